What follows belongs to an exercise in optimizing a design on an open flow for small area, a short achievable clock period and few clock cycles per item; a production flow would make more cautious choices. At most, simulation tests tie the RTL to the original design; equivalence was not proved. The runs stand in the order in which they began. Some may have run side by side, so a run need not build on the results above it, and the first need not be the original design. Some runs may be left out. An edit can pass the tests and still lose a function that they never use. For run 4, only the layout was checked, not whether the RTL still works.

## flow/config.mk

```make
export PLATFORM = sky130hd
export DESIGN_NAME = coordinate_seeded_lcg_picker
export DESIGN_NICKNAME = coordinate_seeded_lcg_picker
export VERILOG_FILES = /design/flow/design.v
export SDC_FILE = /design/flow/constraint.sdc
export NUM_CORES = 4
export LEC_CHECK = 0
export CAP_MARGIN = 20
export CORE_MARGIN = 2
export CORE_UTILIZATION = 40
export SLEW_MARGIN = 20
```

## flow/constraint.sdc

```tcl
create_clock -name core_clock -period 14.5 [get_ports {clk}]
set_input_delay 2.9000 -clock core_clock [delete_from_list [all_inputs] [get_ports {clk}]]
set_output_delay 2.9000 -clock core_clock [all_outputs]
set_load 0.01 [all_outputs]
```

## flow/design.v

```verilog
package lcp_pkg;
	localparam logic [63:0] LCG_MUL      = 64'h5851F42D4C957F2D;
	localparam logic [63:0] LCG_ADD      = 64'h14057B7EF767814F;
	localparam logic [63:0] HASH_MUL     = 64'd1284865837;
	localparam logic [63:0] HASH_SUB_NEG = 64'd0 - 64'd144211633;
	localparam logic [2:0] OP_POS   = 3'd0;
	localparam logic [2:0] OP_DRAW  = 3'd1;
	localparam logic [2:0] OP_PICK2 = 3'd2;
	localparam logic [2:0] OP_PICK4 = 3'd3;
	localparam logic [2:0] OP_MODE  = 3'd4;
	localparam logic REG_SALT  = 1'b0;
	localparam logic REG_WORLD = 1'b1;
	localparam logic [4:0] STEP_DERIVE_FIRST = 5'd0;
	localparam logic [4:0] STEP_DERIVE_LAST  = 5'd11;
	localparam logic [4:0] STEP_POS_FIRST    = 5'd12;
	localparam logic [4:0] STEP_POS_LAST     = 5'd21;
	localparam logic [4:0] STEP_DRAW_FIRST   = 5'd22;
	localparam logic [4:0] STEP_DRAW_LAST    = 5'd23;
	typedef struct packed {
		logic        start;
		logic [63:0] x;
		logic [63:0] y;
		logic [63:0] z;
	} mac_req_t;
	function automatic logic [8:0] mode_of(input logic [7:0] i, input logic [7:0] j,
		input logic [7:0] k, input logic [7:0] l);
		logic [8:0] r;
		r = {1'b0, 8'd0};
		if (j == k && k == l) r = {1'b1, j};
		else if (i == j && j == k) r = {1'b1, i};
		else if (i == j && j == l) r = {1'b1, i};
		else if (i == k && k == l) r = {1'b1, i};
		else if (i == j && k != l) r = {1'b1, i};
		else if (i == k && j != l) r = {1'b1, i};
		else if (i == l && j != k) r = {1'b1, i};
		else if (j == k && i != l) r = {1'b1, j};
		else if (j == l && i != k) r = {1'b1, j};
		else if (k == l && i != j) r = {1'b1, k};
		mode_of = r;
	endfunction
endpackage
module lcp_mac (
	input  logic             clk,
	input  logic             arst_n,
	input  lcp_pkg::mac_req_t req,
	output logic             done,
	output logic [63:0]      acc
);
	logic        busy_q;
	logic [1:0]  phase_q;
	logic        done_q;
	logic [63:0] acc_q;
	logic [31:0] ma;
	logic [31:0] mb;
	logic [63:0] prod;
	always_comb begin
		case (phase_q)
			2'd0: begin
				ma = req.x[31:0];
				mb = req.y[31:0];
			end
			2'd1: begin
				ma = req.x[31:0];
				mb = req.y[63:32];
			end
			default: begin
				ma = req.x[63:32];
				mb = req.y[31:0];
			end
		endcase
	end
	assign prod = {32'd0, ma} * {32'd0, mb};
	always_ff @(posedge clk or negedge arst_n) begin
		if (!arst_n) begin
			busy_q  <= 1'b0;
			phase_q <= 2'd0;
			done_q  <= 1'b0;
		end else begin
			done_q <= 1'b0;
			if (busy_q) begin
				if (phase_q == 2'd2) begin
					busy_q <= 1'b0;
					done_q <= 1'b1;
				end
				phase_q <= phase_q + 2'd1;
			end else if (req.start) begin
				busy_q  <= 1'b1;
				phase_q <= 2'd0;
			end
		end
	end
	always_ff @(posedge clk) begin
		if (busy_q) begin
			if (phase_q == 2'd0) acc_q <= req.z + prod;
			else acc_q <= acc_q + {prod[31:0], 32'd0};
		end
	end
	assign done = done_q;
	assign acc  = acc_q;
endmodule
module coordinate_seeded_lcg_picker #(
	parameter int MAX_BOUND = 4096
) (
	input  logic        clk,
	input  logic        arst_n,
	input  logic        cfg_valid,
	output logic        cfg_ready,
	input  logic        cfg_index,
	input  logic [63:0] cfg_data,
	input  logic        in_valid,
	output logic        in_ready,
	input  logic [2:0]  operation,
	input  logic signed [31:0] pos_x,
	input  logic signed [31:0] pos_y,
	input  logic [12:0] bound,
	input  logic [7:0]  value_a,
	input  logic [7:0]  value_b,
	input  logic [7:0]  value_c,
	input  logic [7:0]  value_d,
	output logic        out_valid,
	input  logic        out_ready,
	output logic [11:0] result_value
);
	localparam logic [16:0] MaxB    = 17'(MAX_BOUND);
	localparam int          DivBits = 40;
	typedef enum logic [3:0] {
		ST_IDLE  = 4'b0001,
		ST_ISSUE = 4'b0010,
		ST_WAIT  = 4'b0100,
		ST_DIV   = 4'b1000
	} state_t;
	typedef enum logic [2:0] {
		DST_T, DST_V, DST_U, DST_MIX, DST_SEED, DST_RUN
	} dst_t;
	state_t      state_q;
	logic [4:0]  step_q;
	logic [63:0] salt_q, wseed_q, mix_q, seed_q, run_q;
	logic [63:0] xi_q, yi_q, t_q, v_q, u_q;
	logic [2:0]  op_q;
	logic [7:0]  a_q, b_q, c_q, d_q;
	logic [12:0] bnd_q;
	logic [39:0] dq_q;
	logic [12:0] rem_q;
	logic        neg_q;
	logic [5:0]  cnt_q;
	logic [11:0] res_q;
	logic        res_valid_q;
	lcp_pkg::mac_req_t req;
	dst_t        dst;
	logic        mac_done;
	logic [63:0] mac_acc;
	logic        in_acc, cfg_acc;
	logic [8:0]  mode_r;
	logic [12:0] eff_bnd;
	logic [39:0] sh, mag;
	logic [13:0] tr;
	logic [12:0] rem_d, r_d;
	logic [11:0] pick_d;
	logic        last_step;
	logic        res_fire;
	lcp_mac u_mac (
		.clk    (clk),
		.arst_n (arst_n),
		.req    (req),
		.done   (mac_done),
		.acc    (mac_acc)
	);
	assign cfg_ready = (state_q == ST_IDLE);
	assign in_ready  = (state_q == ST_IDLE) && !cfg_valid && (!res_valid_q || out_ready);
	assign cfg_acc   = cfg_valid && cfg_ready;
	assign in_acc    = in_valid && in_ready;
	assign out_valid = res_valid_q;
	assign result_value = res_q;
	assign mode_r = lcp_pkg::mode_of(value_a, value_b, value_c, value_d);
	always_comb begin
		if (bound == 13'd0) eff_bnd = 13'd1;
		else if ({4'd0, bound} > MaxB) eff_bnd = MaxB[12:0];
		else eff_bnd = bound;
	end
	assign sh  = run_q[63:24];
	assign mag = run_q[63] ? (40'd0 - sh) : sh;
	assign tr    = {rem_q, dq_q[39]};
	assign rem_d = (tr >= {1'b0, bnd_q}) ? 13'(tr - {1'b0, bnd_q}) : tr[12:0];
	assign r_d   = neg_q ? ((rem_d == 13'd0) ? 13'd0 : bnd_q - rem_d) : rem_d;
	always_comb begin
		case (op_q)
			lcp_pkg::OP_DRAW:  pick_d = r_d[11:0];
			lcp_pkg::OP_PICK2: pick_d = {4'd0, (r_d == 13'd0) ? a_q : b_q};
			default: begin
				case (r_d[1:0])
					2'd0:    pick_d = {4'd0, a_q};
					2'd1:    pick_d = {4'd0, b_q};
					2'd2:    pick_d = {4'd0, c_q};
					default: pick_d = {4'd0, d_q};
				endcase
			end
		endcase
	end
	always_comb begin
		req.start = (state_q == ST_ISSUE);
		req.x = lcp_pkg::LCG_MUL;
		req.y = v_q;
		req.z = lcp_pkg::LCG_ADD;
		dst   = DST_T;
		unique case (step_q)
			5'd0:  req.y = salt_q;
			5'd1:  begin req.x = salt_q; req.y = t_q; req.z = salt_q; dst = DST_V; end
			5'd2:  ;
			5'd3:  begin req.x = t_q; req.y = v_q; req.z = salt_q; dst = DST_V; end
			5'd4:  ;
			5'd5:  begin req.x = v_q; req.y = t_q; req.z = salt_q; dst = DST_MIX; end
			5'd6:  req.y = {wseed_q[31:0], wseed_q[31:0]};
			5'd7:  begin req.x = wseed_q; req.y = t_q; req.z = mix_q; dst = DST_V; end
			5'd8:  ;
			5'd9:  begin req.x = v_q; req.y = t_q; req.z = mix_q; dst = DST_V; end
			5'd10: ;
			5'd11: begin req.x = v_q; req.y = t_q; req.z = mix_q; dst = DST_SEED; end
			5'd12: req.y = seed_q;
			5'd13: begin req.x = t_q; req.y = seed_q; req.z = xi_q; dst = DST_V; end
			5'd14: begin req.x = lcp_pkg::HASH_MUL; req.z = lcp_pkg::HASH_SUB_NEG; end
			5'd15: begin req.x = v_q; req.y = t_q; req.z = yi_q; dst = DST_U; end
			5'd16: begin
				req.x = lcp_pkg::HASH_MUL; req.y = {32'd0, u_q[31:0]};
				req.z = lcp_pkg::HASH_SUB_NEG; dst = DST_U;
			end
			5'd17: ;
			5'd18: begin req.x = v_q; req.y = t_q; req.z = yi_q; end
			5'd19: begin
				req.x = {u_q[31:0], u_q[31:0]}; req.y = t_q; req.z = xi_q; dst = DST_V;
			end
			5'd20: begin
				req.x = lcp_pkg::HASH_MUL; req.y = {32'd0, v_q[31:0]};
				req.z = lcp_pkg::HASH_SUB_NEG; dst = DST_U;
			end
			5'd21: begin
				req.x = {u_q[31:0], u_q[31:0]}; req.y = v_q; req.z = yi_q; dst = DST_RUN;
			end
			5'd22: req.y = run_q;
			5'd23: begin req.x = run_q; req.y = t_q; req.z = seed_q; dst = DST_RUN; end
			default: ;
		endcase
	end
	assign last_step = (step_q == lcp_pkg::STEP_DERIVE_LAST) ||
		(step_q == lcp_pkg::STEP_POS_LAST) || (step_q == lcp_pkg::STEP_DRAW_LAST);
	always_comb begin
		res_fire = 1'b0;
		if (state_q == ST_WAIT && mac_done && last_step &&
			step_q != lcp_pkg::STEP_DERIVE_LAST) res_fire = 1'b1;
		if (in_acc) begin
			unique case (operation)
				lcp_pkg::OP_POS, lcp_pkg::OP_DRAW, lcp_pkg::OP_PICK2,
				lcp_pkg::OP_PICK4: ;
				lcp_pkg::OP_MODE: res_fire = mode_r[8];
				default: res_fire = 1'b1;
			endcase
		end
	end
	always_ff @(posedge clk or negedge arst_n) begin
		if (!arst_n) begin
			state_q     <= ST_IDLE;
			step_q      <= 5'd0;
			salt_q      <= 64'd0;
			wseed_q     <= 64'd0;
			mix_q       <= 64'd0;
			seed_q      <= 64'd0;
			run_q       <= 64'd0;
			cnt_q       <= 6'd0;
			res_valid_q <= 1'b0;
		end else begin
			if (res_fire) res_valid_q <= 1'b1;
			else if (out_valid && out_ready) res_valid_q <= 1'b0;
			unique case (state_q)
				ST_IDLE: begin
					if (cfg_acc) begin
						if (cfg_index == lcp_pkg::REG_SALT) salt_q <= cfg_data;
						else wseed_q <= {32'd0, cfg_data[31:0]};
						step_q  <= lcp_pkg::STEP_DERIVE_FIRST;
						state_q <= ST_ISSUE;
					end else if (in_acc) begin
						unique case (operation)
							lcp_pkg::OP_POS: begin
								step_q  <= lcp_pkg::STEP_POS_FIRST;
								state_q <= ST_ISSUE;
							end
							lcp_pkg::OP_DRAW, lcp_pkg::OP_PICK2, lcp_pkg::OP_PICK4: begin
								cnt_q   <= 6'd0;
								state_q <= ST_DIV;
							end
							lcp_pkg::OP_MODE: begin
								if (!mode_r[8]) begin
									cnt_q   <= 6'd0;
									state_q <= ST_DIV;
								end
							end
							default: ;
						endcase
					end
				end
				ST_ISSUE: state_q <= ST_WAIT;
				ST_WAIT: begin
					if (mac_done) begin
						case (dst)
							DST_MIX:  mix_q  <= mac_acc;
							DST_SEED: seed_q <= mac_acc;
							DST_RUN:  run_q  <= mac_acc;
							default:  ;
						endcase
						if (last_step) begin
							state_q <= ST_IDLE;
						end else begin
							step_q  <= step_q + 5'd1;
							state_q <= ST_ISSUE;
						end
					end
				end
				ST_DIV: begin
					cnt_q <= cnt_q + 6'd1;
					if (cnt_q == 6'(DivBits - 1)) begin
						step_q  <= lcp_pkg::STEP_DRAW_FIRST;
						state_q <= ST_ISSUE;
					end
				end
				default: state_q <= ST_IDLE;
			endcase
		end
	end
	always_ff @(posedge clk) begin
		if (in_acc) begin
			op_q  <= operation;
			xi_q  <= {{32{pos_x[31]}}, pos_x};
			yi_q  <= {{32{pos_y[31]}}, pos_y};
			a_q   <= value_a;
			b_q   <= value_b;
			c_q   <= value_c;
			d_q   <= value_d;
			dq_q  <= mag;
			neg_q <= run_q[63];
			rem_q <= 13'd0;
			res_q <= (operation == lcp_pkg::OP_MODE && mode_r[8]) ?
				{4'd0, mode_r[7:0]} : 12'd0;
			if (operation == lcp_pkg::OP_DRAW) bnd_q <= eff_bnd;
			else if (operation == lcp_pkg::OP_PICK2) bnd_q <= 13'd2;
			else bnd_q <= 13'd4;
		end
		if (state_q == ST_DIV) begin
			rem_q <= rem_d;
			dq_q  <= {dq_q[38:0], 1'b0};
			if (cnt_q == 6'(DivBits - 1)) res_q <= pick_d;
		end
		if (state_q == ST_WAIT && mac_done) begin
			case (dst)
				DST_T:   t_q <= mac_acc;
				DST_V:   v_q <= mac_acc;
				DST_U:   u_q <= mac_acc;
				default: ;
			endcase
		end
	end
endmodule
```

## flow/run.sh

```bash
#!/bin/bash
# synth_recipe.tcl (not shown) runs the flow's synth.tcl, then flattens the netlist and writes it again
# the make line also repeats each setting of config.mk as NAME=value (left out here)
make -C /OpenROAD-flow-scripts/flow DESIGN_CONFIG=/design/flow/config.mk WORK_HOME=/design/flow/orfs CLKGATE_MAP_FILE= SYNTH_SCRIPT=/design/flow/synth_recipe.tcl finish
```

==> summary.txt, run 1 <==
STA
  – Worst clock skew on the final layout: 64.6 ps
  – Pins over their slew limit: 0
  – Unrepaired setup endpoints after global routing: yes
  – Final critical-path required period: 13890 ps
  – Final setup violation count: 0
  – Worst hold slack after final layout: about 490 ps
  – Slew of the pin with the lowest slew margin: 1140 ps
  – Portion of the clock cycle consumed by the worst path in the final layout: 95.8%
  – Final count of hold timing violations: 0
  – Fmax achieved: 72.0 MHz
  – Tightest slew margin relative to the limit: about a quarter
  – Final setup margin: 608 ps

Synthesis
  – Average cell area after synthesis: 9.73 um2
  – Main area contributors after synthesis: fa_1, edfxtp_1, dfrtp_1
  – Portion of synthesized cell area occupied by the leading cell type: 25.1%
  – Cell area after synthesis: between 70000 and 80000 um2
  – Cell taking the most area after synthesis: fa_1
  – Number of nets produced by synthesis: around 9k
  – Number of synthesized register bits: 710
  – Yosys Warn Count: 2
  – Number of enable-type register cells in the synthesized netlist: 389
  – Ys async rst share: 43.4%
  – Most common flop cell mapped by yosys: edfxtp_1
  – Instance count of the mapped netlist: 7374
  – Part of the Yosys area used for sequential elements: 27.4%
  – Cell variety after synth: 96

Worst setup path
  – Cell type with the highest occurrence count on the critical path: fa_1
  – Slowest CP cell: a41o_1
  – Maximum fanout along the worst path: 25
  – Kind of start point of the critical path: register
  – Critical path data required time: 14900 ps
  – Signal arrival time at the worst endpoint: 14290 ps
  – Endpoint class of the critical path: register
  – Max stage delay on crit path: approximately 780 ps
  – Worst Path Class, Setup: register to register

Global route
  – Total global routing overflow: 0
  – Overall fraction of global-route tracks in use: 29.6%
  – Pin count of the biggest net entering global routing: between 100 and 150
  – Number of antenna violations at the first check in global routing: 12
  – Vias in the first global route: between 50k and 60k
  – First-pass GRT wire length: 399000 um

Clock network
  – Number of CTS-inserted buffers: 83
  – Maximum count of clock buffers along a single path: 3
  – Clock transition at the registers of the reported paths: 60 ps
  – Clock tree from TritonCTS: built
  – Worst skew pair latency: slightly below 700 ps
  – H-tree level count: 3
  – Clock Root Buffer: clkbuf_16
  – Clock sink count: 710

Status
  – Status: complete, no violations

Floorplanning
  – Initial standard-cell utilization of the core: ~40%
  – Height of the die: 428 um
  – Number of core rows: 155
  – Count of boundary I/O pins: 197
  – Horiz. Die Dim: 428 um
  – DIE AREA: 183000 um2
  – Placeable Area: 178000 um2

Routing
  – Detailed-routing iteration count for the pre-antenna-repair pass: 10
  – Count of vias placed by the detailed router: 58.7k
  – Number of vias per cell: 5.91
  – Final Routed Wirelength: 269000 um
  – Average routed wire per standard cell: 27.1 um
  – Drt drc: 0
  – Antenna Violating Nets Remaining: 0
  – Initial DRC count: 6831

Layout
  – Fill cell count: 17.0k
  – Growth of design area from synthesis to finish: 11.9%
  – Number of nets at the end of the flow: 8975
  – Utilization after layout: a little under half
  – Fraction of final layout cells sized beyond drive strength 1: 10.3%

Placement
  – Setup Slack @ Placement: 358 ps
  – IO buf count: 196
  – Post-detailed-placement half-perimeter wirelength: 212000 um
  – Placer's final routability congestion estimate: 1.00

Flow run
  – Maximum capacitance violations: 0

Min path
  – HP Class: register to register
-- final timing paths --
check                                 startpoint                        end  slack, ps  cells after the start
setup / recovery           step_q[1]$_DFFE_PN0P_  u_mac.acc_q[60]$_DFFE_PP_        610                     48
hold / removal                 res_q[10]$_DFF_P_          res_q[10]$_DFF_P_        490                      2
setup reg to reg           step_q[1]$_DFFE_PN0P_  u_mac.acc_q[60]$_DFFE_PP_        610                     48
hold reg to reg                res_q[10]$_DFF_P_          res_q[10]$_DFF_P_        490                      2
max in group asynchronous                 arst_n      step_q[3]$_DFFE_PN0P_      10800                      2
min in group asynchronous                 arst_n     salt_q[29]$_DFFE_PN0P_       2270                      1
-- repair_timing --
item	4_1_cts	5_1_grt
hold buffers	0	0
setup buffers	0	0
setup endpoints to repair	0	13
resized for setup	0	14
-- layout by cell type (no fill, tap or decap), types with 38 or more instances in the layout --
cell type and count:
nor3_1 40, inv_1 1032, a21o_1 103, o21ai_0 180, edfxtp_1 389, ha_1 389, dfrtp_1 305, a22oi_1 172
nand3_1 175, and2_1 85, nand2_1 926, a222oi_1 91, nor2_1 616, fa_1 900, o21a_1 38, a221oi_1 81
mux2_2 298, nor2b_1 40, buf_4 226, a211oi_1 43, xnor2_1 104, clkdlybuf4s50_1 195, xor2_1 146, nand4_1 40
a21oi_1 266, nand2b_1 44, clkbuf_16 84
-- routing by layer --
layer  track usage [%]  wire [um]  vias to the layer above  share of wire (%)
met5             0.625        180                        -              0.067
met4              14.1      15300                        6                5.7
met3              7.78      29600                      605                 11
met2              45.0     118000                     3186                 44
met1              39.2     106000                    29900                 39
li1                  -          -                    25000                  -
-- flip-flops by register name, indices dropped and copies added (netlist names), 12 cells and up --
| signal | count |
|---|---|
| bnd_q | 13 |
| dq_q | 40 |
| mix_q | 64 |
| rem_q | 13 |
| res_q | 12 |
| run_q | 64 |
| salt_q | 64 |
| seed_q | 64 |
| t_q | 64 |
| u_mac.acc_q | 64 |
| u_q | 32 |
| v_q | 64 |
| wseed_q | 32 |
| xi_q | 32 |
| yi_q | 32 |
-- per-stage QoR --
step,setup TNS [ps],instances,cell area [um2]
floorplan,0,7374,71800
global placement,0,9771,77500
detailed placement,0,9771,77500
CTS,0,9926,80300
global route,-2.68,9926,80300
finish,0,9930,80300
-- kinds of logic after synthesis --
| kind of cell | Yosys count | share of synthesized area (%) |
|---|---|---|
| mux | 318 | 4.95 |
| compound gates | 1266 | 12.4 |
| simple gates | 2109 | 12.7 |
| xor+xnor | 252 | 3.08 |
| fa+ha+maj | 1292 | 31.9 |
| flops | 710 | 27.4 |
| buf+inv | 1427 | 7.50 |
-- critical path: cells and delay by family, from the launching register on --
| family | cells | cell delay (ps) |
|---|---|---|
| AO/OA/AOI/OAI | 18 | 4800 |
| XOR/XNOR | 2 | 810 |
| adder cells (fa/ha/maj) | 11 | 4940 |
| buffers and inverters | 9 | 1380 |
| flip-flops | 1 | 410 |
| AND/OR/NAND/NOR | 8 | 1190 |
-- synthesized netlist by cell type (all sizes together) (21+ instances only) --
library cell,n
o31ai,31
xnor2,106
nor4,21
nor2b,40
nand2,930
o21bai,22
fa,900
a221oi,84
xor2,146
clkbuf,359
a22oi,173
mux2,298
o21a,39
a21oi,269
a21o,103
nor2,629
and2,86
a22o,26
buf,34
dfrtp,307
a222oi,91
nand2b,45
a211oi,46
and3,26
nand4,40
nor3,46
a31oi,33
ha,392
inv,1034
nand3,178
edfxtp,389
o21ai,207
-- area by class of cell --
type / count / area (um2) / area share [%]
flip-flops and latches: 710 / 19700 / 24.5
diodes: 4 / 10.0 / 0.0125
repair buffers: 435 / 3910 / 4.86
inverters: 1034 / 3880 / 4.83
clock buffers: 117 / 2330 / 2.90
clock inverters: 38 / 445 / 0.554
multi-input cells: 5237 / 47200 / 58.7
well taps: 2355 / 2950 / 3.67
Testbench counts, summed over its fixed seeds: cycles 222,812, items 4,800.
Power of run 1 is left out: the tool's default activity adds up to more than one toggle a clock period on the data nets, which glitch-free logic cannot reach.
==> inputs of run 2 (changes only) <==
==> flow/design.v (replaced) <==
package lcp_pkg;
	localparam logic [63:0] LCG_MUL  = 64'h5851F42D4C957F2D;
	localparam logic [63:0] LCG_ADD  = 64'h14057B7EF767814F;
	localparam logic [31:0] HASH_MUL  = 32'd1284865837;
	localparam logic [31:0] HASH_MUL2 = 32'h018FADE9;    
	localparam logic [31:0] HASH_C1   = 32'h8D52EBE3;    
	localparam logic [2:0] OP_POS   = 3'd0;
	localparam logic [2:0] OP_DRAW  = 3'd1;
	localparam logic [2:0] OP_PICK2 = 3'd2;
	localparam logic [2:0] OP_PICK4 = 3'd3;
	localparam logic [2:0] OP_MODE  = 3'd4;
	function automatic logic [8:0] mode_of(input logic [7:0] i, input logic [7:0] j,
		input logic [7:0] k, input logic [7:0] l);
		logic [8:0] r;
		r = {1'b0, 8'd0};
		if (j == k && k == l) r = {1'b1, j};
		else if (i == j && j == k) r = {1'b1, i};
		else if (i == j && j == l) r = {1'b1, i};
		else if (i == k && k == l) r = {1'b1, i};
		else if (i == j && k != l) r = {1'b1, i};
		else if (i == k && j != l) r = {1'b1, i};
		else if (i == l && j != k) r = {1'b1, i};
		else if (j == k && i != l) r = {1'b1, j};
		else if (j == l && i != k) r = {1'b1, j};
		else if (k == l && i != j) r = {1'b1, k};
		mode_of = r;
	endfunction
	function automatic logic [11:0] mod4_step(input logic [11:0] r, input logic [1:0] d,
		input logic [12:0] n, input logic [13:0] n3);
		logic [13:0] x;
		logic [14:0] s1, s2, s3;
		logic [11:0] o;
		x  = {r, d};
		s1 = {1'b0, x} - {2'b0, n};
		s2 = {1'b0, x} - {1'b0, n, 1'b0};
		s3 = {1'b0, x} - {1'b0, n3};
		if (!s3[14]) o = s3[11:0];
		else if (!s2[14]) o = s2[11:0];
		else if (!s1[14]) o = s1[11:0];
		else o = x[11:0];
		mod4_step = o;
	endfunction
endpackage
module lcp_mac (
	input  logic [63:0] x,
	input  logic [63:0] y,
	input  logic [63:0] z,
	output logic [63:0] p
);
	assign p = x * y + z;
endmodule
module coordinate_seeded_lcg_picker #(
	parameter int MAX_BOUND = 4096
) (
	input  logic        clk,
	input  logic        arst_n,
	input  logic        cfg_valid,
	output logic        cfg_ready,
	input  logic        cfg_index,
	input  logic [63:0] cfg_data,
	input  logic        in_valid,
	output logic        in_ready,
	input  logic [2:0]  operation,
	input  logic signed [31:0] pos_x,
	input  logic signed [31:0] pos_y,
	input  logic [12:0] bound,
	input  logic [7:0]  value_a,
	input  logic [7:0]  value_b,
	input  logic [7:0]  value_c,
	input  logic [7:0]  value_d,
	output logic        out_valid,
	input  logic        out_ready,
	output logic [11:0] result_value
);
	localparam logic [12:0] MaxB = 13'(MAX_BOUND);
	localparam int          QW = 3;          
	localparam int          QD = 1 << QW;
	localparam int          ModSteps = 5;    
	localparam logic [4:0] PC_IDLE = 5'd0;
	localparam logic [4:0] PC_R0   = 5'd1;
	localparam logic [4:0] PC_R1   = 5'd2;
	localparam logic [4:0] PC_H0   = 5'd3;
	localparam logic [4:0] PC_P0   = 5'd4;    
	localparam logic [4:0] PC_P7   = 5'd11;
	localparam logic [4:0] PC_M0   = 5'd12;   
	localparam logic [4:0] PC_M5   = 5'd17;
	localparam logic [4:0] PC_S0   = 5'd18;   
	localparam logic [4:0] PC_S5   = 5'd23;
	localparam logic [4:0] PC_S7   = 5'd25;
	localparam logic [1:0] WK_DRAW  = 2'd0;
	localparam logic [1:0] WK_PICK2 = 2'd1;
	localparam logic [1:0] WK_PICK4 = 2'd2;
	logic [4:0]  pc;
	logic [63:0] mixr, seed, pp, run, vv, kk;
	logic [31:0] ww, tt, xi, yi;
	logic [12:0] bnd;
	logic [7:0]  va, vb, vc, vd;
	logic [1:0]  wkind;
	logic [11:0] hres;
	logic [11:0] qval [QD];
	logic [QD-1:0] qrdy;
	logic [QW-1:0] qwr, qrd;
	logic [QW:0]   qcnt;
	logic        mbusy;
	logic [2:0]  mcnt;
	logic [11:0] mrem;
	logic [39:0] mdiv;
	logic [12:0] mn;
	logic [13:0] mn3;
	logic [QW-1:0] mslot;
	logic        jq_v;
	logic [39:0] jq_sh;
	logic [12:0] jq_n;
	logic [QW-1:0] jq_slot;
	logic        eng_free, mload, jpush;
	logic [39:0] ld_sh;
	logic [12:0] ld_n;
	logic [QW-1:0] ld_slot;
	logic        word_busy, word_last, in_mix, in_seed;
	logic        cfg_acc, in_acc;
	logic        qfull, q_pop, q_push, first_stall, mfin, mstart;
	logic [11:0] push_val, mnext;
	logic        push_rdy;
	logic [8:0]  mode_r;
	logic [12:0] eff_bnd;
	logic [63:0] opx, opy, opz, prod;
	lcp_mac u_mac (
		.x (opx),
		.y (opy),
		.z (opz),
		.p (prod)
	);
	assign word_busy = (pc != PC_IDLE) && (pc < PC_M0);
	assign in_mix    = (pc >= PC_M0) && (pc <= PC_M5);
	assign in_seed   = (pc >= PC_S0);
	assign qfull     = (qcnt == (QW+1)'(QD));
	assign mfin      = mbusy && (mcnt == 3'(ModSteps - 1));
	assign eng_free  = !mbusy || mfin;
	always_comb begin
		first_stall = 1'b0;
		if (pc == PC_R0 || pc == PC_P0 || pc == PC_H0) first_stall = qfull;
		if (pc == PC_R0 && wkind == WK_DRAW && jq_v && !eng_free) first_stall = 1'b1;
	end
	assign word_last = (pc == PC_R1) || (pc == PC_P7) || (pc == PC_H0 && !first_stall);
	assign cfg_ready = !word_busy || word_last;
	assign in_ready  = (!word_busy || word_last) && !in_mix && !in_seed && !cfg_valid;
	assign cfg_acc   = cfg_valid && cfg_ready;
	assign in_acc    = in_valid && in_ready;
	assign mode_r = lcp_pkg::mode_of(value_a, value_b, value_c, value_d);
	always_comb begin
		if (bound == 13'd0) eff_bnd = 13'd1;
		else if (bound > MaxB) eff_bnd = MaxB;
		else eff_bnd = bound;
	end
	typedef struct packed {
		logic xm, xhm2, xhm, xv, xrun, xdupt;
		logic yrun, yk, yv, yyi, yt, ydupw;
		logic zc, zc1, zseed, zyi, zvhi, zxi, zmix;
		logic wk, wt, wv, wvhi, wrun, wmix, wseed, wp, wvw;
	} ctl_t;
	function automatic ctl_t decode(input logic [4:0] p);
		ctl_t c;
		c = '0;
		unique case (p)
			PC_R0:  begin c.xm = 1; c.yrun = 1; c.zc = 1; c.wk = 1; end
			PC_R1:  begin c.xrun = 1; c.yk = 1; c.zseed = 1; c.wrun = 1; end
			5'd4:   begin c.xm = 1; c.yv = 1; c.zc = 1; c.wk = 1; end
			5'd5:   begin c.xv = 1; c.yk = 1; c.zyi = 1; c.wk = 1; end
			5'd6:   begin c.xhm2 = 1; c.yv = 1; c.zc1 = 1; c.wt = 1; end
			5'd7:   begin c.xhm = 1; c.yyi = 1; c.zc = 1; c.wvhi = 1; end
			5'd8:   begin c.xv = 1; c.yt = 1; c.zvhi = 1; c.wt = 1; end
			5'd9:   begin c.xdupt = 1; c.yk = 1; c.zxi = 1; c.wk = 1; end
			5'd10:  begin c.xhm = 1; c.yk = 1; c.zc = 1; c.wt = 1; end
			5'd11:  begin c.xdupt = 1; c.yk = 1; c.zyi = 1; c.wrun = 1; end
			5'd12, 5'd14, 5'd16, 5'd20, 5'd22, 5'd24:
				begin c.xm = 1; c.yv = 1; c.zc = 1; c.wk = 1; end
			5'd13, 5'd15, 5'd19, 5'd21:
				begin c.xv = 1; c.yk = 1; c.zmix = 1; c.wv = 1; end
			5'd17:  begin c.xv = 1; c.yk = 1; c.zmix = 1; c.wv = 1; c.wmix = 1; end
			5'd18:  begin c.xm = 1; c.ydupw = 1; c.zc = 1; c.wk = 1; c.wvw = 1; end
			5'd23:  begin c.xv = 1; c.yk = 1; c.zmix = 1; c.wv = 1; c.wseed = 1; end
			5'd25:  begin c.xv = 1; c.yk = 1; c.wp = 1; end
			default: ;
		endcase
		decode = c;
	endfunction
	ctl_t ctl;
	logic [4:0] pc_n;
	always_comb begin
		opx = ({64{ctl.xm}} & lcp_pkg::LCG_MUL) |
			({64{ctl.xhm2}} & {32'd0, lcp_pkg::HASH_MUL2}) |
			({64{ctl.xhm}} & {32'd0, lcp_pkg::HASH_MUL}) |
			({64{ctl.xv}} & vv) | ({64{ctl.xrun}} & run) | ({64{ctl.xdupt}} & {tt, tt});
		opy = ({64{ctl.yrun}} & run) | ({64{ctl.yk}} & kk) | ({64{ctl.yv}} & vv) |
			({64{ctl.yyi}} & {32'd0, yi}) | ({64{ctl.yt}} & {32'd0, tt}) |
			({64{ctl.ydupw}} & {ww, ww});
		opz = ({64{ctl.zc}} & lcp_pkg::LCG_ADD) | ({64{ctl.zc1}} & {32'd0, lcp_pkg::HASH_C1}) |
			({64{ctl.zseed}} & seed) | ({64{ctl.zyi}} & {{32{yi[31]}}, yi}) |
			({64{ctl.zvhi}} & {32'd0, vv[63:32]}) | ({64{ctl.zxi}} & {{32{xi[31]}}, xi}) |
			({64{ctl.zmix}} & mixr);
	end
	always_comb begin
		pc_n = pc;
		if (cfg_acc) begin
			if (cfg_index == 1'b0) pc_n = PC_M0;
			else if (!in_mix) pc_n = PC_S0;
			else pc_n = pc + 5'd1;
		end else if (in_acc) begin
			if (operation == lcp_pkg::OP_POS) pc_n = PC_P0;
			else if (operation == lcp_pkg::OP_DRAW || operation == lcp_pkg::OP_PICK2 ||
				operation == lcp_pkg::OP_PICK4 || (operation == lcp_pkg::OP_MODE && !mode_r[8]))
				pc_n = PC_R0;
			else pc_n = PC_H0;
		end else begin
			unique case (pc)
				PC_IDLE: ;
				PC_R0:   if (!first_stall) pc_n = PC_R1;
				PC_R1:   pc_n = PC_IDLE;
				PC_H0:   if (!first_stall) pc_n = PC_IDLE;
				PC_P0:   if (!first_stall) pc_n = pc + 5'd1;
				PC_P7:   pc_n = PC_IDLE;
				PC_S7:   pc_n = PC_IDLE;
				default: pc_n = pc + 5'd1;
			endcase
		end
	end
	always_comb begin
		q_push   = 1'b0;
		push_val = 12'd0;
		push_rdy = 1'b1;
		mstart   = 1'b0;
		if (!first_stall) begin
			if (pc == PC_H0) begin
				q_push   = 1'b1;
				push_val = hres;
			end
			if (pc == PC_P0) q_push = 1'b1;
			if (pc == PC_R0) begin
				q_push = 1'b1;
				unique case (wkind)
					WK_DRAW: begin push_rdy = 1'b0; mstart = 1'b1; end
					WK_PICK2: push_val = {4'd0, run[24] ? vb : va};
					default: begin
						unique case (run[25:24])
							2'd0: push_val = {4'd0, va};
							2'd1: push_val = {4'd0, vb};
							2'd2: push_val = {4'd0, vc};
							default: push_val = {4'd0, vd};
						endcase
					end
				endcase
			end
		end
	end
	assign out_valid    = (qcnt != '0) && qrdy[qrd];
	assign result_value = qval[qrd];
	assign q_pop        = out_valid && out_ready;
	always_comb begin
		mload   = 1'b0;
		jpush   = 1'b0;
		ld_sh   = jq_sh;
		ld_n    = jq_n;
		ld_slot = jq_slot;
		if (eng_free && jq_v) begin
			mload = 1'b1;
			jpush = mstart;
		end else if (eng_free && mstart) begin
			mload   = 1'b1;
			ld_sh   = run[63:24];
			ld_n    = bnd;
			ld_slot = qwr;
		end else begin
			jpush = mstart;
		end
	end
	always_comb begin
		logic [11:0] r;
		r = mrem;
		for (int i = 0; i < 4; i++) r = lcp_pkg::mod4_step(r, mdiv[39 - 2 * i -: 2], mn, mn3);
		mnext = r;
	end
	always_ff @(posedge clk or negedge arst_n) begin
		if (!arst_n) begin
			pc    <= PC_IDLE;
			ctl   <= '0;
			mixr  <= 64'd0;
			seed  <= 64'd0;
			pp    <= 64'd0;
			run   <= 64'd0;
			ww    <= 32'd0;
			qrdy  <= '0;
			qwr   <= '0;
			qrd   <= '0;
			qcnt  <= '0;
			mbusy <= 1'b0;
			mcnt  <= 3'd0;
			jq_v  <= 1'b0;
		end else begin
			pc  <= pc_n;
			ctl <= decode(pc_n);
			if (cfg_acc && cfg_index == 1'b0) mixr <= cfg_data;
			else if (ctl.wmix) mixr <= prod;
			if (cfg_acc && cfg_index == 1'b1) ww <= cfg_data[31:0];
			if (ctl.wseed) seed <= prod;
			if (ctl.wp) pp <= prod;
			if (ctl.wrun) run <= prod;
			if (q_push) begin
				qrdy[qwr] <= push_rdy;
				qwr       <= qwr + 1'b1;
			end
			if (mfin) qrdy[mslot] <= 1'b1;
			if (q_pop) qrd <= qrd + 1'b1;
			qcnt <= qcnt + (QW+1)'(q_push) - (QW+1)'(q_pop);
			if (eng_free && jq_v) jq_v <= jpush;
			else if (jpush) jq_v <= 1'b1;
			if (mload) begin
				mbusy <= 1'b1;
				mcnt  <= 3'd0;
			end else if (mfin) begin
				mbusy <= 1'b0;
			end else if (mbusy) begin
				mcnt <= mcnt + 3'd1;
			end
		end
	end
	always_ff @(posedge clk) begin
		if (cfg_acc && cfg_index == 1'b0) vv <= cfg_data;
		else if (in_acc) vv <= pp + {{32{pos_x[31]}}, pos_x};
		else if (ctl.wvw) vv <= {32'd0, ww};
		else if (ctl.wvhi) vv[63:32] <= prod[31:0];
		else if (ctl.wv) vv <= prod;
		if (ctl.wk) kk <= prod;
		if (ctl.wt) tt <= prod[31:0];
		if (in_acc) begin
			xi  <= pos_x;
			yi  <= pos_y;
			bnd <= eff_bnd;
			va  <= value_a;
			vb  <= value_b;
			vc  <= value_c;
			vd  <= value_d;
			hres <= (operation == lcp_pkg::OP_MODE) ? {4'd0, mode_r[7:0]} : 12'd0;
			if (operation == lcp_pkg::OP_DRAW) wkind <= WK_DRAW;
			else if (operation == lcp_pkg::OP_PICK2) wkind <= WK_PICK2;
			else wkind <= WK_PICK4;
		end
		if (q_push) qval[qwr] <= push_val;
		if (mfin) qval[mslot] <= mnext;
		if (jpush) begin
			jq_sh   <= run[63:24];
			jq_n    <= bnd;
			jq_slot <= qwr;
		end
		if (mload) begin
			mdiv  <= ld_sh;
			mrem  <= ld_sh[39] ? 12'(ld_n - 13'd1) : 12'd0;
			mn    <= ld_n;
			mn3   <= {1'b0, ld_n} + {ld_n, 1'b0};
			mslot <= ld_slot;
		end else if (mbusy) begin
			mdiv <= {mdiv[31:0], 8'd0};
			mrem <= mnext;
		end
	end
endmodule
==> summary.txt, run 2 <==
Clock network
  – Worst skew pair latency: around 730 ps
  – Number of buffers inserted by hold repair at cts: 0
  – Clock Root Buffer: clkbuf_16
  – Maximum count of clock buffers along a single path: 3
  – Clock transition at the registers of the reported paths: about 70 ps
  – Number of CTS-inserted buffers: 84
  – Clock sink count: 850
  – H-tree level count: 3
  – Clock tree from TritonCTS: built
  – CTS resizes: 0
  – Count of buffers added by post-CTS timing repair for setup: 0

Worst setup path
  – Cell type with the highest occurrence count on the critical path: fa_1
  – Kind of start point of the critical path: register
  – Max stage delay on crit path: about 1100 ps
  – Slowest CP cell: a22oi_1
  – Startpoint of the most critical register-to-register path: ctl[23]$_DFF_PN0_
  – Signal arrival time at the worst endpoint: ~13000 ps
  – Setup slack on the worst flop-to-flop path: 1710 ps
  – Worst Reg-to-Reg Cells: 33
  – Timing endpoint of the critical path: vv[63]$_DFFE_PP_
  – Endpoint class of the critical path: register
  – Worst Path Class, Setup: register to register
  – Startpoint of the most critical setup path: ctl[23]$_DFF_PN0_
  – Capturing point of the worst reg2reg path: vv[63]$_DFFE_PP_
  – Critical path data required time: 14990 ps
  – Maximum fanout along the worst path: 35

Placement
  – Post-detailed-placement half-perimeter wirelength: 387000 um
  – IO buf count: 196
  – Placed Instances: 15.6k
  – Placer's final routability congestion estimate: 1.05
  – Cell area after placement: 120000 um2

Synthesis
  – Most common flop cell mapped by yosys: edfxtp_1
  – Main area contributors after synthesis: fa_1, edfxtp_1, dfrtp_1
  – Part of the Yosys area used for sequential elements: 21.0%
  – Yosys Warn Count: 1
  – Portion of synthesized cell area occupied by the leading cell type: 33.7%
  – Instance count of the mapped netlist: 12.0k
  – Cell area after synthesis: 113000 um2
  – Number of nets produced by synthesis: 14.6k
  – Cell variety after synth: 100
  – Cell taking the most area after synthesis: fa_1
  – Ys async rst share: between 30% and 40%
  – Average cell area after synthesis: 9.47 um2
  – Dominant cell by count in the synthesized netlist: inv_1
  – Top post-synthesis cells by count: inv_1, fa_1, nand2_1, nor2_1, ha_1
  – Number of synthesized register bits: 850
  – Number of enable-type register cells in the synthesized netlist: 512

Global route
  – Vias in the first global route: slightly above 90k
  – Pin count of the biggest net entering global routing: 126
  – First-pass GRT wire length: 693000 um
  – Overall fraction of global-route tracks in use: between 30% and 40%
  – Number of antenna violations at the first check in global routing: 70
  – Total global routing overflow: 0

STA
  – Tightest slew margin relative to the limit: between 10% and 20%
  – Final count of hold timing violations: 0
  – Final setup TNS: 0 ps
  – Unrepaired setup endpoints after global routing: no
  – Worst clock skew on the final layout: 88.8 ps
  – Worst hold slack after final layout: 455 ps
  – Portion of the clock cycle consumed by the worst path in the final layout: 88.2%
  – Fmax achieved: approximately 78 MHz
  – Slew of the pin with the lowest slew margin: 1320 ps
  – Final critical-path required period: around 13000 ps
  – Pins over their slew limit: 0
  – Final setup violation count: 0

Routing
  – Average routed wire per standard cell: 30.9 um
  – Initial DRC count: 11.3k
  – Antenna Violating Nets Remaining: 0
  – Count of vias placed by the detailed router: between 90k and 100k
  – Detailed-routing iteration count for the pre-antenna-repair pass: 6
  – Final Routed Wirelength: 488000 um
  – Number of vias per cell: 5.86
  – Drt drc: 0

Layout
  – Flip-flop count of the largest register after layout: 96
  – Most flops, register: qval
  – Cell area after layout: about 120000 um2
  – Fin cells: 15.8k
  – Growth of design area from synthesis to finish: 8.93%
  – Commonest non-fill, non-tap cells in the layout: inv_1, fa_1, nand2_1
  – Fraction of final layout cells sized beyond drive strength 1: 7.54%
  – Number of nets at the end of the flow: 14.6k
  – Most common cell after layout, fill and taps aside: inv_1

Floorplanning
  – DIE AREA: 288000 um2
  – Number of core rows: 195
  – Placeable Area: 282000 um2
  – Height of the die: 536 um
  – Horiz. Die Dim: 536 um
  – Initial standard-cell utilization of the core: 40.2%
  – Count of boundary I/O pins: approximately 200

Min path
  – HP Class: register to register

Status
  – Status: complete, no violations

Flow run
  – Maximum capacitance violations: 0
==> run 2: cell count changes in the layout (fill, tap and decap cells not counted), moves of 158 or more <==
cell,previous run,this run
fa_1,900,1908
ha_1,389,590
nor2_1,616,1343
nand2_1,926,1480
inv_1,1032,2069
xnor2_1,104,262
==> run 2: logic make-up after synthesis <==
logic type	count (synthesis)	share of synthesized area [%]
flip-flops	850	21.0
adder cells (fa/ha/maj)	2498	40.2
AO/OA/AOI/OAI	1537	9.08
multiplexers	446	4.51
buffers and inverters	2723	9.04
AND/OR/NAND/NOR	3501	13.0
XOR/XNOR	406	3.14
==> run 2: worst min path at each step <==
stage / startpoint / endpoint / slack [ps] / cells after the start
6_report: bnd[12]$_SDFFCE_PP0P_ / jq_n[12]$_DFFE_PP_ / 450 / 0
5_1_grt: bnd[12]$_SDFFCE_PP0P_ / jq_n[12]$_DFFE_PP_ / 480 / 0
4_1_cts: bnd[12]$_SDFFCE_PP0P_ / jq_n[12]$_DFFE_PP_ / 460 / 0
3_5_place_dp: bnd[12]$_SDFFCE_PP0P_ / jq_n[12]$_DFFE_PP_ / 440 / 0
3_3_place_gp: bnd[12]$_SDFFCE_PP0P_ / jq_n[12]$_DFFE_PP_ / 450 / 0
2_1_floorplan: qwr[2]$_DFFE_PN0P_ / jq_slot[2]$_DFFE_PP_ / 420 / 0
==> run 2: layer usage <==
| metal | part of all wire [%] | GRT usage (%) | vias up |
|---|---|---|---|
| met1 | 37 | 42.5 | 47000 |
| met4 | 8.9 | 24.5 | 54 |
| met5 | 0.11 | 0 | - |
| met2 | 42 | 49.5 | 5893 |
| li1 | - | - | 37900 |
| met3 | 12 | 11.4 | 1686 |
==> run 2: metrics by stage <==
stage / util (%) / setup WS (ps)
2_1_floorplan: - / 4160
3_3_place_gp: 42.7 / 2020
3_5_place_dp: 42.7 / 1830
5_1_grt: 43.7 / 809
6_report: 43.8 / 1710
4_1_cts: 43.7 / 1820
==> run 2: worst max-delay path: cells and delay by family, from the launching register on <==
family | cells | cell delay (ps)
buffers and inverters | 8 | 1230
DFF | 1 | 680
adders and majority gates | 11 | 5510
AOI/OAI and AO/OA | 8 | 2880
and+or+nand+nor | 5 | 2050
xor gates and xnor gates | 1 | 190
==> run 2: final cells by class <==
class                           instances  area (um2)
Antenna cell                           49         123
Clock buffer                          114        2350
Clock inverter                         43         423
Fill cell                           27700      159000
Inverter                             2070        7770
Multi-Input combinational cell       8388       79600
Sequential cell                       850       23900
Tap cell                             3743        4680
Timing Repair Buffer                  531        4580
Testbench counts for the RTL of run 2, summed over its fixed seeds: cycles 16,905, items 4,800.
Power of run 2 is left out for the same reason.
==> inputs of run 3 (changes only) <==
==> flow/design.v (replaced) <==
package lcp_pkg;
	localparam logic [63:0] LCG_MUL  = 64'h5851F42D4C957F2D;
	localparam logic [63:0] LCG_ADD  = 64'h14057B7EF767814F;
	localparam logic [31:0] HASH_MUL  = 32'd1284865837;
	localparam logic [31:0] HASH_MUL2 = 32'h018FADE9;    
	localparam logic [31:0] HASH_C1   = 32'h8D52EBE3;    
	localparam logic [2:0] OP_POS   = 3'd0;
	localparam logic [2:0] OP_DRAW  = 3'd1;
	localparam logic [2:0] OP_PICK2 = 3'd2;
	localparam logic [2:0] OP_PICK4 = 3'd3;
	localparam logic [2:0] OP_MODE  = 3'd4;
	function automatic logic [8:0] mode_of(input logic [7:0] i, input logic [7:0] j,
		input logic [7:0] k, input logic [7:0] l);
		logic [8:0] r;
		r = {1'b0, 8'd0};
		if (j == k && k == l) r = {1'b1, j};
		else if (i == j && j == k) r = {1'b1, i};
		else if (i == j && j == l) r = {1'b1, i};
		else if (i == k && k == l) r = {1'b1, i};
		else if (i == j && k != l) r = {1'b1, i};
		else if (i == k && j != l) r = {1'b1, i};
		else if (i == l && j != k) r = {1'b1, i};
		else if (j == k && i != l) r = {1'b1, j};
		else if (j == l && i != k) r = {1'b1, j};
		else if (k == l && i != j) r = {1'b1, k};
		mode_of = r;
	endfunction
	function automatic logic [11:0] mod4_step(input logic [11:0] r, input logic [1:0] d,
		input logic [12:0] n, input logic [13:0] n3);
		logic [13:0] x;
		logic [14:0] s1, s2, s3;
		logic [11:0] o;
		x  = {r, d};
		s1 = {1'b0, x} - {2'b0, n};
		s2 = {1'b0, x} - {1'b0, n, 1'b0};
		s3 = {1'b0, x} - {1'b0, n3};
		if (!s3[14]) o = s3[11:0];
		else if (!s2[14]) o = s2[11:0];
		else if (!s1[14]) o = s1[11:0];
		else o = x[11:0];
		mod4_step = o;
	endfunction
endpackage
module lcp_mac (
	input  logic [63:0] x,
	input  logic [63:0] y,
	input  logic [63:0] z,
	output logic [63:0] p
);
	logic [63:0] rows [32];
	logic [63:0] negs;
	always_comb begin
		negs = '0;
		for (int i = 0; i < 32; i++) begin
			logic b0, b1, b2, one, two, neg;
			b0  = (i == 0) ? 1'b0 : y[2 * i - 1];
			b1  = y[2 * i];
			b2  = y[2 * i + 1];
			one = b1 ^ b0;
			two = (b2 & ~b1 & ~b0) | (~b2 & b1 & b0);
			neg = b2 & ~(b1 & b0);
			negs[2 * i] = neg;
			rows[i] = '0;
			for (int j = 0; j < 64 - 2 * i; j++)
				rows[i][2 * i + j] = (one & (x[j] ^ neg)) |
					(two & ((j == 0) ? neg : (x[j - 1] ^ neg)));
		end
	end
	always_comb begin
		logic [63:0] acc;
		acc = z + negs;
		for (int i = 0; i < 32; i++) acc = acc + rows[i];
		p = acc;
	end
endmodule
module lcp_rem #(
	parameter int SW = 3
) (
	input  logic          clk,
	input  logic          arst_n,
	input  logic          load,
	input  logic [39:0]   ld_sh,
	input  logic [12:0]   ld_n,
	input  logic [SW-1:0] ld_slot,
	output logic          fin,
	output logic          free,
	output logic [SW-1:0] slot,
	output logic [11:0]   result
);
	localparam int Steps = 7;
	logic        busy;
	logic [2:0]  cnt;
	logic [11:0] rem;
	logic [41:0] dv;
	logic [12:0] n;
	logic [13:0] n3;
	always_comb begin
		logic [11:0] r;
		r = rem;
		for (int i = 0; i < 3; i++) r = lcp_pkg::mod4_step(r, dv[41 - 2 * i -: 2], n, n3);
		result = r;
	end
	assign fin  = busy && (cnt == 3'(Steps - 1));
	assign free = !busy || fin;
	always_ff @(posedge clk or negedge arst_n) begin
		if (!arst_n) begin
			busy <= 1'b0;
			cnt  <= 3'd0;
		end else if (load) begin
			busy <= 1'b1;
			cnt  <= 3'd0;
		end else if (fin) begin
			busy <= 1'b0;
		end else if (busy) begin
			cnt <= cnt + 3'd1;
		end
	end
	always_ff @(posedge clk) begin
		if (load) begin
			dv   <= {ld_sh[39], ld_sh[39], ld_sh};
			rem  <= ld_sh[39] ? 12'(ld_n - 13'd1) : 12'd0;
			n    <= ld_n;
			n3   <= {1'b0, ld_n} + {ld_n, 1'b0};
			slot <= ld_slot;
		end else if (busy) begin
			dv  <= {dv[35:0], 6'd0};
			rem <= result;
		end
	end
endmodule
module coordinate_seeded_lcg_picker #(
	parameter int MAX_BOUND = 4096
) (
	input  logic        clk,
	input  logic        arst_n,
	input  logic        cfg_valid,
	output logic        cfg_ready,
	input  logic        cfg_index,
	input  logic [63:0] cfg_data,
	input  logic        in_valid,
	output logic        in_ready,
	input  logic [2:0]  operation,
	input  logic signed [31:0] pos_x,
	input  logic signed [31:0] pos_y,
	input  logic [12:0] bound,
	input  logic [7:0]  value_a,
	input  logic [7:0]  value_b,
	input  logic [7:0]  value_c,
	input  logic [7:0]  value_d,
	output logic        out_valid,
	input  logic        out_ready,
	output logic [11:0] result_value
);
	localparam logic [12:0] MaxB     = 13'(MAX_BOUND);
	localparam int          QW       = 3;           
	localparam int          QD       = 1 << QW;
	localparam logic [4:0] PC_IDLE = 5'd0;
	localparam logic [4:0] PC_R0   = 5'd1;
	localparam logic [4:0] PC_R1   = 5'd2;
	localparam logic [4:0] PC_P0   = 5'd4;    
	localparam logic [4:0] PC_P5   = 5'd9;
	localparam logic [4:0] PC_M0   = 5'd10;   
	localparam logic [4:0] PC_M5   = 5'd15;
	localparam logic [4:0] PC_S0   = 5'd16;   
	localparam logic [4:0] PC_S7   = 5'd23;
	localparam logic [1:0] WK_DRAW  = 2'd0;
	localparam logic [1:0] WK_PICK2 = 2'd1;
	localparam logic [1:0] WK_PICK4 = 2'd2;
	logic [4:0]  pc;
	logic [63:0] mixr, seed, pp, run, vv, kk;
	logic [31:0] ww, tt;
	logic [31:0] xi;       
	logic [31:0] yi;       
	logic [1:0]  wkind;
	logic [QW-1:0] wslot;
	logic [11:0]   qval [QD];
	logic [QD-1:0] qrdy;
	logic [QW-1:0] qwr, qrd;
	logic [QW:0]   qcnt;
	logic          e_load [2], e_fin [2], e_free [2];
	logic [QW-1:0] e_slot [2];
	logic [11:0]   e_res [2];
	logic          jq_v;
	logic [39:0]   jq_sh;
	logic [12:0]   jq_n;
	logic [QW-1:0] jq_slot;
	logic          jdeq, jenq, jdirect;
	logic          word_busy, word_last, in_chain, in_mix;
	logic          cfg_acc, in_acc, quick_op, mach_op;
	logic          qfull, q_pop, r0_stall, eng_free, mload, mstart, pick_fill;
	logic [11:0]   acc_val, pick_val;
	logic          acc_rdy;
	logic [39:0]   ld_sh;
	logic [12:0]   ld_n;
	logic [QW-1:0] ld_slot;
	logic [8:0]    mode_r;
	logic [12:0]   eff_bnd;
	logic [63:0] opx, opy, opz, prod;
	lcp_mac u_mac (
		.x (opx),
		.y (opy),
		.z (opz),
		.p (prod)
	);
	assign word_busy = (pc != PC_IDLE) && (pc < PC_M0);
	assign in_chain  = (pc >= PC_M0);
	assign in_mix    = (pc >= PC_M0) && (pc <= PC_M5);
	assign qfull     = (qcnt == (QW+1)'(QD));
	assign eng_free  = e_free[0] || e_free[1];
	assign r0_stall  = (pc == PC_R0) && (wkind == WK_DRAW) && jq_v && !eng_free;
	assign word_last = (pc == PC_R1) || (pc == PC_P5);
	assign mode_r   = lcp_pkg::mode_of(value_a, value_b, value_c, value_d);
	assign quick_op = (operation == lcp_pkg::OP_MODE) ? mode_r[8] : (operation > lcp_pkg::OP_MODE);
	assign mach_op  = !quick_op;
	assign cfg_ready = !word_busy || word_last;
	assign in_ready  = !cfg_valid && !qfull &&
		(quick_op || ((!word_busy || word_last) && !in_chain));
	assign cfg_acc   = cfg_valid && cfg_ready;
	assign in_acc    = in_valid && in_ready;
	always_comb begin
		if (bound == 13'd0) eff_bnd = 13'd1;
		else if (bound > MaxB) eff_bnd = MaxB;
		else eff_bnd = bound;
	end
	typedef struct packed {
		logic xm, xv, xrun, xdupt;
		logic yrun, yk, yv, ydupw;
		logic zc, zseed, zyi, zxi, zmix;
		logic wk, wt, wv, wrun, wmix, wseed, wp, wvw;
	} ctl_t;
	function automatic ctl_t decode(input logic [4:0] p);
		ctl_t c;
		c = '0;
		unique case (p)
			PC_R0:  begin c.xm = 1; c.yrun = 1; c.zc = 1; c.wk = 1; end
			PC_R1:  begin c.xrun = 1; c.yk = 1; c.zseed = 1; c.wrun = 1; end
			5'd4:   begin c.xm = 1; c.yv = 1; c.zc = 1; c.wk = 1; end        
			5'd5:   begin c.xv = 1; c.yk = 1; c.zyi = 1; c.wk = 1; end       
			5'd6:   begin c.xm = 1; c.yk = 1; c.zc = 1; c.wt = 1; end        
			5'd7:   begin c.xdupt = 1; c.yk = 1; c.zxi = 1; c.wk = 1; end    
			5'd8:   begin c.xm = 1; c.yk = 1; c.zc = 1; c.wt = 1; end        
			5'd9:   begin c.xdupt = 1; c.yk = 1; c.zyi = 1; c.wrun = 1; end  
			5'd10, 5'd12, 5'd14, 5'd18, 5'd20, 5'd22:
				begin c.xm = 1; c.yv = 1; c.zc = 1; c.wk = 1; end
			5'd11, 5'd13, 5'd17, 5'd19:
				begin c.xv = 1; c.yk = 1; c.zmix = 1; c.wv = 1; end
			5'd15:  begin c.xv = 1; c.yk = 1; c.zmix = 1; c.wv = 1; c.wmix = 1; end
			5'd16:  begin c.xm = 1; c.ydupw = 1; c.zc = 1; c.wk = 1; c.wvw = 1; end
			5'd21:  begin c.xv = 1; c.yk = 1; c.zmix = 1; c.wv = 1; c.wseed = 1; end
			5'd23:  begin c.xv = 1; c.yk = 1; c.wp = 1; end
			default: ;
		endcase
		decode = c;
	endfunction
	ctl_t       ctl;
	logic [4:0] pc_n;
	ctl_t        ctl_n;
	logic [63:0] vv_n, kk_n, run_n, seed_n, pp_n, mixr_n;
	logic [31:0] tt_n, xi_n, yi_n, ww_n;
	assign ctl_n = decode(pc_n);
	always_comb begin
		vv_n = vv;
		if (cfg_acc && cfg_index == 1'b0) vv_n = cfg_data;
		else if (in_acc && mach_op) vv_n = pp + {{32{pos_x[31]}}, pos_x};
		else if (ctl.wvw) vv_n = {32'd0, ww};
		else if (ctl.wv) vv_n = prod;
		kk_n   = ctl.wk ? prod : kk;
		tt_n   = ctl.wt ? prod[31:0] : tt;
		run_n  = ctl.wrun ? prod : run;
		seed_n = ctl.wseed ? prod : seed;
		pp_n   = ctl.wp ? prod : pp;
		mixr_n = mixr;
		if (cfg_acc && cfg_index == 1'b0) mixr_n = cfg_data;
		else if (ctl.wmix) mixr_n = prod;
		ww_n = (cfg_acc && cfg_index == 1'b1) ? cfg_data[31:0] : ww;
		xi_n = xi;
		yi_n = yi;
		if (in_acc && mach_op) begin
			if (operation == lcp_pkg::OP_POS) begin
				xi_n = pos_x;
				yi_n = pos_y;
			end else begin
				xi_n = {value_d, value_c, value_b, value_a};
				yi_n = {19'd0, eff_bnd};
			end
		end
	end
	always_ff @(posedge clk) begin
		opx <= ({64{ctl_n.xm}} & lcp_pkg::LCG_MUL) | ({64{ctl_n.xv}} & vv_n) | ({64{ctl_n.xrun}} & run_n) |
			({64{ctl_n.xdupt}} & {tt_n, tt_n});
		opy <= ({64{ctl_n.yrun}} & run_n) | ({64{ctl_n.yk}} & kk_n) | ({64{ctl_n.yv}} & vv_n) |
			({64{ctl_n.ydupw}} & {ww_n, ww_n});
		opz <= ({64{ctl_n.zc}} & lcp_pkg::LCG_ADD) | ({64{ctl_n.zseed}} & seed_n) |
			({64{ctl_n.zyi}} & {{32{yi_n[31]}}, yi_n}) |
			({64{ctl_n.zxi}} & {{32{xi_n[31]}}, xi_n}) | ({64{ctl_n.zmix}} & mixr_n);
	end
	always_comb begin
		pc_n = pc;
		if (cfg_acc) begin
			if (cfg_index == 1'b0) pc_n = PC_M0;
			else if (!in_mix) pc_n = PC_S0;
			else pc_n = pc + 5'd1;
		end else if (in_acc && mach_op) begin
			pc_n = (operation == lcp_pkg::OP_POS) ? PC_P0 : PC_R0;
		end else begin
			unique case (pc)
				PC_IDLE: ;
				PC_R0:   if (!r0_stall) pc_n = PC_R1;
				PC_R1:   pc_n = PC_IDLE;
				PC_P5:   pc_n = PC_IDLE;
				PC_S7:   pc_n = PC_IDLE;
				default: pc_n = pc + 5'd1;
			endcase
		end
	end
	assign acc_val = (operation == lcp_pkg::OP_MODE) ? {4'd0, mode_r[7:0]} : 12'd0;
	assign acc_rdy = quick_op || (operation == lcp_pkg::OP_POS);
	assign mstart    = (pc == PC_R0) && (wkind == WK_DRAW) && !r0_stall;
	assign pick_fill = (pc == PC_R0) && (wkind != WK_DRAW);
	always_comb begin
		if (wkind == WK_PICK2) pick_val = {4'd0, run[24] ? xi[15:8] : xi[7:0]};
		else begin
			unique case (run[25:24])
				2'd0:    pick_val = {4'd0, xi[7:0]};
				2'd1:    pick_val = {4'd0, xi[15:8]};
				2'd2:    pick_val = {4'd0, xi[23:16]};
				default: pick_val = {4'd0, xi[31:24]};
			endcase
		end
	end
	assign out_valid    = (qcnt != '0) && qrdy[qrd];
	assign result_value = qval[qrd];
	assign q_pop        = out_valid && out_ready;
	always_comb begin
		jdeq    = eng_free && jq_v;
		jdirect = eng_free && !jq_v && mstart;
		jenq    = mstart && !jdirect;
		mload   = jdeq || jdirect;
		ld_sh   = jq_sh;
		ld_n    = jq_n;
		ld_slot = jq_slot;
		if (jdirect) begin
			ld_sh   = run[63:24];
			ld_n    = yi[12:0];
			ld_slot = wslot;
		end
	end
	assign e_load[0] = mload && e_free[0];
	assign e_load[1] = mload && !e_free[0];
	for (genvar e = 0; e < 2; e++) begin : g_rem
		lcp_rem #(.SW(QW)) u_rem (
			.clk     (clk),
			.arst_n  (arst_n),
			.load    (e_load[e]),
			.ld_sh   (ld_sh),
			.ld_n    (ld_n),
			.ld_slot (ld_slot),
			.fin     (e_fin[e]),
			.free    (e_free[e]),
			.slot    (e_slot[e]),
			.result  (e_res[e])
		);
	end
	always_ff @(posedge clk or negedge arst_n) begin
		if (!arst_n) begin
			pc    <= PC_IDLE;
			ctl   <= '0;
			mixr  <= 64'd0;
			seed  <= 64'd0;
			pp    <= 64'd0;
			run   <= 64'd0;
			ww    <= 32'd0;
			qrdy  <= '0;
			qwr   <= '0;
			qrd   <= '0;
			qcnt  <= '0;
			jq_v  <= 1'b0;
		end else begin
			pc  <= pc_n;
			ctl <= decode(pc_n);
			mixr <= mixr_n;
			ww   <= ww_n;
			seed <= seed_n;
			pp   <= pp_n;
			run  <= run_n;
			if (in_acc) begin
				qrdy[qwr] <= acc_rdy;
				qwr       <= qwr + 1'b1;
			end
			if (pick_fill) qrdy[wslot] <= 1'b1;
			if (e_fin[0]) qrdy[e_slot[0]] <= 1'b1;
			if (e_fin[1]) qrdy[e_slot[1]] <= 1'b1;
			if (q_pop) qrd <= qrd + 1'b1;
			qcnt <= qcnt + (QW+1)'(in_acc) - (QW+1)'(q_pop);
			if (jdeq || jenq) jq_v <= jenq;
		end
	end
	always_ff @(posedge clk) begin
		vv <= vv_n;
		kk <= kk_n;
		tt <= tt_n;
		xi <= xi_n;
		yi <= yi_n;
		if (in_acc && mach_op) begin
			wslot <= qwr;
			if (operation == lcp_pkg::OP_DRAW) wkind <= WK_DRAW;
			else if (operation == lcp_pkg::OP_PICK2) wkind <= WK_PICK2;
			else wkind <= WK_PICK4;
		end
		if (in_acc) qval[qwr] <= acc_val;
		if (pick_fill) qval[wslot] <= pick_val;
		if (e_fin[0]) qval[e_slot[0]] <= e_res[0];
		if (e_fin[1]) qval[e_slot[1]] <= e_res[1];
		if (jenq) begin
			jq_sh   <= run[63:24];
			jq_n    <= yi[12:0];
			jq_slot <= wslot;
		end
	end
endmodule
==> summary.txt, run 3 <==
STA
  – Pins over their slew limit: 0
  – Final setup TNS: 0 ps
  – Final setup margin: ~3000 ps
  – Final setup violation count: 0
  – Tightest slew margin relative to the limit: 19.5%
  – Unrepaired setup endpoints after global routing: no
  – Final critical-path required period: 11480 ps
  – Portion of the clock cycle consumed by the worst path in the final layout: 79.2%
  – Worst clock skew on the final layout: 80.4 ps
  – Fmax achieved: 87.1 MHz
  – Final count of hold timing violations: 0
  – Slew of the pin with the lowest slew margin: about 1200 ps

Global route
  – Total global routing overflow: 0
  – Vias in the first global route: 95.6k
  – First-pass GRT wire length: 685000 um
  – Pin count of the biggest net entering global routing: between 80 and 90
  – Number of antenna violations at the first check in global routing: 24
  – Overall fraction of global-route tracks in use: 33.5%

Worst setup path
  – Worst Path Class, Setup: register to register
  – Slowest CP cell: a211oi_1
  – Maximum fanout along the worst path: 40
  – Endpoint class of the critical path: register
  – Signal arrival time at the worst endpoint: 12090 ps
  – Kind of start point of the critical path: register
  – Max stage delay on crit path: 820 ps
  – Cell type with the highest occurrence count on the critical path: fa_1
  – Critical path data required time: 15110 ps
  – Number of buffer and inverter stages on the critical path: 6
  – Cell type group with the largest total delay on the critical path: adder cells

Synthesis
  – Most common flop cell mapped by yosys: dfxtp_1
  – Average cell area after synthesis: 9.31 um2
  – Portion of synthesized cell area occupied by the leading cell type: 17.9%
  – Number of enable-type register cells in the synthesized netlist: 323
  – Number of nets produced by synthesis: 13.7k
  – Cell variety after synth: 116
  – Main area contributors after synthesis: fa_1, edfxtp_1, xnor2_1
  – Cell area after synthesis: 111000 um2
  – Instance count of the mapped netlist: 11.9k
  – Top post-synthesis cells by count: xnor2_1, inv_1, fa_1, nand2_1, o22ai_1
  – Part of the Yosys area used for sequential elements: 23.7%
  – Cell taking the most area after synthesis: fa_1
  – Yosys Warn Count: 11
  – Ys async rst share: between 30 and 40%
  – Dominant cell by count in the synthesized netlist: xnor2_1
  – Number of synthesized register bits: ~1.1k

Layout
  – Largest registers in the final layout: qval (96), g_rem.u_rem.dv (84)
  – Flip-flop count of the largest register after layout: 96
  – Fill cell count: approximately 27k
  – Commonest non-fill, non-tap cells in the layout: xnor2_1, inv_1, fa_1
  – Total area of multi-input combinational cells: between 70000 and 80000 um2
  – Fraction of final layout cells sized beyond drive strength 1: 8.29%
  – Fin cells: 15.5k
  – Growth of design area from synthesis to finish: 8.79%
  – Flip-flop and latch area: 26300 um2
  – Most common cell after layout, fill and taps aside: xnor2_1
  – Cell area after layout: approximately 120000 um2
  – Number of nets at the end of the flow: 13.5k
  – Most flops, register: qval

Clock network
  – Clock tree from TritonCTS: built
  – Clock sink count: 1067
  – Worst skew pair latency: 800 ps
  – Clock transition at the registers of the reported paths: 70 ps
  – Number of buffers inserted by hold repair at cts: 0
  – Number of CTS-inserted buffers: 107
  – CTS resizes: 0
  – Maximum count of clock buffers along a single path: 3
  – Count of buffers added by post-CTS timing repair for setup: 0
  – H-tree level count: 3
  – Clock Root Buffer: clkbuf_16

Placement
  – Placed Instances: about 15k
  – Post-detailed-placement half-perimeter wirelength: roughly 370000 um
  – Cell area after placement: 117000 um2
  – IO buf count: 196
  – Placer's final routability congestion estimate: 1.01
  – Setup Slack @ Placement: between 3000 and 4000 ps

Status
  – Status: complete, no violations

Min path
  – HP Class: register to register

Floorplanning
  – DIE AREA: 281000 um2
  – Count of boundary I/O pins: around 200
  – Initial standard-cell utilization of the core: between 40% and 50%
  – Number of core rows: 193
  – Height of the die: 530 um
  – Placeable Area: 276000 um2
  – Horiz. Die Dim: 530 um

Routing
  – Final Routed Wirelength: 479000 um
  – Drt drc: 0
  – Count of vias placed by the detailed router: slightly below 100k
  – Number of vias per cell: approximately 6.2
  – Antenna Violating Nets Remaining: 0
  – Average routed wire per standard cell: 31.0 um
  – Detailed-routing iteration count for the pre-antenna-repair pass: 7
  – Initial DRC count: 12.2k

Flow run
  – Maximum capacitance violations: 0
==> run 3: changes by cell type after synthesis, moves of 85 or more <==
| cell | previous run | this run |
|---|---|---|
| edfxtp_1 | 512 | 323 |
| xor2_1 | 131 | 308 |
| o21ai_0 | 316 | 525 |
| dfxtp_1 | 0 | 416 |
| fa_1 | 1908 | 991 |
| o22ai_1 | 31 | 698 |
| nor2_1 | 1350 | 624 |
| o211ai_1 | 27 | 113 |
| xnor2_1 | 275 | 1059 |
| nand2_1 | 1482 | 846 |
| inv_1 | 2070 | 1039 |
| a21oi_1 | 365 | 525 |
| buf_1 | 78 | 163 |
==> run 3: logic make-up after synthesis <==
kind of cell / count (synthesis) / synth area share (%)
flip-flops: 1067 / 23.7
adder cells (fa/ha/maj): 1638 / 25.2
AND/OR/NAND/NOR: 2305 / 9.52
buffers and inverters: 1872 / 6.44
XOR/XNOR: 1368 / 10.8
multiplexers: 552 / 5.70
AO/OA/AOI/OAI: 3087 / 18.5
==> run 3: worst paths after layout <==
path	cells after the start	startpoint	slack, ps	end
worst min register to register	0	yi[0]$_DFF_P_	440	jq_n[0]$_DFFE_PP_
worst max register to register	30	opy[7]$_DFF_P_	3020	opy[52]$_DFF_P_
worst max-delay path	30	opy[7]$_DFF_P_	3020	opy[52]$_DFF_P_
max in group asynchronous	3	arst_n	10030	seed[18]$_DFF_PN0_
worst min-delay path	0	yi[0]$_DFF_P_	440	jq_n[0]$_DFFE_PP_
min in group asynchronous	1	arst_n	2080	pp[37]$_DFFE_PN0P_
==> run 3: cell type report <==
| type | instances | area share (%) |
|---|---|---|
| antenna | 11 | 0.0229 |
| clock inverter | 58 | 0.597 |
| tap | 3705 | 3.85 |
| timing repair buffer | 451 | 3.22 |
| inverter | 1069 | 3.34 |
| sequential | 1067 | 21.9 |
| clock buffer | 145 | 2.51 |
| multi-input combinational | 8950 | 64.6 |
==> run 3: layer usage <==
metal	vias to the layer above	track usage, %	wire length (um)
met2	5466	51.1	208000
li1	41100	-	-
met3	1278	6.29	44500
met5	-	0	23
met4	4	21.8	38300
met1	48500	43.5	188000
==> run 3: metrics by stage <==
step | hold slack, ps | util (%)
2_1_floorplan | 412 | -
3_3_place_gp | 425 | 42.3
3_5_place_dp | 434 | 42.3
4_1_cts | 432 | 43.6
5_1_grt | 460 | 43.6
6_report | 444 | 43.6
Testbench counts for the RTL of run 3, summed over its fixed seeds: cycles 13,819, items 4,800.
Power of run 3 is left out for the same reason.
==> inputs of run 4 (changes only) <==
--- a/flow/design.v
+++ b/flow/design.v
@@ -167,8 +167,8 @@
 	localparam logic [1:0] WK_PICK2 = 2'd1;
 	localparam logic [1:0] WK_PICK4 = 2'd2;
 	logic [4:0]  pc;
-	logic [63:0] mixr, seed, pp, run, vv, kk;
-	logic [31:0] ww, tt;
+	logic [63:0] mixr, seed, pp, run, vv;
+	logic [31:0] ww;
 	logic [31:0] xi;       
 	logic [31:0] yi;       
 	logic [1:0]  wkind;
@@ -264,8 +264,8 @@
 		else if (in_acc && mach_op) vv_n = pp + {{32{pos_x[31]}}, pos_x};
 		else if (ctl.wvw) vv_n = {32'd0, ww};
 		else if (ctl.wv) vv_n = prod;
-		kk_n   = ctl.wk ? prod : kk;
-		tt_n   = ctl.wt ? prod[31:0] : tt;
+		kk_n   = ctl.wk ? prod : opy;
+		tt_n   = ctl.wt ? prod[31:0] : opx[31:0];
 		run_n  = ctl.wrun ? prod : run;
 		seed_n = ctl.wseed ? prod : seed;
 		pp_n   = ctl.wp ? prod : pp;
@@ -285,14 +285,15 @@
 			end
 		end
 	end
+	always_comb
+		opz = ({64{ctl.zc}} & lcp_pkg::LCG_ADD) | ({64{ctl.zseed}} & seed) |
+			({64{ctl.zyi}} & {{32{yi[31]}}, yi}) | ({64{ctl.zxi}} & {{32{xi[31]}}, xi}) |
+			({64{ctl.zmix}} & mixr);
 	always_ff @(posedge clk) begin
 		opx <= ({64{ctl_n.xm}} & lcp_pkg::LCG_MUL) | ({64{ctl_n.xv}} & vv_n) | ({64{ctl_n.xrun}} & run_n) |
 			({64{ctl_n.xdupt}} & {tt_n, tt_n});
 		opy <= ({64{ctl_n.yrun}} & run_n) | ({64{ctl_n.yk}} & kk_n) | ({64{ctl_n.yv}} & vv_n) |
 			({64{ctl_n.ydupw}} & {ww_n, ww_n});
-		opz <= ({64{ctl_n.zc}} & lcp_pkg::LCG_ADD) | ({64{ctl_n.zseed}} & seed_n) |
-			({64{ctl_n.zyi}} & {{32{yi_n[31]}}, yi_n}) |
-			({64{ctl_n.zxi}} & {{32{xi_n[31]}}, xi_n}) | ({64{ctl_n.zmix}} & mixr_n);
 	end
 	always_comb begin
 		pc_n = pc;
@@ -397,8 +398,6 @@
 	end
 	always_ff @(posedge clk) begin
 		vv <= vv_n;
-		kk <= kk_n;
-		tt <= tt_n;
 		xi <= xi_n;
 		yi <= yi_n;
 		if (in_acc && mach_op) begin
--- a/flow/config.mk
+++ b/flow/config.mk
@@ -8,4 +8,5 @@
 export CAP_MARGIN = 20
 export CORE_MARGIN = 2
 export CORE_UTILIZATION = 40
+export SETUP_SLACK_MARGIN = 5
 export SLEW_MARGIN = 20
==> summary.txt, run 4 <==
STA
  – Worst clock skew on the final layout: 91.7 ps
  – Pins over their slew limit: 0
  – Portion of the clock cycle consumed by the worst path in the final layout: 65.7%
  – Final critical-path required period: 9530 ps
  – Final setup TNS: 0 ps
  – Slew of the pin with the lowest slew margin: 1170 ps
  – Final setup violation count: 0
  – Final count of hold timing violations: 0
  – Tightest slew margin relative to the limit: 21.8%
  – Fmax achieved: 105 MHz
  – Unrepaired setup endpoints after global routing: yes

Routing
  – Drt drc: 0
  – Antenna Violating Nets Remaining: 0
  – Detailed-routing iteration count for the pre-antenna-repair pass: 9
  – Final Routed Wirelength: 473000 um
  – Number of vias per cell: 6.33
  – Count of vias placed by the detailed router: 95.4k
  – Initial DRC count: 11.7k
  – Average routed wire per standard cell: between 30 and 40 um

Min path
  – Worst Hold End: g_rem[0].u_rem.dv[15]$_DFFE_PP_
  – Hold path start: g_rem[0].u_rem.dv[9]$_DFFE_PP_
  – HP Class: register to register
  – Hold path depth: 2

Layout
  – Cell area after layout: 118000 um2
  – Most flops, register: qval
  – Fraction of final layout cells sized beyond drive strength 1: 9.72%
  – Flip-flop count of the largest register after layout: 96
  – Commonest non-fill, non-tap cells in the layout: xnor2_1, inv_1, fa_1
  – Growth of design area from synthesis to finish: 10.3%
  – Number of nets at the end of the flow: 13.2k
  – Utilization after layout: roughly 44%
  – Fill cell count: 25.8k
  – Most common cell after layout, fill and taps aside: xnor2_1
  – Fin cells: ~15k
  – Largest registers in the final layout: qval (96), g_rem.u_rem.dv (84)

Synthesis
  – Yosys Warn Count: 11
  – Cell area after synthesis: 107000 um2
  – Cell variety after synth: 122
  – Number of synthesized register bits: 911
  – Main area contributors after synthesis: fa_1, edfxtp_1, xnor2_1
  – Number of enable-type register cells in the synthesized netlist: approximately 390
  – Part of the Yosys area used for sequential elements: about 22%
  – Dominant cell by count in the synthesized netlist: xnor2_1
  – Instance count of the mapped netlist: 11.5k
  – Number of nets produced by synthesis: between 10k and 15k
  – Average cell area after synthesis: between 9 and 10 um2
  – Most common flop cell mapped by yosys: edfxtp_1
  – Portion of synthesized cell area occupied by the leading cell type: between 10% and 20%
  – Cell taking the most area after synthesis: fa_1
  – Top post-synthesis cells by count: xnor2_1, inv_1, fa_1, nand2_1, o22ai_1
  – Ys async rst share: 36.4%

Floorplanning
  – Placeable Area: roughly 270000 um2
  – Initial standard-cell utilization of the core: around 40%
  – Count of boundary I/O pins: 197
  – Height of the die: 522 um
  – Horiz. Die Dim: 522 um
  – Number of core rows: 190
  – DIE AREA: 272000 um2

Clock network
  – Number of buffers inserted by hold repair at cts: 0
  – H-tree level count: 3
  – Clock tree from TritonCTS: built
  – Clock sink count: around 900
  – Number of CTS-inserted buffers: 95
  – Maximum count of clock buffers along a single path: 3
  – Clock transition at the registers of the reported paths: 70 ps
  – Worst skew pair latency: 770 ps
  – Clock Root Buffer: clkbuf_16

Worst setup path
  – Worst Path Class, Setup: register to register
  – Maximum fanout along the worst path: 23
  – Startpoint of the most critical register-to-register path: opy[36]$_DFF_P_
  – Critical path data required time: 15180 ps
  – Setup slack on the worst flop-to-flop path: slightly below 5000 ps
  – Capturing point of the worst reg2reg path: opx[54]$_DFF_P_
  – Signal arrival time at the worst endpoint: 10210 ps
  – Worst Reg-to-Reg Cells: 26
  – Endpoint class of the critical path: register
  – Kind of start point of the critical path: register

Flow run
  – Maximum capacitance violations: 0

Global route
  – Overall fraction of global-route tracks in use: 33.9%
  – Total global routing overflow: 0
  – Number of antenna violations at the first check in global routing: 24
  – Vias in the first global route: 93.4k
  – First-pass GRT wire length: 671000 um
  – Pin count of the biggest net entering global routing: 104

Placement
  – IO buf count: 196
  – Post-detailed-placement half-perimeter wirelength: approximately 370000 um
  – Cell area after placement: about 110000 um2
  – Placed Instances: approximately 15k
  – Placer's final routability congestion estimate: approximately 1.0

Status
  – Status: complete, no violations
## run 4: changes by cell type after synthesis, sizes merged, moves of 30 or more
| cell | delta |
|---|---|
| o211ai | -45 |
| dfxtp | -224 |
| mux2i | +86 |
| nand3 | -59 |
| xor2 | -42 |
| a21oi | +104 |
| nand2 | -87 |
| edfxtp | +64 |
| o21ai | -63 |
| mux2 | -81 |
| xnor2 | +42 |
| a22oi | -30 |
## run 4: how the worst max path moves through the flow
stage	startpoint	end	depth (start not counted)
6_report	opy[36]$_DFF_P_	opx[54]$_DFF_P_	26
5_1_grt	g_rem[1].u_rem.n[1]$_DFFE_PP_	qval[5][8]$_DFFE_PP_	32
4_1_cts	opy[13]$_DFF_P_	opy[57]$_DFF_P_	34
3_5_place_dp	opy[13]$_DFF_P_	opy[57]$_DFF_P_	34
3_3_place_gp	opy[13]$_DFF_P_	opy[57]$_DFF_P_	32
2_1_floorplan	opy[2]$_DFF_P_	opy[58]$_DFF_P_	33
## run 4: logic make-up after synthesis
family,Yosys count,synth area share [%]
flops,911,22.1
buf+inv,1831,6.48
simple gates,2164,9.28
fa+ha+maj,1638,26.0
mux,558,5.85
compound gates,3076,19.0
xor+xnor,1368,11.2
## run 4: routing by layer
| metal | share of wire (%) | track usage, % | vias up | routed length [um] |
|---|---|---|---|---|
| met5 | 0.040 | 0 | - | 188 |
| met4 | 8.3 | 23.1 | 28 | 39300 |
| met3 | 11 | 8.37 | 1460 | 49700 |
| met2 | 43 | 51.4 | 5803 | 205000 |
| met1 | 38 | 42.5 | 47600 | 179000 |
| li1 | - | - | 40400 | - |
## run 4: worst max-delay path, stage by stage, from the launching register on
cell,delay [ps]
dfxtp_1,800
ha_1,290
nor2b_2,50
buf_6,210
xnor2_1,520
o22ai_1,180
fa_1,520
fa_1,690
fa_1,470
fa_1,560
fa_1,450
fa_1,530
fa_1,420
ha_1,290
ha_1,560
and4_1,360
nand3_1,120
or2_2,310
nor3_1,230
a211oi_2,160
nor2b_1,190
o21bai_1,250
xor2_2,390
buf_4,280
a221oi_1,90
a21o_1,300
o2111ai_1,230
## run 4: timing repair
item                       4_1_cts  5_1_grt
pin swaps                       10       11
resized for setup              144      121
setup endpoints to repair      348      224
setup buffers                   27       38
gates cloned                    11        2
## run 4: metrics by stage
stage / setup slack (ps) / hold slack [ps]
detailed placement: 3080 / 490
global route: 4860 / 521
global placement: 3030 / 481
CTS: 4900 / 503
finish: 4970 / 508
floorplan: 5520 / 423
## run 4: cell type report
class                      instances  area, um2  share of cell area [%]
clock inverter                    50        642                   0.542
sequential                       911      23900                    20.2
antenna                           12       30.0                  0.0254
timing repair inverter             6       42.5                  0.0359
tap                             3552       4440                    3.76
inverter                        1056       4060                    3.43
timing repair buffer             536       4780                    4.04
clock buffer                     127       2620                    2.21
multi-input combinational       8811      77900                    65.8
Power of run 4 is left out for the same reason.
==> inputs of run 5 (changes only) <==
--- a/flow/design.v
+++ b/flow/design.v
@@ -346,6 +346,12 @@
 			ld_slot = wslot;
 		end
 	end
+	logic          m_fin;
+	logic [QW-1:0] m_slot;
+	logic [11:0]   m_res;
+	assign m_fin  = e_fin[0] || e_fin[1];
+	assign m_slot = e_fin[0] ? e_slot[0] : e_slot[1];
+	assign m_res  = e_fin[0] ? e_res[0] : e_res[1];
 	assign e_load[0] = mload && e_free[0];
 	assign e_load[1] = mload && !e_free[0];
 	for (genvar e = 0; e < 2; e++) begin : g_rem
@@ -389,8 +395,7 @@
 				qwr       <= qwr + 1'b1;
 			end
 			if (pick_fill) qrdy[wslot] <= 1'b1;
-			if (e_fin[0]) qrdy[e_slot[0]] <= 1'b1;
-			if (e_fin[1]) qrdy[e_slot[1]] <= 1'b1;
+			if (m_fin) qrdy[m_slot] <= 1'b1;
 			if (q_pop) qrd <= qrd + 1'b1;
 			qcnt <= qcnt + (QW+1)'(in_acc) - (QW+1)'(q_pop);
 			if (jdeq || jenq) jq_v <= jenq;
@@ -408,8 +413,7 @@
 		end
 		if (in_acc) qval[qwr] <= acc_val;
 		if (pick_fill) qval[wslot] <= pick_val;
-		if (e_fin[0]) qval[e_slot[0]] <= e_res[0];
-		if (e_fin[1]) qval[e_slot[1]] <= e_res[1];
+		if (m_fin) qval[m_slot] <= m_res;
 		if (jenq) begin
 			jq_sh   <= run[63:24];
 			jq_n    <= yi[12:0];
--- a/flow/config.mk
+++ b/flow/config.mk
@@ -5,6 +5,7 @@
 export SDC_FILE = /design/flow/constraint.sdc
 export NUM_CORES = 4
 export LEC_CHECK = 0
+export ABC_AREA = 1
 export CAP_MARGIN = 20
 export CORE_MARGIN = 2
 export CORE_UTILIZATION = 40
==> summary.txt, run 5 <==
Floorplanning
  – Height of the die: 526 um
  – Initial standard-cell utilization of the core: 40.3%
  – Number of core rows: 191
  – Placeable Area: 271000 um2
  – Count of boundary I/O pins: 197
  – Horiz. Die Dim: 526 um
  – DIE AREA: ~280000 um2

Layout
  – Most common cell after layout, fill and taps aside: nand2_1
  – Flip-flop and latch area: ~24000 um2
  – Fin cells: about 17k
  – Fraction of final layout cells sized beyond drive strength 1: under 10%
  – Flip-flop count of the largest register after layout: 96
  – Fill cell count: 27.7k
  – Commonest non-fill, non-tap cells in the layout: nand2_1, inv_1, xor2_1
  – Most flops, register: qval
  – Number of nets at the end of the flow: between 15k and 20k
  – Growth of design area from synthesis to finish: 8.80%
  – Largest registers in the final layout: qval (96), g_rem.u_rem.dv (84)
  – Total area of multi-input combinational cells: between 70000 and 80000 um2

Clock network
  – Clock tree from TritonCTS: built
  – H-tree level count: 3
  – Number of buffers inserted by hold repair at cts: 0
  – Clock sink count: 911
  – Number of CTS-inserted buffers: 93
  – Worst skew pair latency: ~740 ps
  – Clock Root Buffer: clkbuf_16
  – Clock transition at the registers of the reported paths: 80 ps
  – Maximum count of clock buffers along a single path: 3

Placement
  – Placer's final routability congestion estimate: 1.07
  – IO buf count: a little under 200
  – Post-detailed-placement half-perimeter wirelength: 365000 um
  – Placed Instances: around 17k

Synthesis
  – Cell area after synthesis: between 100000 and 150000 um2
  – Number of enable-type register cells in the synthesized netlist: 387
  – Most common flop cell mapped by yosys: edfxtp_1
  – Main area contributors after synthesis: fa_1, edfxtp_1, nand2_1
  – Top post-synthesis cells by count: nand2_1, inv_1, xor2_1, o21ai_0, o22ai_1
  – Cell variety after synth: 67
  – Number of nets produced by synthesis: 15.8k
  – Portion of synthesized cell area occupied by the leading cell type: 18.2%
  – Yosys Warn Count: 10
  – Average cell area after synthesis: 7.82 um2
  – Ys async rst share: 36.4%
  – Instance count of the mapped netlist: ~14k
  – Number of synthesized register bits: between 900 and 1k
  – Dominant cell by count in the synthesized netlist: nand2_1
  – Cell taking the most area after synthesis: fa_1
  – Part of the Yosys area used for sequential elements: 21.8%

Status
  – Status: complete, no violations

Global route
  – GR peak layer: met2
  – Vias in the first global route: 96.7k
  – First-pass GRT wire length: 675000 um
  – M3 GR Usage: under 10%
  – Met1 track demand over resource: 42.6%
  – Number of antenna violations at the first check in global routing: 25
  – Total global routing overflow: 0
  – Pin count of the biggest net entering global routing: 111
  – Met2 Usage GRT: 49.2%
  – Overall fraction of global-route tracks in use: 33.1%

STA
  – Fmax achieved: around 110 MHz
  – Final count of hold timing violations: 0
  – Worst clock skew on the final layout: 43.7 ps
  – Final critical-path required period: 9500 ps
  – Final setup violation count: 0
  – Tightest slew margin relative to the limit: 5.02%
  – Final setup TNS: 0 ps
  – Unrepaired setup endpoints after global routing: yes
  – Portion of the clock cycle consumed by the worst path in the final layout: 65.5%
  – Pins over their slew limit: 0
  – Slew of the pin with the lowest slew margin: 1420 ps

Flow run
  – Maximum capacitance violations: 0

Worst setup path
  – Maximum fanout along the worst path: 22
  – Slowest CP cell: dfxtp_2
  – Worst Path Class, Setup: register to register
  – Max stage delay on crit path: 1100 ps
  – Worst Reg-to-Reg Cells: 29
  – Kind of start point of the critical path: register
  – Timing endpoint of the critical path: opx[32]$_DFF_P_
  – Signal arrival time at the worst endpoint: a little under 10000 ps
  – Endpoint class of the critical path: register
  – Startpoint of the most critical setup path: opx[22]$_DFF_P_
  – Critical path data required time: 14910 ps
  – Setup slack on the worst flop-to-flop path: 5000 ps
  – Capturing point of the worst reg2reg path: opx[32]$_DFF_P_
  – Cell type with the highest occurrence count on the critical path: fa_1
  – Startpoint of the most critical register-to-register path: opx[22]$_DFF_P_

Routing
  – Average routed wire per standard cell: between 20 and 30 um
  – Count of vias placed by the detailed router: 102k
  – Antenna Violating Nets Remaining: 0
  – Final Routed Wirelength: 472000 um
  – Drt drc: 0
  – Initial DRC count: 12.7k
  – Detailed-routing iteration count for the pre-antenna-repair pass: 9
  – Number of vias per cell: 5.87

Min path
  – HP Class: register to register
## run 5: cell count changes after synthesis, moves of 275 or more
cell | previous run | this run
inv_1 | 1036 | 2166
nand2_1 | 759 | 2601
nand3_1 | 142 | 511
o21ai_0 | 453 | 1009
o22ai_1 | 727 | 1002
xnor2_1 | 1101 | 147
xor2_1 | 266 | 1095
## run 5: metrics by stage
stage	utilization [%]	worst slack [ps]	area [um2]	hold WS [ps]
floorplan	-	6660	109000	423
global placement	42.3	3760	115000	465
detailed placement	42.3	3850	115000	473
CTS	43.6	4930	118000	489
global route	43.8	4960	119000	510
finish	43.8	5000	119000	486
## run 5: final cells by class
cell class / count / share of cell area (%)
clock inverter: 43 / 0.383
tap: 3570 / 3.76
antenna: 20 / 0.0421
inverter: 2232 / 7.09
multi-input combinational: 10100 / 62.9
timing repair buffer: 460 / 3.48
sequential: 911 / 20.1
clock buffer: 131 / 2.24
## run 5: worst min-delay path by stage
stage | start | endpoint | depth (start not counted)
after global placement | seed[1]$_DFFE_PN0P_ | seed[1]$_DFFE_PN0P_ | 2
final | seed[11]$_DFFE_PN0P_ | seed[11]$_DFFE_PN0P_ | 2
after detailed placement | seed[49]$_DFFE_PN0P_ | seed[49]$_DFFE_PN0P_ | 2
after global routing | seed[30]$_DFFE_PN0P_ | seed[30]$_DFFE_PN0P_ | 2
after floorplan | run[24]$_DFF_PN0_ | jq_sh[0]$_DFFE_PP_ | 0
after CTS | seed[49]$_DFFE_PN0P_ | seed[49]$_DFFE_PN0P_ | 2
## run 5: what timing repair did
item	4_1_cts	5_1_grt
setup endpoints to repair	251	240
setup buffers	3	21
pin swaps	1	7
hold endpoints to repair	0	0
gates cloned	0	3
resized for setup	37	109
## run 5: logic make-up (layout without fill, tap and decap cells)
| kind of cell | count (synthesis) | in the layout | share of synthesized area [%] |
|---|---|---|---|
| simple gates | 4040 | 4042 | 15.2 |
| compound gates | 3133 | 3133 | 16.8 |
| buf+inv | 2961 | 2866 | 10.3 |
| fa+ha+maj | 1632 | 1632 | 25.5 |
| xor+xnor | 1243 | 1243 | 9.99 |
| flops | 911 | 911 | 21.8 |
| mux | 44 | 44 | 0.403 |
| other cells | 0 | 20 | 0 |
## run 5: worst max-delay path, delay by kind of cell, from the launching register on
kind	cells	cell delay, ps
buffers and inverters	5	970
xor gates and xnor gates	1	230
and+or+nand+nor	5	980
AOI/OAI and AO/OA	9	2010
DFF	1	1100
adders and majority gates	9	3880
## run 5: routing by layer
layer / up-vias / routed length, um
li1: 45700 / -
met1: 49500 / 184000
met2: 5950 / 199000
met3: 1264 / 53000
met4: 12 / 36000
met5: - / 338
Testbench counts for the RTL of run 5, summed over its fixed seeds: cycles 13,819, items 4,800.
Power of run 5 is left out for the same reason.

## static timing again, ports no longer ideal
Ports are ideal in the flow. The routed layouts listed here were re-timed in OpenROAD. Step 1 (the two cells are an assumption about what drives the block):
set clk [get_ports {clk}]
set_driving_cell -lib_cell sky130_fd_sc_hd__clkbuf_16 $clk
set_driving_cell -lib_cell sky130_fd_sc_hd__buf_2 [delete_from_list [all_inputs] $clk]
Step 2 also shifts input and output timing later by t, the mid clock arrival at the registers, as if the neighbouring blocks saw the same clock. Three values: ideal ports, drivers, drivers and shift; two values: the first two.
| run | t (ns) | slack for setup (ns) | clock arrival spread, ns |
|---|---|---|---|
| run 1 | 0.732 | 0.608 / 0.608 / 0.608 | 0.065 / 0.065 |
| run 2 | 0.766 | 1.711 / 1.711 / 1.711 | 0.091 / 0.091 |
| run 3 | 0.841 | 3.023 / 3.023 / 3.023 | 0.081 / 0.081 |
| run 4 | 0.804 | 4.971 / 4.971 / 4.971 | 0.091 / 0.092 |
| run 5 | 0.786 | 4.999 / 4.999 / 4.999 | 0.051 / 0.051 |
After both steps every run listed still meets setup and hold.
